From an optimization exercise on the open Yosys and OpenROAD flow, aimed at small area; shortcuts taken in it are not production practice. At most, simulation tests tie the RTL to the original design; equivalence was not proved. Order is by start time. A run may have started before the one above it ended, and the first run may already hold edits. Some runs may be left out. An edit can pass the tests and still lose a function that they never use. For runs 2 and 3, only the layout was checked, not whether the RTL still works. Power and IR drop assume default switching activity. The flow treats the clock pin as an ideal source, which a real chip does not have.

<file path="design/flow/constraint.sdc">
create_clock -name core_clock -period 8.0 [get_ports {clk}]
set_input_delay 1.6000 -clock core_clock [delete_from_list [all_inputs] [get_ports {clk}]]
set_output_delay 1.6000 -clock core_clock [all_outputs]
set_load 0.01 [all_outputs]
</file>
<file path="design/flow/design.v">
package reg_file_pkg;
  localparam int REG_DATA_W   = 32;
  localparam int REG_ADDR_W   = 5;
  localparam int REG_NUM      = 32;
  localparam int REG_NUM_LOG2 = 5;
  localparam logic [REG_DATA_W-1:0] ZERO_WORD    = '0;
  localparam logic [REG_ADDR_W-1:0] NOP_REG_ADDR = '0;
  localparam logic WRITE_ENABLE  = 1'b1;
  localparam logic WRITE_DISABLE = 1'b0;
  localparam logic READ_ENABLE   = 1'b1;
  localparam logic READ_DISABLE  = 1'b0;
endpackage
module reg_file_rd_port
#(
  parameter int DATA_W = reg_file_pkg::REG_DATA_W,
  parameter int ADDR_W = reg_file_pkg::REG_ADDR_W
) (
  input  logic              rst,
  input  logic              re,
  input  logic [ADDR_W-1:0] raddr,
  input  logic              we,
  input  logic [ADDR_W-1:0] waddr,
  input  logic [DATA_W-1:0] wdata,
  input  logic [DATA_W-1:0] rword,
  output logic [DATA_W-1:0] rdata
);
  always_comb begin
    rdata = reg_file_pkg::ZERO_WORD;
    if (rst) begin
      rdata = reg_file_pkg::ZERO_WORD;
    end else if (re == reg_file_pkg::READ_DISABLE) begin
      rdata = reg_file_pkg::ZERO_WORD;
    end else if (raddr == reg_file_pkg::NOP_REG_ADDR) begin
      rdata = reg_file_pkg::ZERO_WORD;
    end else if ((we == reg_file_pkg::WRITE_ENABLE) && (waddr == raddr)) begin
      rdata = wdata;
    end else begin
      rdata = rword;
    end
  end
endmodule
module reg_file
#(
  parameter int DATA_W   = reg_file_pkg::REG_DATA_W,
  parameter int ADDR_W   = reg_file_pkg::REG_ADDR_W,
  parameter int NUM_REGS = reg_file_pkg::REG_NUM
) (
  input  logic              clk,
  input  logic              rst,
  input  logic              we,
  input  logic [ADDR_W-1:0] waddr,
  input  logic [DATA_W-1:0] wdata,
  input  logic              re1,
  input  logic [ADDR_W-1:0] raddr1,
  output logic [DATA_W-1:0] rdata1,
  input  logic              re2,
  input  logic [ADDR_W-1:0] raddr2,
  output logic [DATA_W-1:0] rdata2
);
  logic [DATA_W-1:0] regs_q [NUM_REGS];
  logic [DATA_W-1:0] regs_d [NUM_REGS];
  always_comb begin
    for (int i = 0; i < NUM_REGS; i++) begin
      regs_d[i] = regs_q[i];
    end
    if ((we == reg_file_pkg::WRITE_ENABLE) && (waddr != reg_file_pkg::NOP_REG_ADDR)) begin
      regs_d[waddr] = wdata;
    end
    regs_d[0] = reg_file_pkg::ZERO_WORD;
  end
  always_ff @(posedge clk) begin
    if (rst) begin
      for (int i = 0; i < NUM_REGS; i++) begin
        regs_q[i] <= reg_file_pkg::ZERO_WORD;
      end
    end else begin
      for (int i = 0; i < NUM_REGS; i++) begin
        regs_q[i] <= regs_d[i];
      end
    end
  end
  reg_file_rd_port #(.DATA_W(DATA_W), .ADDR_W(ADDR_W)) u_rd_port1 (
    .rst   (rst),
    .re    (re1),
    .raddr (raddr1),
    .we    (we),
    .waddr (waddr),
    .wdata (wdata),
    .rword (regs_q[raddr1]),
    .rdata (rdata1)
  );
  reg_file_rd_port #(.DATA_W(DATA_W), .ADDR_W(ADDR_W)) u_rd_port2 (
    .rst   (rst),
    .re    (re2),
    .raddr (raddr2),
    .we    (we),
    .waddr (waddr),
    .wdata (wdata),
    .rword (regs_q[raddr2]),
    .rdata (rdata2)
  );
endmodule
</file>
<file path="design/flow/config.mk">
export PLATFORM = sky130hd
export DESIGN_NAME = reg_file
export DESIGN_NICKNAME = reg_file
export VERILOG_FILES = /design/flow/design.v
export SDC_FILE = /design/flow/constraint.sdc
export NUM_CORES = 4
export LEC_CHECK = 0
export CAP_MARGIN = 20
export CORE_MARGIN = 2
export CORE_UTILIZATION = 25
export PLACE_DENSITY = 0.35
export SLEW_MARGIN = 20
</file>
<file path="design/flow/run.sh">
#!/bin/bash
# synth_recipe.tcl (not shown) runs the flow's synth.tcl, then flattens the netlist and writes it again
# the make line also repeats each setting of config.mk as NAME=value (left out here)
make -C /OpenROAD-flow-scripts/flow DESIGN_CONFIG=/design/flow/config.mk WORK_HOME=/design/flow/orfs CLKGATE_MAP_FILE= SYNTH_SCRIPT=/design/flow/synth_recipe.tcl finish
</file>
==> run_results.csv, run 1 <==
group,metric,value,unit
setup_path,cp_top_family,"simple AND/OR/NAND/NOR gates",
timing,rsz0062_at_grt,"false",
grt,gr-total-overflow,0,
run_status,status,"timing/DRC/antenna clean",
logic_synthesis,yosysTopAreaCellShare,40.7,%
drt,drc,0,
clock_tree,hold_buffers,0,
logic_synthesis,seq_area_frac_synth,40.7,%
pwr,intPower,0.00867,W
pwr,power_frac_comb,8.4,%
setup_path,critPathMaxFanout,26,
clock_tree,cts_resized,0,
logic_synthesis,ys.warnings.count,6,
finish,syn_to_final_growth,19.5,%
drt,dr.pass1.iters,9,
setup_path,cp-start-kind,"primary input",
setup_path,crit_buf_inv,2,
finish,drive_above_1_share,10.8,%
worst_hold_path,holdCritPathClass,"reg -> reg",
timing,finalCritPeriodShare,93.0,%
drt,routed_wirelength,421000,um
timing,hold_viol,0,
logic_synthesis,synth_edf_count,0,
finish,stdcell_area,58300,um^2
finish,finalNetCount,6711,
drt,via_per_inst,6.45,
clock_tree,cts-root-buf,"clkbuf_16",
finish,reg.largest.list,"regs_q: 992 flops",
drt,wire_per_inst,45.2,um
floorplanning,start_util,25.1,%
finish,mostFrequentLayoutCells,"2,127 x nand2_1, 1,042 x a21oi_1, 992 x dfxtp_1, 622 x a22oi_1, 313 x and3_1",
timing,max_slew.worst_pin.slew,1.40,ns
clock_tree,clk_pin_slew,0.06,ns
floorplanning,fp-row-count,162,
clock_tree,cts.sinks,992,
grt,grt_max_degree,180,
logic_synthesis,synthArstFlopShare,0,%
drt,via_count,60200,
logic_synthesis,syn_inst,6762,
logic_synthesis,synth_nets,6814,
logic_synthesis,synth_ff_type,"dfxtp_1",
setup_path,end_kind,"output port",
logic_synthesis,synth_top_cell_by_area,"dfxtp_1",
finish,layout_commonest_cell,"nand2_1",
timing,setup_viol,0,
setup_path,critPathArrivalTime,5.84,ns
pwr,clkPwrFrac,50.1,%
clock_tree,clk_latency,0.82,ns
setup_path,required,6.40,ns
timing,fmax,0.134,GHz
drt,drt_iter0_drc,10800,
run,max_cap_viol_count,0,
clock_tree,post_cts_buffers,0,
pwr,powerDensity,208,nW/um^2
logic_synthesis,synth_area,48800,um^2
logic_synthesis,synth_area_per_cell,7.21,um^2
finish,regMostFlops,"regs_q",
logic_synthesis,yosys_register_bits,992,
floorplanning,core,194000,um^2
timing,drv_slew,0,
timing,setup_tns,0,ns
grt,grt_pass1_wl,541000,um
pwr,power_frac_seq,41.5,%
place,hpwl,264000,um
timing,post-route-min-period,7.44,ns
pwr,ir_drop,0.235,mV
clock_tree,cts_tree,"done",
finish,fillers,20900,
clock_tree,htreeDepth,4,
setup_path,crit_slowest_cell,"nor4_1",
place,place_congestion,0.998,
timing,finClkSkew,0,ns
grt,grt_usage,40.9,%
pwr,swShare,28.4,%
timing,slew_headroom,6.51,%
grt,antenna_found_initial,64,
setup_path,cpPeakStageDelay,0.86,ns
finish,largest_register_ffs,992,
drt,antenna_left,0,
clock_tree,cts-buffers-inserted,131,
setup_path,crit_type,"in -> out",
pwr,power_switching,0.00344,W
floorplanning,die_w,446,um
grt,grt_pass1_vias,53800,
floorplanning,die-area,199000,um^2
place,placed_area,53900,um^2
logic_synthesis,synth_area_leaders,"dfxtp_1 41%, nand2_1 17%, a21oi_1 11%",
place,portBuffers,115,
clock_tree,max-clock-path-buffers,3,
logic_synthesis,yosysUniqueCellTypes,75,
floorplanning,io_pins,116,
timing,holdWs,0.461,ns
pwr,p_leak,19.5,nW
floorplanning,die_h,446,um
pwr,finalPower,0.0121,W
setup_path,cp_cell_sequence,"buf_2 -> and3_2 -> and3_1 -> a2111oi_1 -> nand4_1 -> nor4_1 -> o31ai_1 -> clkdlybuf4s50_1",
cell usage after synthesis (18+ instances only):
library cell and n:
a21oi_1 1042, nor4_1 66, dfxtp_1 992, a22oi_1 622
nor3_1 25, o31ai_1 32, a221oi_1 21, nand2_1 2161
o21ai_1 30, a2111oi_0 100, clkbuf_1 506, nand3_1 98
clkbuf_2 29, nand2b_1 21, mux2i_1 28, o21ai_0 38
nor2_2 23, a31oi_1 18, nand4_1 124, and3_1 314
buf_2 126, nor2_1 132
power by group through the flow:
stage	Combinational (W)	Sequential, W	Clock, W
after floorplan	0.000392	0.00510	0
after global placement	0.000952	0.00513	0
after detailed placement	0.000953	0.00513	0
after CTS	0.000955	0.00502	0.00609
after global routing	0.000990	0.00502	0.00628
final	0.00102	0.00502	0.00606
metrics by stage:
step	setup WS [ns]	instances	util, %
2_1_floorplan	3.15	6762	-
3_3_place_gp	0.0679	9062	27.7
3_5_place_dp	0.755	9066	27.7
4_1_cts	0.739	9292	29.9
5_1_grt	0.694	9299	29.9
6_report	0.556	9334	30.0
worst paths after layout:
kind / startpoint / end / slack [ns] / cells past startpoint
worst max-delay path: raddr2[2] / rdata2[30] / 0.56 / 8
worst min-delay path: regs_q[7][28]$_SDFFE_PP0P_ / regs_q[7][28]$_SDFFE_PP0P_ / 0.46 / 2
worst max register to register: regs_q[4][29]$_SDFFE_PP0P_ / regs_q[4][29]$_SDFFE_PP0P_ / 7.07 / 2
worst min register to register: regs_q[7][28]$_SDFFE_PP0P_ / regs_q[7][28]$_SDFFE_PP0P_ / 0.46 / 2
metal layers:
metal / up-vias / global-route usage (%) / wire length, um
met3: 1565 / 11.6 / 46700
li1: 23600 / - / -
met2: 5034 / 59.4 / 176000
met4: 32 / 29.5 / 35300
met1: 29900 / 51.4 / 163000
met5: - / 0.244 / 266
kinds of logic (layout without fill, tap and decap cells):
kind of cell,count (synthesis),in the layout,synth area share (%)
AND/OR/NAND/NOR,3056,3056,27.4
AO/OA/AOI/OAI,1976,1976,25.1
flip-flops,992,992,40.7
buffers and inverters,696,686,5.93
multiplexers,32,32,0.667
XOR/XNOR,10,10,0.180
other,0,40,0
worst reg2reg max path, stage by stage, from the launching register on:
cell and delay, ns:
dfxtp_1 0.61, nand2_1 0.09, a21oi_1 0.16
final cells by class:
class	instances	area, um^2	area share [%]
flip-flops and latches	992	19900	34.1
clock inverters	39	435	0.747
well taps	2542	3180	5.46
repair buffers	450	4030	6.91
diodes	40	100	0.172
clock buffers	187	3760	6.45
multi-input cells	5074	26900	46.1
inverters	10	37.5	0.0644
==> inputs of run 2 (changes only) <==
==> design/flow/design.v (replaced) <==
package reg_file_pkg;
  localparam int REG_DATA_W   = 32;
  localparam int REG_ADDR_W   = 5;
  localparam int REG_NUM      = 32;
  localparam int REG_NUM_LOG2 = 5;
  localparam logic [REG_DATA_W-1:0] ZERO_WORD    = '0;
  localparam logic [REG_ADDR_W-1:0] NOP_REG_ADDR = '0;
  localparam logic WRITE_ENABLE  = 1'b1;
  localparam logic WRITE_DISABLE = 1'b0;
  localparam logic READ_ENABLE   = 1'b1;
  localparam logic READ_DISABLE  = 1'b0;
endpackage
module reg_file_rd_port
#(
  parameter int DATA_W   = reg_file_pkg::REG_DATA_W,
  parameter int ADDR_W   = reg_file_pkg::REG_ADDR_W,
  parameter int NUM_REGS = reg_file_pkg::REG_NUM
) (
  input  logic                           rst,
  input  logic                           re,
  input  logic [ADDR_W-1:0]              raddr,
  input  logic                           we,
  input  logic [ADDR_W-1:0]              waddr,
  input  logic [DATA_W-1:0]              wdata,
  input  logic [NUM_REGS-1:1]            rdable,
  input  logic [(NUM_REGS-1)*DATA_W-1:0] words,
  output logic [DATA_W-1:0]              rdata
);
  logic                act;
  logic [NUM_REGS-1:0] sel;
  assign act = !rst && (re == reg_file_pkg::READ_ENABLE) &&
               (raddr != reg_file_pkg::NOP_REG_ADDR);
  always_comb begin
    sel[0] = act && (we == reg_file_pkg::WRITE_ENABLE) && (waddr == raddr);
    for (int i = 1; i < NUM_REGS; i++) begin
      sel[i] = act && rdable[i] && (raddr == ADDR_W'(i));
    end
  end
  for (genvar b = 0; b < DATA_W; b++) begin : g_bit
    logic [NUM_REGS-1:0] cand;
    logic [10:0]         part_n;
    logic [2:0]          grp;
    assign cand[0] = wdata[b];
    for (genvar i = 1; i < NUM_REGS; i++) begin : g_cand
      assign cand[i] = words[(i-1)*DATA_W + b];
    end
    for (genvar g = 0; g < 10; g++) begin : g_aoi
      rf_aoi222 u_aoi (
        .a0 (cand[3*g]),   .b0 (sel[3*g]),
        .a1 (cand[3*g+1]), .b1 (sel[3*g+1]),
        .a2 (cand[3*g+2]), .b2 (sel[3*g+2]),
        .y  (part_n[g])
      );
    end
    rf_aoi22 u_aoi_last (
      .a0 (cand[30]), .b0 (sel[30]),
      .a1 (cand[31]), .b1 (sel[31]),
      .y  (part_n[10])
    );
    rf_nand4 u_nand_0 (.a(part_n[0]), .b(part_n[1]), .c(part_n[2]),  .d(part_n[3]), .y(grp[0]));
    rf_nand4 u_nand_1 (.a(part_n[4]), .b(part_n[5]), .c(part_n[6]),  .d(part_n[7]), .y(grp[1]));
    rf_nand3 u_nand_2 (.a(part_n[8]), .b(part_n[9]), .c(part_n[10]),                 .y(grp[2]));
    rf_or3   u_or     (.a(grp[0]),    .b(grp[1]),    .c(grp[2]),                     .y(rdata[b]));
  end
endmodule
module rf_aoi222 (
  input  logic a0, b0, a1, b1, a2, b2,
  output logic y
);
  assign y = !((a0 && b0) || (a1 && b1) || (a2 && b2));
endmodule
module rf_aoi22 (
  input  logic a0, b0, a1, b1,
  output logic y
);
  assign y = !((a0 && b0) || (a1 && b1));
endmodule
module rf_nand4 (
  input  logic a, b, c, d,
  output logic y
);
  assign y = !(a && b && c && d);
endmodule
module rf_nand3 (
  input  logic a, b, c,
  output logic y
);
  assign y = !(a && b && c);
endmodule
module rf_or3 (
  input  logic a, b, c,
  output logic y
);
  assign y = a || b || c;
endmodule
module reg_file
#(
  parameter int DATA_W   = reg_file_pkg::REG_DATA_W,
  parameter int ADDR_W   = reg_file_pkg::REG_ADDR_W,
  parameter int NUM_REGS = reg_file_pkg::REG_NUM
) (
  input  logic              clk,
  input  logic              rst,
  input  logic              we,
  input  logic [ADDR_W-1:0] waddr,
  input  logic [DATA_W-1:0] wdata,
  input  logic              re1,
  input  logic [ADDR_W-1:0] raddr1,
  output logic [DATA_W-1:0] rdata1,
  input  logic              re2,
  input  logic [ADDR_W-1:0] raddr2,
  output logic [DATA_W-1:0] rdata2
);
  logic [(NUM_REGS-1)*DATA_W-1:0] words_q;
  logic [NUM_REGS-1:1]            valid_q;
  logic [NUM_REGS-1:1]            wen;
  logic [NUM_REGS-1:1]            rdable;
  always_comb begin
    for (int i = 1; i < NUM_REGS; i++) begin
      wen[i] = (we == reg_file_pkg::WRITE_ENABLE) && (waddr == ADDR_W'(i));
    end
  end
  assign rdable = valid_q & ~wen;
  always_ff @(posedge clk) begin
    for (int i = 1; i < NUM_REGS; i++) begin
      if (wen[i]) begin
        words_q[(i-1)*DATA_W +: DATA_W] <= wdata;
      end
    end
  end
  always_ff @(posedge clk) begin
    if (rst) begin
      valid_q <= '0;
    end else begin
      valid_q <= valid_q | wen;
    end
  end
  reg_file_rd_port #(.DATA_W(DATA_W), .ADDR_W(ADDR_W), .NUM_REGS(NUM_REGS)) u_rd_port1 (
    .rst    (rst),
    .re     (re1),
    .raddr  (raddr1),
    .we     (we),
    .waddr  (waddr),
    .wdata  (wdata),
    .rdable (rdable),
    .words  (words_q),
    .rdata  (rdata1)
  );
  reg_file_rd_port #(.DATA_W(DATA_W), .ADDR_W(ADDR_W), .NUM_REGS(NUM_REGS)) u_rd_port2 (
    .rst    (rst),
    .re     (re2),
    .raddr  (raddr2),
    .we     (we),
    .waddr  (waddr),
    .wdata  (wdata),
    .rdable (rdable),
    .words  (words_q),
    .rdata  (rdata2)
  );
endmodule
--- a/design/flow/config.mk
+++ b/design/flow/config.mk
@@ -10,3 +10,5 @@
 export CORE_UTILIZATION = 25
 export PLACE_DENSITY = 0.35
 export SLEW_MARGIN = 20
+export SYNTH_HIERARCHICAL = 1
+export SYNTH_MINIMUM_KEEP_SIZE = 0
==> run 2 against run 1 <==
Net effect: total power decreased by 3.0%; maximum frequency is 2.1% lower; core utilization rose by 0.72 points; first-iteration DRC count fell by 41%; clock-buffer cell count is 42 lower; worst hold slack better by 0.015 ns; via count fell by 49%; critical path depth grew 2; setup slack worse by 0.16 ns; sequential power is 19% higher; global-route usage is 18 points lower.
==> run_results.csv, run 2 <==
group,metric,value,unit
grt,antenna_found_initial,13,
pwr,finalPower,0.0117,W
finish,regMostFlops,"words_q",
finish,reg.largest.list,"words_q: 992 flops, valid_q: 31 flops",
floorplanning,fp-row-count,148,
timing,setup_tns,0,ns
place,portBuffers,115,
drt,routed_wirelength,200000,um
drt,wl_met2,89100,um
floorplanning,die_h,409,um
timing,slew_headroom,17.6,%
timing,rsz0062_at_grt,"false",
floorplanning,start_util,25.2,%
floorplanning,die_w,409,um
logic_synthesis,synthTopCellsByCount,"992 x edfxtp_1, 640 x a222oi_1, 129 x nand4_1",
clock_tree,clk_pin_slew,0.06,ns
drt,via_count,31000,
clock_tree,cts-root-buf,"clkbuf_16",
finish,fillers,16000,
logic_synthesis,synth.most_common_cell,"edfxtp_1",
pwr,ir_drop,0.170,mV
clock_tree,cts_tree,"done",
clock_tree,htreeDepth,3,
timing,hold_viol,0,
clock_tree,max-clock-path-buffers,3,
timing,max_slew.worst_pin.slew,1.24,ns
pwr,powerDensity,235,nW/um^2
place,place_congestion,0.819,
finish,layout_commonest_cell,"edfxtp_1",
logic_synthesis,synth_area_per_cell,17.9,um^2
setup_path,cp-start-kind,"primary input",
logic_synthesis,yosys_register_bits,1023,
worst_hold_path,holdCritPathClass,"reg -> reg",
setup_path,reg2reg_slack,7.29,ns
drt,met3_length,21100,um
clock_tree,cts-buffers-inserted,117,
drt,drc,0,
setup_path,required,6.40,ns
timing,finClkSkew,0,ns
pwr,p_leak,15.5,nW
logic_synthesis,synthArstFlopShare,0,%
grt,grt_pass1_vias,30300,
clock_tree,cts_resized,0,
finish,largest_register_ffs,992,
setup_path,critPathMaxFanout,20,
logic_synthesis,synth_area,40900,um^2
timing,setup_viol,0,
finish,syn_to_final_growth,22.0,%
drt,highest_layer,"met4",
drt,via_per_inst,6.32,
timing,finalCritPeriodShare,95.0,%
setup_path,critPathArrivalTime,6.00,ns
grt,gr-total-overflow,0,
drt,wl_met1,81700,um
clock_tree,post_cts_buffers,0,
timing,post-route-min-period,7.60,ns
floorplanning,io_pins,116,
drt,wire_per_inst,40.7,um
logic_synthesis,synth_area_leaders,"edfxtp_1 73%, a222oi_1 16%, nand4_1 2.0%",
finish,drive_above_1_share,17.5,%
finish,finalNetCount,2670,
drt,dr.pass1.iters,11,
floorplanning,die-area,167000,um^2
run_status,status,"timing/DRC/antenna clean",
clock_tree,clk_latency,0.73,ns
logic_synthesis,yosysUniqueCellTypes,32,
finish,mostFrequentLayoutCells,"992 x edfxtp_1, 640 x a222oi_1, 129 x nand4_1, 121 x buf_4, 119 x clkbuf_16",
logic_synthesis,syn_inst,2281,
setup_path,crit_type,"in -> out",
finish,final_cells,4902,
logic_synthesis,synth_nets,2333,
floorplanning,core,163000,um^2
logic_synthesis,yosysTopAreaCellShare,72.8,%
clock_tree,cts.sinks,1023,
logic_synthesis,synth_edf_count,992,
place,dp.cells,4674,
timing,drv_slew,0,
logic_synthesis,synth_top_cell_by_area,"edfxtp_1",
place,hpwl,114000,um
drt,drt_iter0_drc,6400,
grt,grt_pass1_wl,264000,um
logic_synthesis,ys.warnings.count,8,
grt,grt_usage,23.0,%
logic_synthesis,synth_ff_type,"edfxtp_1",
clock_tree,hold_buffers,0,
timing,fmax,0.132,GHz
logic_synthesis,seq_area_frac_synth,74.3,%
setup_path,end_kind,"output port",
drt,antenna_left,0,
grt,grt_max_degree,34,
run,max_cap_viol_count,0,
[run 2: changes by cell type in the layout (fill, tap and decap cells not counted), sizes merged, moves of 100 or more]
cell     before  now
a2111oi     100    0
edfxtp        0  992
a22oi       622   64
nor2        155   40
nand2      2163    6
dfxtp       992   31
a21oi      1042    0
a222oi        1  640
buf         346  138
and3        315   56
[run 2: worst paths after layout]
path         depth (start not counted)                    from                      to
max                                 10                waddr[1]               rdata2[3]
min                                  2  valid_q[26]$_SDFF_PP0_  valid_q[26]$_SDFF_PP0_
max reg2reg                          2  valid_q[17]$_SDFF_PP0_  valid_q[17]$_SDFF_PP0_
min reg2reg                          2  valid_q[26]$_SDFF_PP0_  valid_q[26]$_SDFF_PP0_
[run 2: cell type report]
class,count,area [um^2],area share [%]
Sequential cell,1023,30400,60.9
Multi-Input combinational cell,1201,10600,21.2
Clock buffer,145,3080,6.16
Tap cell,2175,2720,5.45
Timing Repair Buffer,244,2170,4.36
Clock inverter,75,813,1.63
Inverter,31,116,0.233
Antenna cell,8,20.0,0.0401
[run 2: through the flow]
stage	cell area, um^2	util (%)	setup WS [ns]	hold slack [ns]
3_5_place_dp	46000	28.3	0.426	0.468
2_1_floorplan	40900	-	2.50	0.450
3_3_place_gp	46100	28.3	0.522	0.460
5_1_grt	49900	30.7	0.300	0.497
6_report	49900	30.7	0.397	0.476
4_1_cts	49900	30.7	0.408	0.476
[run 2: cell families after synthesis]
kind of cell    after synthesis  share of synthesized area [%]
flops                      1023                           74.3
compound gates              768                           18.7
simple gates                425                           6.24
buf+inv                      57                          0.547
xor+xnor                      8                          0.171
[run 2: critical path: stages]
cell and delay [ns]:
clkdlybuf4s50_1 0.64, buf_4 0.30, nand2_1 0.40, o21a_1 0.33, and3_2 0.48, buf_4 0.42, a222oi_1 0.45, nand3_1 0.28
or3_1 0.53, clkdlybuf4s50_1 0.54
[run 2: per-module statistics from Yosys (local to each module, per instance), a selection]
| module | cells inside | flops+latches | cell area, um^2 | copies in the design |
|---|---|---|---|---|
| rf_aoi222 | 1 | 0 | 10.0 | 640 |
| rf_nand3 | 1 | 0 | 5.00 | 64 |
| rf_or3 | 1 | 0 | 6.26 | 64 |
| reg_file | 1191 | 1023 | 31300 | 1 |
| rf_nand4 | 1 | 0 | 6.26 | 128 |
| rf_aoi22 | 1 | 0 | 12.5 | 64 |
[run 2: routing by layer]
layer,track usage (%),up-vias
li1,-,11900
met1,31.1,16400
met2,35.2,2233
met3,5.78,410
met4,9.12,0
met5,0,-
[run 2: power by group]
group          switching, W  internal [W]  total, W
clock               0.00226       0.00326   0.00552
combinational      0.000187     0.0000537  0.000241
sequential        0.0000309       0.00594   0.00597
total               0.00248       0.00926    0.0117
==> inputs of run 3 (changes only) <==
--- a/design/flow/config.mk
+++ b/design/flow/config.mk
@@ -7,8 +7,8 @@
 export LEC_CHECK = 0
 export CAP_MARGIN = 20
 export CORE_MARGIN = 2
-export CORE_UTILIZATION = 25
-export PLACE_DENSITY = 0.35
+export CORE_UTILIZATION = 60
+export PLACE_DENSITY = 0.7
 export SLEW_MARGIN = 20
 export SYNTH_HIERARCHICAL = 1
 export SYNTH_MINIMUM_KEEP_SIZE = 0
==> run 3 against run 2 <==
Net effect: area after synthesis stayed put; maximum frequency is 0.15% higher; critical path type unchanged; still clean on timing, DRC and antenna; setup slack better by 0.012 ns; critical endpoint is now rdata1[14]; total power is 5.8% lower; worst hold slack better by 0.0016 ns; via count is 4.0% higher; design area is 4.5% lower.
==> run_results.csv, run 3 <==
group,metric,value,unit
floorplanning,fp-row-count,95,
logic_synthesis,synth_nets,2333,
timing,setup_tns,0,ns
grt,grt_pass1_vias,31500,
floorplanning,die_h,265,um
place,portBuffers,115,
timing,finalCritPeriodShare,94.9,%
floorplanning,core,67300,um^2
grt,grt_usage,44.8,%
setup_path,cp-startpoint,"waddr[1]",
setup_path,cp_top_family,"simple AND/OR/NAND/NOR gates",
clock_tree,cts-buffers-inserted,102,
pwr,ir_drop,0.185,mV
setup_path,cp_common_cell,"clkdlybuf4s50_1",
setup_path,cp-start-kind,"primary input",
place,place_congestion,1.01,
pwr,clkPwrFrac,44.0,%
logic_synthesis,synth_area_leaders,"edfxtp_1 73%, a222oi_1 16%, nand4_1 2.0%",
pwr,intPower,0.00883,W
logic_synthesis,synth_area_per_cell,17.9,um^2
finish,mostFrequentLayoutCells,"992 x edfxtp_1, 640 x a222oi_1, 129 x nand4_1, 117 x buf_4, 106 x clkdlybuf4s50_1",
logic_synthesis,yosysUniqueCellTypes,32,
logic_synthesis,seq_area_frac_synth,74.3,%
floorplanning,start_util,60.8,%
setup_path,critPathMaxFanout,22,
finish,stdcell_area,47700,um^2
floorplanning,io_pins,116,
finish,finalNetCount,2650,
setup_path,crit_slowest_cell,"or4b_1",
setup_path,crit_type,"in -> out",
finish,drive_above_1_share,15.9,%
clock_tree,clk_latency,0.64,ns
setup_path,critPathArrivalTime,5.99,ns
clock_tree,hold_buffers,0,
logic_synthesis,ys.warnings.count,8,
grt,grt_max_degree,34,
pwr,power_switching,0.00223,W
setup_path,cp_cell_sequence,"clkdlybuf4s50_1 -> or4b_1 -> o21a_1 -> and4b_2 -> buf_4 -> a222oi_1 -> nand4_1 -> or3_1 -> clkdlybuf4s50_1",
finish,regMostFlops,"words_q",
drt,drc,0,
logic_synthesis,syn_inst,2281,
timing,finClkSkew,0,ns
clock_tree,cts_tree,"done",
clock_tree,max-clock-path-buffers,3,
logic_synthesis,yosys_register_bits,1023,
place,hpwl,88500,um
finish,largest_register_ffs,992,
pwr,powerDensity,232,nW/um^2
clock_tree,cts-root-buf,"clkbuf_16",
drt,via_count,32200,
finish,reg.largest.list,"words_q: 992 flops, valid_q: 31 flops",
setup_path,r2r-start,"valid_q[21]$_SDFF_PP0_",
timing,slew_headroom,11.6,%
timing,post-route-min-period,7.59,ns
timing,fmax,0.132,GHz
worst_hold_path,hold_path.startpoint,"valid_q[3]$_SDFF_PP0_",
pwr,p_leak,15.3,nW
drt,dr.pass1.iters,17,
floorplanning,die_w,265,um
clock_tree,cts_resized,0,
place,dp_slack,0.559,ns
setup_path,cpPeakStageDelay,0.90,ns
timing,setup_slack,0.409,ns
clock_tree,clk_pin_slew,0.06,ns
grt,grt_pass1_wl,222000,um
timing,setup_viol,0,
timing,hold_viol,0,
clock_tree,cts.sinks,1023,
drt,antenna_left,0,
timing,drv_slew,0,
logic_synthesis,synthArstFlopShare,0,%
timing,rsz0062_at_grt,"false",
finish,layout_commonest_cell,"edfxtp_1",
finish,syn_to_final_growth,16.5,%
logic_synthesis,synthTopCellsByCount,"992 x edfxtp_1, 640 x a222oi_1, 129 x nand4_1",
setup_path,required,6.40,ns
clock_tree,post_cts_buffers,0,
drt,drt_iter0_drc,10000,
drt,via_per_inst,9.05,
logic_synthesis,synth_ff_type,"edfxtp_1",
place,placed_area,44300,um^2
pwr,swShare,20.2,%
pwr,power_frac_seq,54.1,%
timing,max_slew.worst_pin.slew,1.33,ns
logic_synthesis,synth_area,40900,um^2
grt,antenna_found_initial,11,
run_status,status,"timing/DRC/antenna clean",
worst_hold_path,holdCritPathClass,"reg -> reg",
floorplanning,die-area,70300,um^2
drt,wire_per_inst,44.9,um
logic_synthesis,yosysTopAreaCellShare,72.8,%
pwr,power_frac_comb,2.0,%
logic_synthesis,synth.most_common_cell,"edfxtp_1",
run,max_cap_viol_count,0,
logic_synthesis,synth_edf_count,992,
setup_path,crit_buf_inv,3,
clock_tree,htreeDepth,3,
grt,gr-total-overflow,0,
logic_synthesis,synth_top_cell_by_area,"edfxtp_1",
setup_path,end_kind,"output port",
drt,routed_wirelength,160000,um
run 3: cell counts after synthesis:
Identical to the previous run, type by type.
run 3: cells by family (layout without fill, tap and decap cells):
logic type	count (synthesis)	in the layout	share of synthesized area [%]
simple gates	425	425	6.24
xor+xnor	8	8	0.171
compound gates	768	768	18.7
flops	1023	1023	74.3
buf+inv	57	456	0.547
other cells	0	10	0
run 3: per-module statistics from Yosys, one instance, submodules excluded, excerpt:
| module | area [um^2] | times used |
|---|---|---|
| reg_file | 31300 | 1 |
| rf_aoi22 | 12.5 | 64 |
| rf_nand4 | 6.26 | 128 |
| rf_aoi222 | 10.0 | 640 |
| rf_or3 | 6.26 | 64 |
| rf_nand3 | 5.00 | 64 |
run 3: worst register-to-register path, delay by kind of cell, from the launching register on:
kind | cells | cell delay [ns]
buffers and inverters | 1 | 0.06
DFF | 1 | 0.37
AOI/OAI and AO/OA | 1 | 0.17
run 3: layout make-up:
type / instances / area, um^2
sequential: 1023 / 30400
antenna: 10 / 25.0
tap: 873 / 1090
inverter: 31 / 116
clock buffer: 126 / 2650
clock inverter: 60 / 701
fill: 4322 / 19600
multi-input combinational: 1201 / 10500
timing repair buffer: 239 / 2130
run 3: path summary, 6_finish.rpt:
check / to / slack, ns / depth (start not counted)
hold reg to reg: valid_q[3]$_SDFF_PP0_ / 0.48 / 2
setup / recovery: rdata1[14] / 0.41 / 9
setup reg to reg: valid_q[21]$_SDFF_PP0_ / 7.33 / 2
hold / removal: valid_q[3]$_SDFF_PP0_ / 0.48 / 2
run 3: stage by stage:
stage          utilization (%)  instances  hold WS [ns]  total power, W
3_5_place_dp              65.9       3366         0.467         0.00630
4_1_cts                   70.8       3552         0.476          0.0110
6_report                  70.9       3563         0.478          0.0111
3_3_place_gp              65.8       3366         0.460         0.00629
2_1_floorplan                -       2281         0.450         0.00613
5_1_grt                   70.8       3556         0.500          0.0113
run 3: per-layer routing:
metal	wire (um)	vias up	share of wire [%]	track usage (%)
li1	-	11900	-	-
met1	50500	15700	32	58.4
met2	66600	3930	42	62.0
met3	31900	777	20	19.8
met4	10700	8	6.7	27.1
met5	110	-	0.069	0.485
run 3: power groups by stage:
stage	clock, W	sequential, W	combinational (W)
floorplan	0	0.00608	0.0000541
global placement	0	0.00608	0.000204
detailed placement	0	0.00609	0.000213
CTS	0.00485	0.00597	0.000213
global route	0.00506	0.00598	0.000229
finish	0.00486	0.00598	0.000221
==> inputs of run 4 (changes only) <==
==> design/flow/design.v (replaced) <==
package reg_file_pkg;
  localparam int REG_DATA_W   = 32;
  localparam int REG_ADDR_W   = 5;
  localparam int REG_NUM      = 32;
  localparam int REG_NUM_LOG2 = 5;
  localparam logic [REG_DATA_W-1:0] ZERO_WORD    = '0;
  localparam logic [REG_ADDR_W-1:0] NOP_REG_ADDR = '0;
  localparam logic WRITE_ENABLE  = 1'b1;
  localparam logic WRITE_DISABLE = 1'b0;
  localparam logic READ_ENABLE   = 1'b1;
  localparam logic READ_DISABLE  = 1'b0;
endpackage
module reg_file_rd_port
#(
  parameter int DATA_W   = reg_file_pkg::REG_DATA_W,
  parameter int ADDR_W   = reg_file_pkg::REG_ADDR_W,
  parameter int NUM_REGS = reg_file_pkg::REG_NUM
) (
  input  logic                           rst,
  input  logic                           re,
  input  logic [ADDR_W-1:0]              raddr,
  input  logic                           we,
  input  logic [ADDR_W-1:0]              waddr,
  input  logic [DATA_W-1:0]              wdata,
  input  logic [NUM_REGS-1:1]            valid,
  input  logic [(NUM_REGS-1)*DATA_W-1:0] words,
  output logic [DATA_W-1:0]              rdata
);
  logic                act;
  logic                hit;
  logic                arr;
  logic [3:0]          pre_lo;
  logic [7:0]          pre_hi;
  logic [NUM_REGS-1:0] sel;
  assign act = !rst && (re == reg_file_pkg::READ_ENABLE);
  assign hit = (we == reg_file_pkg::WRITE_ENABLE) && (waddr == raddr);
  assign sel[0] = act && hit && (raddr != reg_file_pkg::NOP_REG_ADDR);
  assign arr = act && !hit;
  for (genvar k = 0; k < 4; k++) begin : g_pre_lo
    assign pre_lo[k] = arr && (raddr[1:0] == 2'(k));
  end
  for (genvar j = 0; j < 8; j++) begin : g_pre_hi
    assign pre_hi[j] = (raddr[4:2] == 3'(j));
  end
  for (genvar i = 1; i < NUM_REGS; i++) begin : g_sel
    rf_and3 u_sel (.a(pre_lo[i%4]), .b(pre_hi[i/4]), .c(valid[i]), .y(sel[i]));
  end
  for (genvar b = 0; b < DATA_W; b++) begin : g_bit
    logic [NUM_REGS-1:0] cand;
    logic [9:0]          part_n;
    logic [3:0]          grp;
    assign cand[0] = wdata[b];
    for (genvar i = 1; i < NUM_REGS; i++) begin : g_cand
      assign cand[i] = words[(i-1)*DATA_W + b];
    end
    for (genvar g = 0; g < 10; g++) begin : g_aoi
      rf_aoi222 u_aoi (
        .a0 (cand[3*g]),   .b0 (sel[3*g]),
        .a1 (cand[3*g+1]), .b1 (sel[3*g+1]),
        .a2 (cand[3*g+2]), .b2 (sel[3*g+2]),
        .y  (part_n[g])
      );
    end
    rf_nand4 u_nand_0 (.a(part_n[0]), .b(part_n[1]), .c(part_n[2]), .d(part_n[3]), .y(grp[0]));
    rf_nand4 u_nand_1 (.a(part_n[4]), .b(part_n[5]), .c(part_n[6]), .d(part_n[7]), .y(grp[1]));
    rf_nand2 u_nand_2 (.a(part_n[8]), .b(part_n[9]),                               .y(grp[2]));
    rf_ao22  u_ao     (.a0(cand[30]), .b0(sel[30]), .a1(cand[31]), .b1(sel[31]),    .y(grp[3]));
    rf_or4   u_or     (.a(grp[0]),    .b(grp[1]),    .c(grp[2]),    .d(grp[3]),     .y(rdata[b]));
  end
endmodule
module rf_ao22 (
  input  logic a0, b0, a1, b1,
  output logic y
);
  assign y = (a0 && b0) || (a1 && b1);
endmodule
module rf_nand4 (
  input  logic a, b, c, d,
  output logic y
);
  assign y = !(a && b && c && d);
endmodule
module rf_nand2 (
  input  logic a, b,
  output logic y
);
  assign y = !(a && b);
endmodule
module rf_or4 (
  input  logic a, b, c, d,
  output logic y
);
  assign y = a || b || c || d;
endmodule
module rf_aoi222 (
  input  logic a0, b0, a1, b1, a2, b2,
  output logic y
);
  assign y = !((a0 && b0) || (a1 && b1) || (a2 && b2));
endmodule
module rf_and3 (
  input  logic a, b, c,
  output logic y
);
  assign y = a && b && c;
endmodule
module rf_and2 (
  input  logic a, b,
  output logic y
);
  assign y = a && b;
endmodule
module rf_o21a (
  input  logic a1, a2, b1,
  output logic y
);
  assign y = (a1 || a2) && b1;
endmodule
module reg_file
#(
  parameter int DATA_W   = reg_file_pkg::REG_DATA_W,
  parameter int ADDR_W   = reg_file_pkg::REG_ADDR_W,
  parameter int NUM_REGS = reg_file_pkg::REG_NUM
) (
  input  logic              clk,
  input  logic              rst,
  input  logic              we,
  input  logic [ADDR_W-1:0] waddr,
  input  logic [DATA_W-1:0] wdata,
  input  logic              re1,
  input  logic [ADDR_W-1:0] raddr1,
  output logic [DATA_W-1:0] rdata1,
  input  logic              re2,
  input  logic [ADDR_W-1:0] raddr2,
  output logic [DATA_W-1:0] rdata2
);
  logic [(NUM_REGS-1)*DATA_W-1:0] words_q;
  logic [NUM_REGS-1:1]            valid_q;
  logic [NUM_REGS-1:1]            wen;
  logic [3:0]                     we_lo;
  logic [7:0]                     we_hi;
  for (genvar k = 0; k < 4; k++) begin : g_we_lo
    assign we_lo[k] = (we == reg_file_pkg::WRITE_ENABLE) && (waddr[1:0] == 2'(k));
  end
  for (genvar j = 0; j < 8; j++) begin : g_we_hi
    assign we_hi[j] = (waddr[4:2] == 3'(j));
  end
  for (genvar i = 1; i < NUM_REGS; i++) begin : g_wen
    rf_and2 u_wen (.a(we_lo[i%4]), .b(we_hi[i/4]), .y(wen[i]));
  end
  always_ff @(posedge clk) begin
    for (int i = 1; i < NUM_REGS; i++) begin
      if (wen[i]) begin
        words_q[(i-1)*DATA_W +: DATA_W] <= wdata;
      end
    end
  end
  logic rst_n;
  logic [NUM_REGS-1:1] valid_d;
  assign rst_n = !rst;
  for (genvar i = 1; i < NUM_REGS; i++) begin : g_valid
    rf_o21a u_valid (.a1(valid_q[i]), .a2(wen[i]), .b1(rst_n), .y(valid_d[i]));
  end
  always_ff @(posedge clk) begin
    valid_q <= valid_d;
  end
  reg_file_rd_port #(.DATA_W(DATA_W), .ADDR_W(ADDR_W), .NUM_REGS(NUM_REGS)) u_rd_port1 (
    .rst    (rst),
    .re     (re1),
    .raddr  (raddr1),
    .we     (we),
    .waddr  (waddr),
    .wdata  (wdata),
    .valid  (valid_q),
    .words  (words_q),
    .rdata  (rdata1)
  );
  reg_file_rd_port #(.DATA_W(DATA_W), .ADDR_W(ADDR_W), .NUM_REGS(NUM_REGS)) u_rd_port2 (
    .rst    (rst),
    .re     (re2),
    .raddr  (raddr2),
    .we     (we),
    .waddr  (waddr),
    .wdata  (wdata),
    .valid  (valid_q),
    .words  (words_q),
    .rdata  (rdata2)
  );
endmodule
==> design/flow/flow/run.sh (new file) <==
#!/bin/bash
# The standard layout with two changes: every port is buffered by a buf_2
# instead of the resizer's default pick, and clock tree synthesis clusters
# about 26 flip-flops per clkbuf_16 leaf without dummy loads. Make's full
# output goes to flow.log here; ORFS keeps each step's log under orfs/logs.
set -euo pipefail
export BUFFER_PORTS_ARGS="-buffer_cell sky130_fd_sc_hd__buf_2"
export CTS_ARGS="-sink_clustering_enable -repair_clock_nets -buf_list sky130_fd_sc_hd__clkbuf_16 -sink_clustering_size 26 -sink_clustering_max_diameter 120 -dont_use_dummy_load"
bash standard.sh > flow.log 2>&1
==> design/flow/standard.sh (new file) <==
#!/bin/bash
# synth_recipe.tcl (not shown) runs the flow's synth.tcl, then flattens the netlist and writes it again
# the make line also repeats each setting of config.mk as NAME=value (left out here)
make -C /OpenROAD-flow-scripts/flow DESIGN_CONFIG=/design/flow/config.mk WORK_HOME=/design/flow/orfs CLKGATE_MAP_FILE= SYNTH_SCRIPT=/design/flow/synth_recipe.tcl "${@:-finish}"
removed: design/flow/run.sh
==> run 4 against run 3 <==
Net effect: worst hold slack worse by 0.00068 ns; wire length down 12%; critical path depth increased by 2; still clean on timing, DRC and antenna; combinational power down 15%; area after synthesis down 1.5%.
==> run_results.csv, run 4 <==
group,metric,value,unit
run_status,status,"timing/DRC/antenna clean",
pwr,powerDensity,199,nW/um^2
logic_synthesis,ys.warnings.count,7,
logic_synthesis,synthArstFlopShare,0,%
floorplanning,fp-row-count,95,
drt,wire_per_inst,42.5,um
finish,reg.largest.list,"words_q: 992 flops, valid_q: 31 flops",
finish,largest_register_ffs,992,
logic_synthesis,seq_area_frac_synth,75.5,%
timing,finalCritPeriodShare,88.6,%
logic_synthesis,synth_area_leaders,"edfxtp_1 74%, a222oi_1 16%, nand4_1 2.0%",
place,placed_area,42600,um^2
drt,antenna_left,0,
drt,dr.pass1.iters,13,
worst_hold_path,whs_path_depth,1,
grt,grt_usage,39.0,%
setup_path,cp_top_family,"simple AND/OR/NAND/NOR gates",
finish,regMostFlops,"words_q",
logic_synthesis,yosysUniqueCellTypes,26,
drt,via_per_inst,8.98,
drt,drt_iter0_drc,8543,
worst_hold_path,hold_end,"valid_q[28]$_DFF_P_",
clock_tree,clk_latency,0.64,ns
floorplanning,die_w,263,um
setup_path,critPathArrivalTime,5.49,ns
logic_synthesis,yosys_register_bits,1023,
grt,grt_max_degree,34,
place,place_congestion,0.914,
finish,layout_commonest_cell,"edfxtp_1",
logic_synthesis,syn_inst,2176,
logic_synthesis,synth_ff_type,"edfxtp_1",
logic_synthesis,synthTopCellsByCount,"992 x edfxtp_1, 640 x a222oi_1, 128 x nand4_1",
drt,drc,0,
floorplanning,die-area,69300,um^2
floorplanning,start_util,60.3,%
floorplanning,core,66800,um^2
timing,post-route-min-period,7.09,ns
setup_path,timing.rr.end,"valid_q[4]$_DFF_P_",
logic_synthesis,synth_area_per_cell,18.5,um^2
setup_path,crit_slowest_cell,"or4_1",
timing,setup_viol,0,
pwr,ir_drop,0.226,mV
run,max_cap_viol_count,0,
clock_tree,max-clock-path-buffers,3,
timing,fmax,0.141,GHz
grt,gr-total-overflow,0,
setup_path,cp-start-kind,"primary input",
drt,via_count,29600,
setup_path,crit_buf_inv,4,
clock_tree,cts_resized,0,
drt,routed_wirelength,140000,um
clock_tree,post_cts_buffers,0,
setup_path,critPathMaxFanout,14,
clock_tree,cts.sinks,1023,
pwr,p_leak,14.4,nW
logic_synthesis,yosysTopAreaCellShare,73.9,%
grt,antenna_found_initial,20,
timing,rsz0062_at_grt,"false",
worst_hold_path,holdCritPathClass,"reg -> reg",
clock_tree,hold_buffers,0,
finish,stdcell_area,43800,um^2
setup_path,r2r_cells,1,
timing,drv_slew,0,
place,dp.cells,3245,
clock_tree,htreeDepth,2,
clock_tree,cts-root-buf,"clkbuf_16",
logic_synthesis,synth_area,40300,um^2
floorplanning,io_pins,116,
worst_hold_path,hold_path.startpoint,"valid_q[28]$_DFF_P_",
setup_path,r2r-start,"valid_q[4]$_DFF_P_",
logic_synthesis,synth_edf_count,992,
logic_synthesis,synth.most_common_cell,"edfxtp_1",
finish,syn_to_final_growth,8.70,%
grt,grt_pass1_wl,194000,um
timing,setup_tns,0,ns
logic_synthesis,synth_top_cell_by_area,"edfxtp_1",
floorplanning,die_h,263,um
place,hpwl,76500,um
setup_path,cp_cell_sequence,"buf_2 -> xor2_2 -> nor4_4 -> a2111oi_1 -> buf_4 -> and3_1 -> buf_4 -> a222oi_1 -> nand4_1 -> or4_1 -> buf_2",
timing,finClkSkew,0,ns
clock_tree,cts-buffers-inserted,45,
finish,final_util,65.6,%
place,portBuffers,115,
finish,final_cells,3295,
timing,slew_headroom,16.5,%
setup_path,cpPeakStageDelay,0.76,ns
clock_tree,clk_pin_slew,0.10,ns
setup_path,crit_type,"in -> out",
finish,mostFrequentLayoutCells,"992 x edfxtp_1, 640 x a222oi_1, 128 x nand4_1, 115 x buf_2, 86 x buf_4",
finish,finalNetCount,2471,
setup_path,reg2reg_slack,7.37,ns
clock_tree,cts_tree,"done",
grt,grt_pass1_vias,28400,
logic_synthesis,synth_nets,2228,
timing,max_slew.worst_pin.slew,1.25,ns
finish,drive_above_1_share,12.5,%
timing,hold_viol,0,
setup_path,required,6.40,ns
setup_path,end_kind,"output port",
-- run 4: cell count changes in the layout (fill, tap and decap cells not counted), sizes merged, moves of 30 or more --
| cell | change |
|---|---|
| nand2 | +60 |
| o22ai | -31 |
| a22o | +64 |
| buf | +69 |
| nor2 | -38 |
| or4 | +64 |
| and2 | +31 |
| clkdlybuf4s50 | -106 |
| clkinv | -39 |
| inv | -30 |
| clkbuf | -81 |
| nand3 | -64 |
| or3 | -66 |
| a22oi | -64 |
-- run 4: per-layer routing --
metal | vias to the layer above | share of wire [%] | global-route usage (%) | routed length, um
met2 | 3126 | 45 | 60.0 | 63200
met4 | 12 | 4.8 | 17.7 | 6720
met3 | 510 | 18 | 10.5 | 24600
met1 | 14700 | 33 | 52.7 | 45600
li1 | 11300 | - | - | -
met5 | - | 0.047 | 0 | 66
-- run 4: worst max path at each step --
| stage | start | to | slack (ns) | cells after the start |
|---|---|---|---|---|
| after floorplan | raddr1[4] | rdata1[0] | 2.47 | 8 |
| after global placement | raddr1[4] | rdata1[24] | 1.31 | 11 |
| after detailed placement | raddr1[4] | rdata1[20] | 1.19 | 11 |
| after CTS | raddr1[4] | rdata1[20] | 1.19 | 11 |
| after global routing | raddr1[4] | rdata1[15] | 1.03 | 11 |
| final | raddr1[4] | rdata1[15] | 0.91 | 11 |
-- run 4: cell families after synthesis --
kind of cell,Yosys count,share of synthesized area (%)
flip-flops,1023,75.5
buffers and inverters,11,0.214
AO/OA/AOI/OAI,745,18.1
AND/OR/NAND/NOR,387,5.98
XOR/XNOR,10,0.255
-- run 4: metrics by stage --
stage	hold WS, ns	setup WS (ns)	power (W)
5_1_grt	0.494	1.03	0.00889
3_5_place_dp	0.449	1.19	0.00626
2_1_floorplan	0.435	2.47	0.00612
6_report	0.477	0.914	0.00871
3_3_place_gp	0.445	1.31	0.00625
4_1_cts	0.473	1.19	0.00868
-- run 4: layout make-up --
cell class,count,area [um^2]
inverter,5,18.8
sequential,1023,30400
multi-input combinational,1142,9910
tap,873,1090
timing repair buffer,202,1240
antenna,5,12.5
clock buffer,45,1130
fill,4612,23000
-- run 4: modules after synthesis (local to each module, per instance), excerpt --
module	cells inside	times used	area, um^2	flops+latches
rf_or4	1	64	7.51	0
rf_and3	1	62	6.26	0
rf_aoi222	1	640	10.0	0
rf_ao22	1	64	8.76	0
rf_o21a	1	31	7.51	0
rf_nand2	1	64	3.75	0
reg_file	1036	1	30500	1023
rf_and2	1	31	6.26	0
rf_nand4	1	128	6.26	0
-- run 4: report_power, final --
part	switching [W]	leakage [nW]	internal, W	total [W]
Clock	0.00154	0.555	0.00101	0.00256
Combinational	0.000160	4.68	0.0000282	0.000188
Sequential	0.0000314	9.19	0.00593	0.00596
Total	0.00174	14.4	0.00697	0.00871
==> inputs of run 5 (changes only) <==
==> design/flow/run.sh (new file) <==
#!/bin/bash
# synth_recipe.tcl (not shown) runs the flow's synth.tcl, then flattens the netlist and writes it again
# the make line also repeats each setting of config.mk as NAME=value (left out here)
make -C /OpenROAD-flow-scripts/flow DESIGN_CONFIG=/design/flow/config.mk WORK_HOME=/design/flow/orfs CLKGATE_MAP_FILE= SYNTH_SCRIPT=/design/flow/synth_recipe.tcl finish
--- a/design/flow/config.mk
+++ b/design/flow/config.mk
@@ -8,6 +8,9 @@
 export CAP_MARGIN = 20
 export CORE_MARGIN = 2
 export CORE_UTILIZATION = 60
+export CTS_BUF_LIST = sky130_fd_sc_hd__clkbuf_16
+export CTS_CLUSTER_DIAMETER = 80
+export CTS_CLUSTER_SIZE = 25
 export PLACE_DENSITY = 0.7
 export SLEW_MARGIN = 20
 export SYNTH_HIERARCHICAL = 1
removed: design/flow/flow/run.sh
removed: design/flow/standard.sh
==> run 5 against run 4 <==
Net effect: critical path type unchanged; global-route usage up 0.60 points; non-clock buffer count up 42; wire length up 1.3%; core utilization up 2.2 points; sequential share of layout area down 2.3 points; register-to-register slack about the same; clock-buffer cell count up 4; still clean; largest power group unchanged; design area up 3.4%; combinational power up 14%; clock power up 9.0%.
==> run_results.csv, run 5 <==
group,metric,value,unit
run_status,status,"timing/DRC/antenna clean",
finish,fillers,4461,
place,hpwl,79500,um
logic_synthesis,synth_edf_count,992,
logic_synthesis,seq_area_frac_synth,75.5,%
place,dp.cells,3287,
floorplanning,start_util,60.3,%
logic_synthesis,yosysUniqueCellTypes,26,
pwr,powerDensity,198,nW/um^2
logic_synthesis,synthTopCellsByCount,"992 x edfxtp_1, 640 x a222oi_1, 128 x nand4_1",
logic_synthesis,synthArstFlopShare,0,%
floorplanning,core,66800,um^2
logic_synthesis,syn_inst,2176,
grt,antenna_found_initial,18,
pwr,finalPower,0.00897,W
timing,fmax,0.133,GHz
finish,reg.largest.list,"words_q: 992 flops, valid_q: 31 flops",
setup_path,cp-start-kind,"primary input",
timing,finClkSkew,0,ns
floorplanning,fp-row-count,95,
logic_synthesis,yosysTopAreaCellShare,73.9,%
clock_tree,cts-buffers-inserted,48,
clock_tree,max-clock-path-buffers,3,
clock_tree,cts_resized,0,
timing,max_slew.worst_pin.slew,1.17,ns
logic_synthesis,synth.most_common_cell,"edfxtp_1",
logic_synthesis,synth_ff_type,"edfxtp_1",
setup_path,critPathArrivalTime,5.90,ns
drt,drc,0,
finish,final_cells,3362,
logic_synthesis,yosys_register_bits,1023,
finish,drive_above_1_share,9.70,%
logic_synthesis,synth_nets,2228,
pwr,p_leak,14.8,nW
logic_synthesis,synth_area_per_cell,18.5,um^2
place,place_congestion,0.910,
floorplanning,io_pins,116,
grt,grt_pass1_vias,28500,
worst_hold_path,holdCritPathClass,"reg -> reg",
drt,dr.pass1.iters,15,
timing,setup_viol,0,
pwr,ir_drop,0.218,mV
drt,via_count,29800,
finish,largest_register_ffs,992,
grt,grt_max_degree,34,
clock_tree,cts.sinks,1023,
grt,grt_pass1_wl,197000,um
logic_synthesis,synth_top_cell_by_area,"edfxtp_1",
finish,finalNetCount,2516,
floorplanning,die_w,263,um
timing,slew_headroom,21.9,%
setup_path,crit_type,"in -> out",
grt,gr-total-overflow,0,
clock_tree,htreeDepth,2,
floorplanning,die-area,69300,um^2
drt,routed_wirelength,142000,um
clock_tree,cts_tree,"done",
timing,post-route-min-period,7.50,ns
logic_synthesis,synth_area,40300,um^2
drt,antenna_left,0,
drt,drt_iter0_drc,9084,
clock_tree,cts-root-buf,"clkbuf_16",
timing,drv_slew,0,
timing,finalCritPeriodShare,93.8,%
setup_path,required,6.40,ns
timing,rsz0062_at_grt,"false",
grt,grt_usage,39.6,%
finish,syn_to_final_growth,12.4,%
drt,via_per_inst,8.85,
setup_path,critPathMaxFanout,32,
clock_tree,hold_buffers,0,
logic_synthesis,ys.warnings.count,7,
place,portBuffers,115,
drt,wire_per_inst,42.2,um
finish,regMostFlops,"words_q",
run,max_cap_viol_count,0,
setup_path,end_kind,"output port",
floorplanning,die_h,263,um
clock_tree,clk_pin_slew,0.09,ns
logic_synthesis,synth_area_leaders,"edfxtp_1 74%, a222oi_1 16%, nand4_1 2.0%",
finish,layout_commonest_cell,"edfxtp_1",
finish,mostFrequentLayoutCells,"992 x edfxtp_1, 640 x a222oi_1, 128 x nand4_1, 108 x clkdlybuf4s50_1, 94 x buf_4",
timing,hold_viol,0,
clock_tree,post_cts_buffers,0,
clock_tree,clk_latency,0.63,ns
timing,setup_tns,0,ns
==> run 5: changes by cell type in the layout (fill, tap and decap cells not counted), moves of 4 or more <==
cell	before	now
a2111oi_1	2	7
buf_12	1	35
buf_2	115	7
buf_4	86	94
clkbuf_16	45	49
clkdlybuf4s50_1	0	108
inv_1	4	19
==> run 5: critical path, cell delays in order <==
cell	delay (ns)
clkdlybuf4s50_1	0.62
xor2_2	0.27
nor4_4	0.42
a2111oi_1	0.27
buf_4	0.23
and3_1	0.19
buf_12	0.20
a222oi_1	0.51
nand4_1	0.31
or4_1	0.72
clkdlybuf4s50_1	0.54
==> run 5: report_power, final <==
part | total [W] | switching (W) | internal [W]
registers | 0.00596 | 0.0000317 | 0.00593
logic | 0.000215 | 0.000166 | 0.0000490
clock network | 0.00279 | 0.00163 | 0.00116
total | 0.00897 | 0.00183 | 0.00714
==> run 5: cell families (layout without fill, tap and decap cells) <==
family | Yosys count | after routing | synth area share, %
and+or+nand+nor | 387 | 387 | 5.98
buffers and inverters | 11 | 320 | 0.214
xor gates and xnor gates | 10 | 10 | 0.255
AOI/OAI and AO/OA | 745 | 745 | 18.1
DFF | 1023 | 1023 | 75.5
other | 0 | 4 | 0
==> run 5: path summary, 6_finish.rpt <==
check | startpoint | to | slack (ns) | cells after the start
min | valid_q[19]$_DFF_P_ | valid_q[19]$_DFF_P_ | 0.48 | 1
min reg2reg | valid_q[19]$_DFF_P_ | valid_q[19]$_DFF_P_ | 0.48 | 1
max | raddr1[4] | rdata1[17] | 0.50 | 11
max reg2reg | valid_q[6]$_DFF_P_ | valid_q[6]$_DFF_P_ | 7.38 | 1
==> run 5: through the flow <==
step / cell area (um^2) / worst slack, ns / hold slack [ns] / util [%]
after floorplan: 40300 / 2.47 / 0.435 / -
after global placement: 43900 / 0.548 / 0.445 / 65.7
after global routing: 45300 / 0.391 / 0.498 / 67.8
after detailed placement: 43900 / 0.643 / 0.454 / 65.8
after CTS: 45300 / 0.644 / 0.475 / 67.8
final: 45300 / 0.497 / 0.479 / 67.8
==> run 5: cell type report <==
type	instances	area [um^2]	area share [%]
Inverter	5	18.8	0.0414
Clock inverter	22	164	0.362
Sequential cell	1023	30400	67.1
Tap cell	873	1090	2.41
Clock buffer	49	1230	2.71
Timing Repair Buffer	244	2520	5.57
Multi-Input combinational cell	1142	9850	21.7
Antenna cell	4	10.0	0.0221
==> run 5: routing by layer <==
layer | vias up | global-route usage, % | share of wire [%]
li1 | 11400 | - | -
met1 | 14700 | 54.3 | 33
met2 | 3196 | 59.9 | 45
met3 | 470 | 12.1 | 18
met4 | 8 | 16.2 | 4.1
met5 | - | 0 | 0.035
==> run 5: per-module statistics from Yosys, one instance, submodules excluded, a selection <==
module     cell area, um^2  copies in the design  flip-flops and latches  cells inside
rf_o21a               7.51                    31                       0             1
rf_and2               6.26                    31                       0             1
rf_and3               6.26                    62                       0             1
rf_nand4              6.26                   128                       0             1
rf_ao22               8.76                    64                       0             1
reg_file             30500                     1                    1023          1036
rf_aoi222             10.0                   640                       0             1
rf_or4                7.51                    64                       0             1
rf_nand2              3.75                    64                       0             1
==> inputs of run 6 (changes only) <==
--- a/design/flow/design.v
+++ b/design/flow/design.v
@@ -32,6 +32,7 @@
   logic [3:0]          pre_lo;
   logic [7:0]          pre_hi;
   logic [NUM_REGS-1:0] sel;
+  logic [NUM_REGS-1:0] sel_hi;
   assign act = !rst && (re == reg_file_pkg::READ_ENABLE);
   assign hit = (we == reg_file_pkg::WRITE_ENABLE) && (waddr == raddr);
   assign sel[0] = act && hit && (raddr != reg_file_pkg::NOP_REG_ADDR);
@@ -42,29 +43,33 @@
   for (genvar j = 0; j < 8; j++) begin : g_pre_hi
     assign pre_hi[j] = (raddr[4:2] == 3'(j));
   end
+  assign sel_hi[0] = sel[0];
   for (genvar i = 1; i < NUM_REGS; i++) begin : g_sel
-    rf_and3 u_sel (.a(pre_lo[i%4]), .b(pre_hi[i/4]), .c(valid[i]), .y(sel[i]));
+    rf_and3 u_sel_lo (.a(pre_lo[i%4]), .b(pre_hi[i/4]), .c(valid[i]), .y(sel[i]));
+    rf_and3 u_sel_hi (.a(pre_lo[i%4]), .b(pre_hi[i/4]), .c(valid[i]), .y(sel_hi[i]));
   end
   for (genvar b = 0; b < DATA_W; b++) begin : g_bit
     logic [NUM_REGS-1:0] cand;
+    logic [NUM_REGS-1:0] s;
     logic [9:0]          part_n;
     logic [3:0]          grp;
+    assign s = (b < DATA_W/2) ? sel : sel_hi;
     assign cand[0] = wdata[b];
     for (genvar i = 1; i < NUM_REGS; i++) begin : g_cand
       assign cand[i] = words[(i-1)*DATA_W + b];
     end
     for (genvar g = 0; g < 10; g++) begin : g_aoi
       rf_aoi222 u_aoi (
-        .a0 (cand[3*g]),   .b0 (sel[3*g]),
-        .a1 (cand[3*g+1]), .b1 (sel[3*g+1]),
-        .a2 (cand[3*g+2]), .b2 (sel[3*g+2]),
+        .a0 (cand[3*g]),   .b0 (s[3*g]),
+        .a1 (cand[3*g+1]), .b1 (s[3*g+1]),
+        .a2 (cand[3*g+2]), .b2 (s[3*g+2]),
         .y  (part_n[g])
       );
     end
     rf_nand4 u_nand_0 (.a(part_n[0]), .b(part_n[1]), .c(part_n[2]), .d(part_n[3]), .y(grp[0]));
     rf_nand4 u_nand_1 (.a(part_n[4]), .b(part_n[5]), .c(part_n[6]), .d(part_n[7]), .y(grp[1]));
     rf_nand2 u_nand_2 (.a(part_n[8]), .b(part_n[9]),                               .y(grp[2]));
-    rf_ao22  u_ao     (.a0(cand[30]), .b0(sel[30]), .a1(cand[31]), .b1(sel[31]),    .y(grp[3]));
+    rf_ao22  u_ao     (.a0(cand[30]), .b0(s[30]), .a1(cand[31]), .b1(s[31]),    .y(grp[3]));
     rf_or4   u_or     (.a(grp[0]),    .b(grp[1]),    .c(grp[2]),    .d(grp[3]),     .y(rdata[b]));
   end
 endmodule
==> design/flow/flow/run.sh (new file) <==
#!/bin/bash
# The standard layout with two changes: every port is buffered by a buf_2
# instead of the resizer's default pick, and clock tree synthesis clusters
# about 26 flip-flops per clkbuf_16 leaf without dummy loads. Make's full
# output goes to flow.log here; ORFS keeps each step's log under orfs/logs.
set -euo pipefail
export BUFFER_PORTS_ARGS="-buffer_cell sky130_fd_sc_hd__buf_2"
export CTS_ARGS="-sink_clustering_enable -repair_clock_nets -buf_list sky130_fd_sc_hd__clkbuf_16 -sink_clustering_size 26 -sink_clustering_max_diameter 120 -dont_use_dummy_load"
bash standard.sh > flow.log 2>&1
==> design/flow/standard.sh (new file) <==
#!/bin/bash
# synth_recipe.tcl (not shown) runs the flow's synth.tcl, then flattens the netlist and writes it again
# the make line also repeats each setting of config.mk as NAME=value (left out here)
make -C /OpenROAD-flow-scripts/flow DESIGN_CONFIG=/design/flow/config.mk WORK_HOME=/design/flow/orfs CLKGATE_MAP_FILE= SYNTH_SCRIPT=/design/flow/synth_recipe.tcl "${@:-finish}"
--- a/design/flow/config.mk
+++ b/design/flow/config.mk
@@ -8,9 +8,6 @@
 export CAP_MARGIN = 20
 export CORE_MARGIN = 2
 export CORE_UTILIZATION = 60
-export CTS_BUF_LIST = sky130_fd_sc_hd__clkbuf_16
-export CTS_CLUSTER_DIAMETER = 80
-export CTS_CLUSTER_SIZE = 25
 export PLACE_DENSITY = 0.7
 export SLEW_MARGIN = 20
 export SYNTH_HIERARCHICAL = 1
removed: design/flow/run.sh
==> run 6 against run 5 <==
Net effect: sequential power about the same; cell count is 2.1% lower; via count down 2.1%; worst hold slack improved by 0.048 ns; total power is 2.8% lower; synthesized cell count increased by 2.8%; flip-flop and latch count stayed put; largest power group unchanged; core utilization fell by 2.8 points; largest cell class unchanged; sequential share of layout area rose by 2.5 points; first-iteration DRC count down 10%.
==> run_results.csv, run 6 <==
group,metric,value,unit
logic_synthesis,synth_mux_area_share,0,%
setup_path,critPathArrivalTime,5.18,ns
drt,drt_iter0_drc,8174,
finish,stdcell_area,43700,um^2
place,portBuffers,115,
run,max_cap_viol_count,0,
drt,antenna_left,0,
setup_path,cp-start-kind,"primary input",
logic_synthesis,synth_area_leaders,"edfxtp_1 73%, a222oi_1 16%, nand4_1 2.0%",
pwr,p_leak,14.4,nW
clock_tree,cts_tree,"done",
timing,post-route-min-period,6.78,ns
setup_path,critPathMaxFanout,16,
finish,drive_above_1_share,9.68,%
drt,routed_wirelength,134000,um
drt,via_count,29100,
setup_path,r2r_cells,1,
grt,antenna_found_initial,13,
setup_path,cp.depth,10,
logic_synthesis,synth_area,40700,um^2
logic_synthesis,synth_compound_area_share,17.9,%
logic_synthesis,synth-simple-area-share,6.88,%
logic_synthesis,yosysTopAreaCellShare,73.2,%
logic_synthesis,synth_ff_type,"edfxtp_1",
drt,wire_per_inst,40.7,um
clock_tree,clk_latency,0.61,ns
logic_synthesis,synth_top_cell_by_area,"edfxtp_1",
timing,fmax,0.147,GHz
clock_tree,max-clock-path-buffers,3,
setup_path,crit_slowest_cell,"or4_1",
timing,max_slew.worst_pin.slew,1.19,ns
logic_synthesis,synth.most_common_cell,"edfxtp_1",
logic_synthesis,synth_nets,2290,
logic_synthesis,yosysUniqueCellTypes,26,
drt,dr.pass1.iters,15,
timing,finClkSkew,0,ns
setup_path,end_kind,"output port",
clock_tree,cts-buffers-inserted,45,
finish,layout_commonest_cell,"edfxtp_1",
finish,final_cells,3292,
place,dp.cells,3235,
clock_tree,htreeDepth,2,
timing,hold_viol,0,
floorplanning,die-area,69900,um^2
logic_synthesis,synth_area_per_cell,18.2,um^2
timing,setup_tns,0,ns
finish,finalNetCount,2462,
drt,via_per_inst,8.85,
floorplanning,fp-row-count,95,
finish,syn_to_final_growth,7.33,%
place,place_congestion,0.947,
finish,fillers,4564,
floorplanning,die_h,264,um
worst_hold_path,holdCritPathClass,"reg -> reg",
clock_tree,clk_pin_slew,0.10,ns
timing,slew_headroom,20.7,%
logic_synthesis,synthTopCellsByCount,"992 x edfxtp_1, 640 x a222oi_1, 128 x nand4_1",
logic_synthesis,seq_area_frac_synth,74.7,%
clock_tree,cts.sinks,1023,
clock_tree,cts-root-buf,"clkbuf_16",
finish,largest_register_ffs,992,
logic_synthesis,synthXorXnorAreaFrac,0.252,%
logic_synthesis,ys.warnings.count,7,
clock_tree,hold_buffers,0,
grt,grt_max_degree,34,
timing,rsz0062_at_grt,"false",
pwr,ir_drop,0.174,mV
logic_synthesis,synthArstFlopShare,0,%
worst_hold_path,whs_path_depth,1,
run_status,status,"timing/DRC/antenna clean",
clock_tree,post_cts_buffers,0,
pwr,powerDensity,200,nW/um^2
drt,drc,0,
grt,grt_usage,37.1,%
timing,drv_slew,0,
logic_synthesis,synth_adder_area_share,0,%
logic_synthesis,syn_inst,2238,
grt,grt_pass1_wl,189000,um
floorplanning,core,67200,um^2
setup_path,required,6.40,ns
logic_synthesis,synth_comb_area_leader,"compound AO/OA/AOI/OAI gates",
timing,holdWs,0.526,ns
finish,reg.largest.list,"words_q: 992 flops, valid_q: 31 flops",
setup_path,cp_cell_sequence,"buf_2 -> xor2_2 -> nor4_4 -> a2111oi_2 -> buf_4 -> and3_1 -> a222oi_1 -> nand4_1 -> or4_1 -> buf_2",
place,placed_area,42500,um^2
setup_path,cp_common_cell,"buf_2",
finish,mostFrequentLayoutCells,"992 x edfxtp_1, 640 x a222oi_1, 128 x nand4_1, 127 x and3_1, 115 x buf_2",
setup_path,crit_type,"in -> out",
setup_path,cpPeakStageDelay,0.70,ns
floorplanning,start_util,60.6,%
grt,grt_pass1_vias,27700,
timing,setup_viol,0,
timing,finalCritPeriodShare,84.7,%
clock_tree,cts_resized,0,
grt,gr-total-overflow,0,
finish,regMostFlops,"words_q",
setup_path,cp_top_family,"simple AND/OR/NAND/NOR gates",
logic_synthesis,synth_edf_count,992,
floorplanning,io_pins,116,
pwr,finalPower,0.00872,W
place,hpwl,78300,um
floorplanning,die_w,264,um
setup_path,crit_buf_inv,3,
logic_synthesis,yosys_register_bits,1023,
run 6: area by class of cell:
cell class,instances,area (um^2),share of cell area [%]
sequential,1023,30400,69.6
multi-input combinational,1204,10300,23.6
clock buffer,45,1130,2.58
tap,873,1090,2.50
timing repair buffer,131,708,1.62
antenna,11,27.5,0.0630
inverter,5,18.8,0.0430
run 6: kinds of logic after synthesis:
logic type / Yosys count
xor gates and xnor gates: 10
DFF: 1023
and+or+nand+nor: 449
buffers and inverters: 11
AOI/OAI and AO/OA: 745
run 6: report_power, final:
part | leakage, nW | internal [W] | switching, W
combinational | 4.67 | 0.0000296 | 0.000166
clock | 0.555 | 0.00101 | 0.00155
sequential | 9.19 | 0.00593 | 0.0000323
total | 14.4 | 0.00697 | 0.00174
run 6: per-layer routing:
layer	vias to the layer above	routed length, um	track usage [%]
li1	11400	-	-
met1	14600	46400	51.5
met2	2835	60800	57.3
met3	305	22600	12.3
met4	2	3980	9.63
met5	-	11	0.624
run 6: path summary, 6_finish.rpt:
path                                     startpoint             endpoint  slack (ns)
worst min-delay path            valid_q[25]$_DFF_P_  valid_q[25]$_DFF_P_        0.53
worst max register to register  valid_q[12]$_DFF_P_  valid_q[12]$_DFF_P_        7.35
worst max-delay path                      raddr1[4]           rdata1[11]        1.22
worst min register to register  valid_q[25]$_DFF_P_  valid_q[25]$_DFF_P_        0.53
run 6: stage by stage:
step           utilization [%]  worst slack (ns)
6_report                  65.0              1.22
5_1_grt                   65.0              1.15
4_1_cts                   64.9              1.37
3_5_place_dp              63.3              1.38
3_3_place_gp              63.3              1.50
2_1_floorplan                -              2.41
run 6: per-module statistics from Yosys, one instance, submodules excluded, a selection:
module / copies in the design / cell area [um^2] / flip-flops and latches / cells
rf_and3: 124 / 6.26 / 0 / 1
rf_or4: 64 / 7.51 / 0 / 1
rf_nand4: 128 / 6.26 / 0 / 1
rf_nand2: 64 / 3.75 / 0 / 1
rf_ao22: 64 / 8.76 / 0 / 1
reg_file: 1 / 30500 / 1023 / 1036
==> inputs of run 7 (changes only) <==
==> design/flow/flow/run.sh (replaced) <==
#!/bin/bash
# The standard layout with two changes: every port is buffered by a buf_2
# instead of the resizer's default pick, and clock tree synthesis clusters
# about 30 flip-flops per clkbuf_16 leaf without dummy loads. Make's full
# output goes to flow.log here; ORFS keeps each step's log under orfs/logs.
set -euo pipefail
export BUFFER_PORTS_ARGS="-buffer_cell sky130_fd_sc_hd__buf_2"
export CTS_ARGS="-sink_clustering_enable -repair_clock_nets -buf_list sky130_fd_sc_hd__clkbuf_16 -sink_clustering_size 30 -sink_clustering_max_diameter 120 -dont_use_dummy_load"
bash standard.sh > flow.log 2>&1
==> run 7 against run 6 <==
Net effect: cell count down 0.21%; register-to-register slack worse by 0.02 ns; worst hold slack improved by 0.0051 ns; first-iteration DRC count is 2.4% higher; critical path type unchanged; critical endpoint unchanged; largest cell class unchanged.
==> run_results.csv, run 7 <==
group,metric,value,unit
setup_path,cp-startpoint,"raddr1[4]",
pwr,power_frac_comb,2.3,%
logic_synthesis,syn_inst,2238,
drt,antenna_left,0,
pwr,powerDensity,197,nW/um^2
finish,largest_register_ffs,992,
worst_hold_path,hold_path.startpoint,"valid_q[27]$_DFF_P_",
setup_path,crit_type,"in -> out",
setup_path,cp_top_family,"simple AND/OR/NAND/NOR gates",
timing,max_slew.worst_pin.slew,1.15,ns
floorplanning,fp-row-count,95,
drt,via_count,29100,
pwr,ir_drop,0.173,mV
floorplanning,io_pins,116,
grt,grt_pass1_vias,27600,
timing,rsz0062_at_grt,"false",
logic_synthesis,synth_area,40700,um^2
drt,routed_wirelength,134000,um
drt,drt_iter0_drc,8371,
timing,setup_tns,0,ns
logic_synthesis,synth_edf_count,992,
logic_synthesis,seq_area_frac_synth,74.7,%
grt,grt_usage,37.1,%
floorplanning,die_h,264,um
logic_synthesis,synth.most_common_cell,"edfxtp_1",
logic_synthesis,yosysUniqueCellTypes,26,
floorplanning,start_util,60.6,%
timing,setup_viol,0,
setup_path,critPathArrivalTime,5.19,ns
run,max_cap_viol_count,0,
clock_tree,cts.sinks,1023,
finish,finalNetCount,2458,
place,place_congestion,0.947,
clock_tree,hold_buffers,0,
drt,dr.pass1.iters,17,
logic_synthesis,yosys_register_bits,1023,
grt,antenna_found_initial,12,
place,hpwl,78300,um
finish,fillers,4554,
timing,hold_viol,0,
clock_tree,max-clock-path-buffers,3,
clock_tree,cts-root-buf,"clkbuf_16",
setup_path,cp_cell_sequence,"buf_2 -> xor2_2 -> nor4_4 -> a2111oi_2 -> buf_4 -> and3_1 -> a222oi_1 -> nand4_1 -> or4_1 -> buf_2",
place,portBuffers,115,
timing,drv_slew,0,
place,placed_area,42500,um^2
timing,finClkSkew,0,ns
logic_synthesis,synth_ff_type,"edfxtp_1",
clock_tree,clk_pin_slew,0.11,ns
setup_path,r2r-start,"valid_q[21]$_DFF_P_",
logic_synthesis,ys.warnings.count,7,
finish,reg.largest.list,"words_q: 992 flops, valid_q: 31 flops",
setup_path,end_kind,"output port",
setup_path,critPathMaxFanout,16,
logic_synthesis,synth_area_per_cell,18.2,um^2
timing,fmax,0.147,GHz
clock_tree,htreeDepth,2,
finish,syn_to_final_growth,7.08,%
pwr,p_leak,14.4,nW
pwr,finalPower,0.00860,W
grt,grt_max_degree,34,
finish,drive_above_1_share,9.53,%
pwr,clkPwrFrac,28.3,%
logic_synthesis,synthTopCellsByCount,"992 x edfxtp_1, 640 x a222oi_1, 128 x nand4_1",
clock_tree,cts_tree,"done",
drt,drc,0,
worst_hold_path,holdCritPathClass,"reg -> reg",
logic_synthesis,synth_nets,2290,
timing,slew_headroom,23.1,%
pwr,power_frac_seq,69.4,%
setup_path,required,6.40,ns
run_status,status,"timing/DRC/antenna clean",
setup_path,cpPeakStageDelay,0.71,ns
pwr,intPower,0.00687,W
clock_tree,cts_resized,0,
pwr,swShare,20.1,%
drt,via_per_inst,8.86,
finish,regMostFlops,"words_q",
setup_path,crit_buf_inv,3,
pwr,power_switching,0.00172,W
clock_tree,clk_latency,0.60,ns
floorplanning,core,67200,um^2
timing,post-route-min-period,6.79,ns
logic_synthesis,yosysTopAreaCellShare,73.2,%
setup_path,cp_common_cell,"buf_2",
floorplanning,die-area,69900,um^2
clock_tree,cts-buffers-inserted,40,
setup_path,crit_slowest_cell,"or4_1",
timing,finalCritPeriodShare,84.9,%
floorplanning,die_w,264,um
timing,holdWs,0.531,ns
grt,grt_pass1_wl,188000,um
setup_path,cp-start-kind,"primary input",
logic_synthesis,synthArstFlopShare,0,%
drt,wire_per_inst,40.7,um
finish,mostFrequentLayoutCells,"992 x edfxtp_1, 640 x a222oi_1, 128 x nand4_1, 127 x and3_1, 115 x buf_2",
clock_tree,post_cts_buffers,0,
finish,stdcell_area,43600,um^2
logic_synthesis,synth_top_cell_by_area,"edfxtp_1",
grt,gr-total-overflow,0,
logic_synthesis,synth_area_leaders,"edfxtp_1 73%, a222oi_1 16%, nand4_1 2.0%",
finish,layout_commonest_cell,"edfxtp_1",
-- run 7: cell type report --
type	instances	area, um^2	share of cell area, %
flip-flops and latches	1023	30400	69.8
multi-input cells	1204	10300	23.6
well taps	873	1090	2.51
clock buffers	40	1000	2.30
repair buffers	132	736	1.69
diodes	8	20.0	0.0459
inverters	5	18.8	0.0431
-- run 7: power groups by stage --
| stage | Combinational [W] | Clock [W] | Sequential [W] |
|---|---|---|---|
| 3_5_place_dp | 0.000186 | 0 | 0.00609 |
| 6_report | 0.000196 | 0.00243 | 0.00597 |
| 4_1_cts | 0.000186 | 0.00244 | 0.00596 |
| 5_1_grt | 0.000205 | 0.00259 | 0.00597 |
| 3_3_place_gp | 0.000175 | 0 | 0.00608 |
| 2_1_floorplan | 0.0000505 | 0 | 0.00608 |
-- run 7: kinds of logic (layout without fill, tap and decap cells) --
group | count (synthesis) | count (layout) | synth area share, %
DFF | 1023 | 1023 | 74.7
AOI/OAI and AO/OA | 745 | 745 | 17.9
and+or+nand+nor | 449 | 449 | 6.88
xor gates and xnor gates | 10 | 10 | 0.252
other | 0 | 8 | 0
buffers and inverters | 11 | 177 | 0.212
-- run 7: per-layer routing --
metal  up-vias  track usage [%]  wire [um]
li1      11400                -          -
met1     14600             51.8      46400
met2      2825             57.1      60900
met3       308             11.6      22500
met4         2             9.89       3970
met5         -            0.277         13
-- run 7: metrics by stage --
stage	std cells	utilization [%]	worst slack, ns
after floorplan	2238	-	2.41
after global placement	3235	63.3	1.50
after detailed placement	3235	63.3	1.38
after CTS	3275	64.7	1.37
after global routing	3279	64.9	1.15
final	3285	64.9	1.21
-- run 7: final timing paths --
check / slack (ns) / depth (start not counted) / to
worst max register to register: 7.33 / 1 / valid_q[21]$_DFF_P_
worst max-delay path: 1.21 / 10 / rdata1[11]
worst min register to register: 0.53 / 1 / valid_q[27]$_DFF_P_
worst min-delay path: 0.53 / 1 / valid_q[27]$_DFF_P_
-- run 7: per-module statistics from Yosys, one instance, submodules excluded, excerpt --
| module | cell area, um^2 | cells | flip-flops and latches |
|---|---|---|---|
| reg_file | 30500 | 1036 | 1023 |
| rf_aoi222 | 10.0 | 1 | 0 |
| rf_nand4 | 6.26 | 1 | 0 |
| rf_and2 | 6.26 | 1 | 0 |
| rf_and3 | 6.26 | 1 | 0 |
| rf_nand2 | 3.75 | 1 | 0 |
==> inputs of run 8 (changes only) <==
--- a/design/flow/design.v
+++ b/design/flow/design.v
@@ -37,11 +37,25 @@
   assign hit = (we == reg_file_pkg::WRITE_ENABLE) && (waddr == raddr);
   assign sel[0] = act && hit && (raddr != reg_file_pkg::NOP_REG_ADDR);
   assign arr = act && !hit;
+  logic [ADDR_W-1:0] raddr_n;
+  for (genvar a = 0; a < ADDR_W; a++) begin : g_raddr_n
+    rf_inv u_inv (.a(raddr[a]), .y(raddr_n[a]));
+  end
   for (genvar k = 0; k < 4; k++) begin : g_pre_lo
-    assign pre_lo[k] = arr && (raddr[1:0] == 2'(k));
+    rf_and3 u_pre (
+      .a (arr),
+      .b (k[0] ? raddr[0] : raddr_n[0]),
+      .c (k[1] ? raddr[1] : raddr_n[1]),
+      .y (pre_lo[k])
+    );
   end
   for (genvar j = 0; j < 8; j++) begin : g_pre_hi
-    assign pre_hi[j] = (raddr[4:2] == 3'(j));
+    rf_and3 u_pre (
+      .a (j[0] ? raddr[2] : raddr_n[2]),
+      .b (j[1] ? raddr[3] : raddr_n[3]),
+      .c (j[2] ? raddr[4] : raddr_n[4]),
+      .y (pre_hi[j])
+    );
   end
   assign sel_hi[0] = sel[0];
   for (genvar i = 1; i < NUM_REGS; i++) begin : g_sel
@@ -121,6 +135,12 @@
 );
   assign y = (a1 || a2) && b1;
 endmodule
+module rf_inv (
+  input  logic a,
+  output logic y
+);
+  assign y = !a;
+endmodule
 module reg_file
 #(
   parameter int DATA_W   = reg_file_pkg::REG_DATA_W,
==> design/flow/flow/run.sh (replaced) <==
#!/bin/bash
# The standard layout with three changes: every input port is buffered by a
# buf_2 and every output port by a buf_1 instead of the resizer's default
# pick, and clock tree synthesis clusters about 30 flip-flops per clkbuf_16
# leaf without dummy loads. Make's full output goes to flow.log here; ORFS
# keeps each step's log under orfs/logs.
set -euo pipefail
export BUFFER_PORTS_ARGS="-buffer_cell sky130_fd_sc_hd__buf_2"
export POST_GLOBAL_PLACE_TCL="$PWD/flow/out_bufs.tcl"
export CTS_ARGS="-sink_clustering_enable -repair_clock_nets -buf_list sky130_fd_sc_hd__clkbuf_16 -sink_clustering_size 30 -sink_clustering_max_diameter 120 -dont_use_dummy_load"
bash standard.sh > flow.log 2>&1
==> design/flow/flow/out_bufs.tcl (new file) <==
# Sourced after global placement: the buffers that port buffering put on the
# output ports only drive the port's fixed load, so each becomes a buf_1.
foreach inst [[ord::get_db_block] getInsts] {
  if { [[$inst getMaster] getName] ne "sky130_fd_sc_hd__buf_2" } {
    continue
  }
  set net [[$inst findITerm X] getNet]
  if { $net ne "NULL" && [llength [$net getBTerms]] > 0 } {
    replace_cell [$inst getName] sky130_fd_sc_hd__buf_1
  }
}
log_cmd estimate_parasitics -placement
==> run 8 against run 7 <==
Net effect: first-iteration DRC count is 2.1% higher; sequential power hardly changed; sequential share of layout area grew 0.46 points; synthesized cell count is essentially flat; worst hold slack worse by 0.0065 ns; largest cell class unchanged; largest power group unchanged.
==> run_results.csv, run 8 <==
group,metric,value,unit
timing,finClkSkew,0,ns
setup_path,cp-start-kind,"primary input",
clock_tree,cts-buffers-inserted,40,
logic_synthesis,syn_inst,2240,
setup_path,crit_slowest_cell,"or4_1",
worst_hold_path,hold_path.startpoint,"valid_q[26]$_DFF_P_",
setup_path,critPathArrivalTime,5.29,ns
finish,multi_input_area,10200,um^2
finish,fillers,4650,
timing,setup_slack,1.11,ns
timing,slew_headroom,19.3,%
finish,final_util,64.6,%
finish,reg.largest.list,"words_q: 992 flops, valid_q: 31 flops",
pwr,p_leak,14.1,nW
floorplanning,fp-row-count,95,
setup_path,critPathMaxFanout,16,
logic_synthesis,synth_edf_count,992,
timing,rsz0062_at_grt,"false",
place,hpwl,78600,um
logic_synthesis,yosys_register_bits,1023,
finish,syn_to_final_growth,6.72,%
logic_synthesis,synth.most_common_cell,"edfxtp_1",
setup_path,cp_cell_sequence,"buf_2 -> xnor2_1 -> nand4_1 -> o21a_1 -> and3_1 -> and3_1 -> a222oi_1 -> nand4_1 -> or4_1 -> buf_1",
drt,routed_wirelength,134000,um
timing,post-route-min-period,6.89,ns
run,max_cap_viol_count,0,
grt,antenna_found_initial,18,
clock_tree,htreeDepth,2,
pwr,ir_drop,0.144,mV
logic_synthesis,ys.warnings.count,7,
logic_synthesis,yosysTopAreaCellShare,73.4,%
grt,grt_pass1_wl,188000,um
worst_hold_path,holdCritPathClass,"reg -> reg",
grt,grt_pass1_vias,27600,
finish,layout_commonest_cell,"edfxtp_1",
logic_synthesis,synth_area_per_cell,18.1,um^2
finish,finalNetCount,2454,
clock_tree,max-clock-path-buffers,3,
worst_hold_path,hold_end,"valid_q[26]$_DFF_P_",
drt,drt_iter0_drc,8545,
timing,setup_viol,0,
grt,gr-total-overflow,0,
setup_path,crit_type,"in -> out",
pwr,powerDensity,198,nW/um^2
clock_tree,cts_tree,"done",
floorplanning,io_pins,116,
setup_path,cp_top_family,"simple AND/OR/NAND/NOR gates",
grt,grt_usage,37.1,%
logic_synthesis,synthArstFlopShare,0,%
clock_tree,cts-root-buf,"clkbuf_16",
logic_synthesis,seq_area_frac_synth,75.0,%
logic_synthesis,synth_area,40600,um^2
logic_synthesis,synth_nets,2292,
timing,drv_slew,0,
logic_synthesis,yosysUniqueCellTypes,19,
logic_synthesis,synth_ff_type,"edfxtp_1",
grt,grt_max_degree,34,
setup_path,cpPeakStageDelay,0.76,ns
setup_path,r2r-start,"valid_q[12]$_DFF_P_",
pwr,finalPower,0.00858,W
clock_tree,cts.sinks,1023,
pwr,swShare,20.0,%
drt,wire_per_inst,40.9,um
floorplanning,start_util,60.5,%
finish,regMostFlops,"words_q",
floorplanning,die_w,264,um
timing,fmax,0.145,GHz
timing,hold_viol,0,
setup_path,cp-startpoint,"waddr[3]",
drt,via_per_inst,8.89,
run_status,status,"timing/DRC/antenna clean",
floorplanning,core,67000,um^2
setup_path,cp.depth,10,
place,dp_slack,1.42,ns
timing,max_slew.worst_pin.slew,1.21,ns
setup_path,reg2reg_slack,7.33,ns
logic_synthesis,synth_top_cell_by_area,"edfxtp_1",
timing,setup_tns,0,ns
timing,finalCritPeriodShare,86.1,%
setup_path,required,6.40,ns
setup_path,crit_buf_inv,2,
pwr,intPower,0.00687,W
clock_tree,post_cts_buffers,0,
setup_path,timing.rr.end,"valid_q[12]$_DFF_P_",
floorplanning,die-area,69700,um^2
place,portBuffers,115,
pwr,power_frac_seq,69.5,%
floorplanning,die_h,264,um
clock_tree,cts_resized,0,
pwr,power_frac_comb,2.2,%
drt,via_count,29200,
clock_tree,clk_pin_slew,0.11,ns
pwr,clkPwrFrac,28.3,%
clock_tree,hold_buffers,0,
logic_synthesis,synthTopCellsByCount,"992 x edfxtp_1, 640 x a222oi_1, 149 x and3_1",
setup_path,end_kind,"output port",
drt,antenna_left,0,
pwr,power_switching,0.00171,W
worst_hold_path,whs_path_depth,1,
finish,regArea,30400,um^2
finish,mostFrequentLayoutCells,"992 x edfxtp_1, 640 x a222oi_1, 149 x and3_1, 130 x nand4_1",
timing,holdWs,0.525,ns
setup_path,r2r_cells,1,
logic_synthesis,synth_area_leaders,"edfxtp_1 73%, a222oi_1 16%, and3_1 2.3%",
drt,dr.pass1.iters,15,
clock_tree,clk_latency,0.62,ns
finish,drive_above_1_share,5.63,%
finish,largest_register_ffs,992,
drt,drc,0,
## run 8: Yosys stat by module, one instance, submodules excluded, excerpt
module / cell area, um^2 / flip-flops and latches / copies in the design / cells
rf_or4: 7.51 / 0 / 64 / 1
rf_and2: 6.26 / 0 / 31 / 1
rf_nand4: 6.26 / 0 / 128 / 1
rf_aoi222: 10.0 / 0 / 640 / 1
reg_file: 30500 / 1023 / 1 / 1036
rf_and3: 6.26 / 0 / 148 / 1
rf_ao22: 8.76 / 0 / 64 / 1
rf_inv: 3.75 / 0 / 10 / 1
rf_o21a: 7.51 / 0 / 31 / 1
rf_nand2: 3.75 / 0 / 64 / 1
## run 8: how the worst max path moves through the flow
stage	end	slack, ns
after floorplan	rdata1[0]	2.36
after global placement	rdata2[15]	1.49
after detailed placement	rdata1[15]	1.42
after CTS	rdata1[15]	1.41
after global routing	rdata1[15]	1.12
final	rdata2[13]	1.11
## run 8: final cells by class
class / count / area share, %
Antenna cell: 9 / 0.0520
Clock buffer: 40 / 2.31
Inverter: 11 / 0.0954
Multi-Input combinational cell: 1206 / 23.5
Sequential cell: 1023 / 70.3
Tap cell: 873 / 2.52
Timing Repair Buffer: 120 / 1.26
## run 8: power by group through the flow
| stage | Combinational (W) | Sequential (W) | Clock, W |
|---|---|---|---|
| after detailed placement | 0.000175 | 0.00609 | 0 |
| after global placement | 0.000166 | 0.00608 | 0 |
| after global routing | 0.000194 | 0.00597 | 0.00259 |
| final | 0.000187 | 0.00597 | 0.00243 |
| after CTS | 0.000175 | 0.00596 | 0.00243 |
| after floorplan | 0.0000417 | 0.00608 | 0 |
## run 8: metrics by stage
stage	area, um^2	instances
3_3_place_gp	42300	3232
6_report	43300	3282
4_1_cts	43200	3273
2_1_floorplan	40600	2240
5_1_grt	43300	3275
3_5_place_dp	42200	3233
## run 8: routing by layer
layer / vias to the layer above / wire length [um] / global-route usage, %
met1: 14300 / 44800 / 51.6
met4: 6 / 4790 / 10.1
met5: - / 34 / 0
met3: 417 / 24900 / 13.2
met2: 3068 / 59500 / 56.2
li1: 11300 / - / -
## run 8: logic make-up (layout without fill, tap and decap cells)
family | Yosys count | count (layout) | share of synthesized area [%]
AO/OA/AOI/OAI | 739 | 739 | 17.8
XOR/XNOR | 10 | 10 | 0.216
buffers and inverters | 11 | 171 | 0.102
flip-flops | 1023 | 1023 | 75.0
other | 0 | 9 | 0
AND/OR/NAND/NOR | 457 | 457 | 6.89
==> inputs of run 9 (changes only) <==
==> design/flow/flow/run.sh (replaced) <==
#!/bin/bash
# The standard layout with three changes: every input port is buffered by a
# buf_2 and every output port by a buf_1 instead of the resizer's default
# pick, and clock tree synthesis clusters about 31 flip-flops per clkbuf_16
# leaf without dummy loads. Make's full output goes to flow.log here; ORFS
# keeps each step's log under orfs/logs.
set -euo pipefail
export BUFFER_PORTS_ARGS="-buffer_cell sky130_fd_sc_hd__buf_2"
export POST_GLOBAL_PLACE_TCL="$PWD/flow/out_bufs.tcl"
export CTS_ARGS="-sink_clustering_enable -repair_clock_nets -buf_list sky130_fd_sc_hd__clkbuf_16 -sink_clustering_size 31 -sink_clustering_max_diameter 120 -dont_use_dummy_load"
bash standard.sh > flow.log 2>&1
--- a/design/flow/config.mk
+++ b/design/flow/config.mk
@@ -7,8 +7,8 @@
 export LEC_CHECK = 0
 export CAP_MARGIN = 20
 export CORE_MARGIN = 2
-export CORE_UTILIZATION = 60
-export PLACE_DENSITY = 0.7
+export CORE_UTILIZATION = 72
+export PLACE_DENSITY = 0.8
 export SLEW_MARGIN = 20
 export SYNTH_HIERARCHICAL = 1
 export SYNTH_MINIMUM_KEEP_SIZE = 0
==> run 9 against run 8 <==
Net effect: wire length fell by 1.9%; largest power group unchanged; critical path type unchanged; sequential power about the same; total power decreased by 0.72%; setup slack got worse by 0.10 ns; still clean on timing, DRC and antenna; highest routed layer unchanged.
==> run_results.csv, run 9 <==
group,metric,value,unit
run_status,status,"timing/DRC/antenna clean",
logic_synthesis,syn_inst,2240,
grt,grt_max_degree,34,
timing,rsz0062_at_grt,"false",
timing,slew_headroom,16.8,%
logic_synthesis,synth_ff_type,"edfxtp_1",
place,portBuffers,115,
finish,finalNetCount,2451,
drt,antenna_left,0,
setup_path,timing.rr.end,"valid_q[13]$_DFF_P_",
drt,drt_iter0_drc,9311,
clock_tree,htreeDepth,2,
place,dp.cells,3107,
grt,antenna_found_initial,12,
worst_hold_path,whs_path_depth,1,
run,max_cap_viol_count,0,
clock_tree,cts_tree,"done",
finish,syn_to_final_growth,6.15,%
clock_tree,clk_pin_slew,0.12,ns
floorplanning,die_w,241,um
logic_synthesis,ys.warnings.count,7,
clock_tree,cts-root-buf,"clkbuf_16",
finish,final_cells,3152,
timing,post-route-min-period,6.98,ns
drt,wl_met1,40400,um
pwr,ir_drop,0.202,mV
drt,via_per_inst,9.53,
clock_tree,cts-buffers-inserted,38,
setup_path,required,6.40,ns
drt,highest_layer,"met5",
timing,fmax,0.143,GHz
timing,finalCritPeriodShare,87.3,%
finish,mostFrequentLayoutCells,"992 x edfxtp_1, 640 x a222oi_1, 149 x and3_1, 130 x nand4_1",
timing,setup_tns,0,ns
setup_path,critPathArrivalTime,5.38,ns
logic_synthesis,synthTopCellsByCount,"992 x edfxtp_1, 640 x a222oi_1, 149 x and3_1",
finish,largest_register_ffs,992,
logic_synthesis,synth_area_per_cell,18.1,um^2
drt,wire_per_inst,41.7,um
setup_path,crit_type,"in -> out",
setup_path,r2r_cells,1,
setup_path,critPathMaxFanout,16,
timing,max_slew.worst_pin.slew,1.25,ns
floorplanning,fp-row-count,86,
logic_synthesis,yosys_register_bits,1023,
logic_synthesis,synth_top_cell_by_area,"edfxtp_1",
drt,routed_wirelength,132000,um
finish,reg.largest.list,"words_q: 992 flops, valid_q: 31 flops",
timing,hold_viol,0,
floorplanning,die_h,241,um
place,placed_area,42100,um^2
pwr,powerDensity,198,nW/um^2
clock_tree,post_cts_buffers,0,
clock_tree,max-clock-path-buffers,3,
grt,grt_usage,44.4,%
worst_hold_path,hold_end,"valid_q[20]$_DFF_P_",
floorplanning,core,55400,um^2
setup_path,end_kind,"output port",
timing,finClkSkew,0,ns
setup_path,reg2reg_slack,7.30,ns
grt,gr-total-overflow,0,
logic_synthesis,yosysUniqueCellTypes,19,
logic_synthesis,synthArstFlopShare,0,%
logic_synthesis,seq_area_frac_synth,75.0,%
logic_synthesis,synth_edf_count,992,
floorplanning,start_util,73.2,%
finish,drive_above_1_share,5.47,%
drt,wl_met2,57000,um
setup_path,cpPeakStageDelay,0.77,ns
finish,stdcell_area,43100,um^2
logic_synthesis,synth_area,40600,um^2
pwr,p_leak,14.1,nW
clock_tree,clk_latency,0.61,ns
grt,grt_pass1_vias,28200,
logic_synthesis,synth.most_common_cell,"edfxtp_1",
setup_path,crit_slowest_cell,"or4_1",
floorplanning,die-area,58200,um^2
drt,drc,0,
timing,drv_slew,0,
clock_tree,cts_resized,0,
logic_synthesis,synth_area_leaders,"edfxtp_1 73%, a222oi_1 16%, and3_1 2.3%",
finish,regMostFlops,"words_q",
setup_path,cp-start-kind,"primary input",
logic_synthesis,synth_nets,2292,
drt,via_count,30000,
logic_synthesis,yosysTopAreaCellShare,73.4,%
worst_hold_path,holdCritPathClass,"reg -> reg",
place,hpwl,76800,um
grt,grt_pass1_wl,185000,um
worst_hold_path,hold_path.startpoint,"valid_q[20]$_DFF_P_",
drt,dr.pass1.iters,17,
floorplanning,io_pins,116,
clock_tree,cts.sinks,1023,
setup_path,cp_cell_sequence,"buf_2 -> xnor2_1 -> nand4_1 -> o21a_1 -> and3_1 -> and3_1 -> a222oi_1 -> nand4_1 -> or4_1 -> buf_1",
setup_path,r2r-start,"valid_q[13]$_DFF_P_",
finish,layout_commonest_cell,"edfxtp_1",
timing,setup_viol,0,
drt,met3_length,27300,um
clock_tree,hold_buffers,0,
## run 9: changes by cell type in the layout (fill, tap and decap cells not counted), sizes merged
cell    before  now
diode        9    7
buf        120  119
clkbuf      40   38
## run 9: area by class of cell
type | instances | area, um^2
tap | 748 | 936
clock buffer | 38 | 951
sequential | 1023 | 30400
antenna | 7 | 17.5
multi-input combinational | 1206 | 10200
fill | 3100 | 12400
timing repair buffer | 119 | 526
inverter | 11 | 41.3
## run 9: worst max path at each step
stage	depth (start not counted)	endpoint	slack (ns)	from
floorplan	6	rdata1[0]	2.36	waddr[2]
global placement	10	rdata2[27]	1.55	waddr[2]
detailed placement	10	rdata1[27]	1.38	waddr[2]
CTS	10	rdata1[27]	1.37	waddr[2]
global route	10	rdata2[24]	1.08	waddr[2]
finish	10	rdata2[4]	1.02	waddr[2]
## run 9: metal layers
| metal | track usage, % | vias to the layer above |
|---|---|---|
| met2 | 65.6 | 3758 |
| li1 | - | 11300 |
| met5 | 1.94 | - |
| met4 | 14.9 | 14 |
| met1 | 59.7 | 14200 |
| met3 | 19.6 | 689 |
## run 9: logic make-up (layout without fill, tap and decap cells)
family,after synthesis,in the layout,share of synthesized area (%)
flops,1023,1023,75.0
compound gates,739,739,17.8
simple gates,457,457,6.89
buf+inv,11,168,0.102
xor+xnor,10,10,0.216
other cells,0,7,0
## run 9: per-module statistics from Yosys, one instance, submodules excluded, excerpt
module / flops+latches / area (um^2)
rf_ao22: 0 / 8.76
rf_nand2: 0 / 3.75
rf_and3: 0 / 6.26
rf_o21a: 0 / 7.51
reg_file: 1023 / 30500
rf_nand4: 0 / 6.26
rf_inv: 0 / 3.75
rf_aoi222: 0 / 10.0
## run 9: per-stage QoR
step	utilization [%]	power, W	setup slack, ns	hold WS [ns]
global route	77.7	0.00867	1.08	0.548
floorplan	-	0.00612	2.36	0.465
finish	77.7	0.00852	1.02	0.530
global placement	76.1	0.00624	1.55	0.491
detailed placement	75.9	0.00626	1.38	0.498
CTS	77.6	0.00848	1.37	0.526
## run 9: where the power goes
part           total (W)  switching, W  internal (W)
logic           0.000187      0.000162     0.0000253
clock network    0.00236       0.00150      0.000865
registers        0.00597     0.0000350       0.00593
total            0.00852       0.00169       0.00682
## run 9: worst max-delay path, delay by kind of cell
| kind | cells | cell delay, ns |
|---|---|---|
| AND/OR/NAND/NOR | 5 | 2.43 |
| AO/OA/AOI/OAI | 2 | 0.79 |
| buffers and inverters | 2 | 0.40 |
| XOR/XNOR | 1 | 0.15 |

## static timing again, ports no longer ideal
How much do the figures lean on ideal ports? The routed layouts below were timed once more, with nothing changed but the port constraints. Step 1 sets driving cells, clkbuf_16 on the clock port and buf_2 on the other inputs (assumed; they add their load-dependent delay and slew). Step 2 times the ports against the registers' clock, not the clock port: input delays grow and output delays shrink by t, the midpoint of the rising clock arrivals with the driver on. Three values: ideal, step 1, step 2; two values: the first two.
| run | t (ns) | setup WS [ns] | worst hold slack (ns) |
|---|---|---|---|
| run 1 | 0.911 | 0.556 / 0.400 / 0.400 | 0.461 / 0.461 / 0.461 |
| run 2 | 0.817 | 0.397 / 0.358 / 0.358 | 0.476 / 0.476 / 0.476 |
| run 3 | 0.724 | 0.409 / 0.375 / 0.375 | 0.478 / 0.478 / 0.478 |
| run 4 | 0.679 | 0.914 / 0.886 / 0.886 | 0.477 / 0.477 / 0.477 |
| run 5 | 0.696 | 0.497 / 0.471 / 0.471 | 0.479 / 0.479 / 0.479 |
| run 6 | 0.665 | 1.220 / 1.197 / 1.197 | 0.526 / 0.526 / 0.526 |
| run 7 | 0.649 | 1.206 / 1.182 / 1.182 | 0.531 / 0.531 / 0.531 |
| run 8 | 0.648 | 1.115 / 0.991 / 0.991 | 0.525 / 0.525 / 0.525 |
| run 9 | 0.685 | 1.015 / 0.990 / 0.990 | 0.530 / 0.530 / 0.530 |
After both steps setup and hold are still met in every run listed. For run 1, which loses most, drivers alone change the setup slack by -0.156 ns; drivers and shift together by -0.156 ns.
